Background: an optimization exercise with open tools, aiming at small area. Do not read the settings as production practice. Where RTL was checked, it was by simulation tests only, not by an equivalence proof against the original. Runs are listed by start time; runs that overlapped did not see each other's results, and the first one shown may already differ from the original design. Some runs may be left out. An edit can pass the tests and still lose a function that they never use. For runs 2 and 3, only the layout was checked, not whether the RTL still works. No activity file was given, so power comes from the tool's default toggle rates.

File: design/flow/config.mk
export PLATFORM = sky130hd
export DESIGN_NAME = regfile_mp
export DESIGN_NICKNAME = regfile_mp
export VERILOG_FILES = /design/flow/design.v
export SDC_FILE = /design/flow/constraint.sdc
export NUM_CORES = 4
export LEC_CHECK = 0
export CAP_MARGIN = 20
export CORE_MARGIN = 2
export CORE_UTILIZATION = 30
export SLEW_MARGIN = 20
File: design/flow/constraint.sdc
create_clock -name core_clock -period 6.0 [get_ports {clk}]
set_input_delay 1.2000 -clock core_clock [delete_from_list [all_inputs] [get_ports {clk}]]
set_output_delay 1.2000 -clock core_clock [all_outputs]
set_load 0.01 [all_outputs]
File: design/flow/design.v
package regfile_pkg;
    typedef enum logic {
        ST_CLEAR = 1'b0,
        ST_READY = 1'b1
    } state_t;
    localparam int ZERO_REG = 0;
endpackage
module regfile_clear_fsm
#(
    parameter  int DEPTH = 32,
    localparam int AW    = $clog2(DEPTH)
) (
    input  logic          clk,
    input  logic          rst,
    output logic          busy,
    output logic [AW-1:0] clr_idx
);
    localparam logic [AW-1:0] LAST_IDX  = AW'(DEPTH - 1);
    localparam logic [AW-1:0] FIRST_IDX = AW'(1);
    regfile_pkg::state_t        r_state;
    regfile_pkg::state_t        w_state_next;
    logic [AW-1:0] r_idx;
    logic [AW-1:0] w_idx_next;
    always_ff @(posedge clk) begin
        if (rst) begin
            r_state <= regfile_pkg::ST_CLEAR;
            r_idx   <= FIRST_IDX;
        end else begin
            r_state <= w_state_next;
            r_idx   <= w_idx_next;
        end
    end
    always_comb begin
        w_state_next = r_state;
        w_idx_next   = r_idx;
        if (r_state == regfile_pkg::ST_CLEAR) begin
            if (r_idx == LAST_IDX) begin
                w_state_next = regfile_pkg::ST_READY;
            end else begin
                w_idx_next = r_idx + FIRST_IDX;
            end
        end
    end
    assign busy    = (r_state == regfile_pkg::ST_CLEAR);
    assign clr_idx = r_idx;
endmodule
module regfile_mp
#(
    parameter  int N     = 32,
    parameter  int DEPTH = 32,
    localparam int AW    = $clog2(DEPTH)
) (
    input  logic          clk,
    input  logic          rst,
    input  logic [AW-1:0] rs1,
    input  logic [AW-1:0] rs2,
    input  logic [AW-1:0] rd0,
    input  logic [AW-1:0] rd1,
    input  logic [N-1:0]  wd0,
    input  logic [N-1:0]  wd1,
    input  logic          we0,
    input  logic          we1,
    output logic [N-1:0]  read_data1,
    output logic [N-1:0]  read_data2,
    output logic          busy
);
    localparam logic [AW-1:0] ZERO_ADDR = AW'(regfile_pkg::ZERO_REG);
    logic          w_busy;
    logic [AW-1:0] w_clr_idx;
    logic          w_wen0;
    logic          w_wen1;
    logic [AW-1:0] w_rs [2];
    logic [N-1:0]  r_mem [DEPTH];
    regfile_clear_fsm #(
        .DEPTH (DEPTH)
    ) u_clear_fsm (
        .clk     (clk),
        .rst     (rst),
        .busy    (w_busy),
        .clr_idx (w_clr_idx)
    );
    assign w_wen0 = we0 && (rd0 != ZERO_ADDR);
    assign w_wen1 = we1 && (rd1 != ZERO_ADDR);
    always_ff @(posedge clk) begin
        if (w_busy) begin
            r_mem[w_clr_idx] <= '0;
        end else begin
            if (w_wen0) begin
                r_mem[rd0] <= wd0;
            end
            if (w_wen1) begin
                r_mem[rd1] <= wd1;
            end
        end
    end
    assign w_rs[0] = rs1;
    assign w_rs[1] = rs2;
    genvar gi;
    generate
        for (gi = 0; gi < 2; gi++) begin : g_rd
            logic [N-1:0] w_val;
            always_comb begin
                w_val = r_mem[w_rs[gi]];
                if (w_busy || (w_rs[gi] == ZERO_ADDR)) begin
                    w_val = '0;
                end
            end
        end
    endgenerate
    assign read_data1 = g_rd[0].w_val;
    assign read_data2 = g_rd[1].w_val;
    assign busy       = w_busy;
endmodule
File: design/flow/run.sh
#!/bin/bash
# synth_recipe.tcl (not shown) runs the flow's synth.tcl, then flattens the netlist and writes it again
# the make line also repeats each setting of config.mk as NAME=value (left out here)
make -C /OpenROAD-flow-scripts/flow DESIGN_CONFIG=/design/flow/config.mk WORK_HOME=/design/flow/orfs CLKGATE_MAP_FILE= SYNTH_SCRIPT=/design/flow/synth_recipe.tcl finish
==> insert_results.sql, run 1 <==
INSERT INTO impl_metrics (metric_group, metric, value, unit) VALUES
('synth', 'synthesis.nets', '5429', ''),
('drt', 'firstDrtPassIters', '6', ''),
('power', 'power_per_cell_area', '241', 'mW/mm^2'),
('critical_path', 'critPathArrivalTime', '4260', 'ps'),
('placement', 'dp_hpwl', '149000', 'um'),
('sta', 'post-route-period-util', '0.909', ''),
('synth', 'synth_fa_ha_area_frac', '0.000423', ''),
('clocking', 'clk_path_buf_depth', '3', ''),
('sta', 'max_slew.worst_pin.slew', '1220', 'ps'),
('sta', 'rsz0062_at_grt', 'no', ''),
('critical_path', 'worstPathRequired', '4800', 'ps'),
('floorplanning', 'core', '0.195', 'sq mm'),
('clocking', 'cts-buffers-inserted', '102', ''),
('cells_and_area', 'synthToLayoutAreaGrowth', '13.5', '%'),
('synth', 'synth_simple_gate_area_share', '0.101', ''),
('synth', 'synth_cell_type_count', '55', ''),
('floorplanning', 'effective_utilization_at_floorplan', '0.303', ''),
('synth', 'syn-instance-count', '5339', ''),
('sta', 'timing.final.setup_violations', '0', ''),
('sta', 'fin_skew', '26.8', 'ps'),
('synth', 'avgSynthCellArea', '11.1', 'sq um'),
('sta', 'final.setup.tns', '0', 'ps'),
('cells_and_area', 'fillers', '19100', ''),
('global_routing', 'global_route.usage.met3', '0.0510', ''),
('global_routing', 'grtUsageMet1', '0.287', ''),
('synth', 'synthFlopType', 'edfxtp_1', ''),
('global_routing', 'grt_pass1_wl', '343000', 'um'),
('cells_and_area', 'fin_nets', '5236', ''),
('drt', 'ant_nets', '0', ''),
('global_routing', 'global_routing_s_busiest_layer', 'met2', ''),
('sta', 'final.min_clock_period', '5460', 'ps'),
('drt', 'drt_iter0_drc', '7580', ''),
('synth', 'muxShareOfSynthArea', '0.184', ''),
('power', 'static-leakage-power', '22.0', 'nW'),
('cells_and_area', 'drive_gt1_frac', '0.138', ''),
('outcome', 'outcome', 'complete, no violations', ''),
('drt', 'route.final.wire_length', '247000', 'um'),
('sta', 'slew_headroom', '0.185', ''),
('synth', 'edff_count_synth', '1024', ''),
('clocking', 'cts_root_buf', 'clkbuf_16', ''),
('floorplanning', 'io-pin-count', '153', ''),
('critical_path', 'path_class', 'primary input to output port', ''),
('global_routing', 'gr-usage-met2', '0.372', ''),
('sta', 'holdWs', '554', 'ps'),
('synth', 'dominant_combinational_cell_family_by_area_after_synthesis', 'multiplexers', ''),
('drt', 'route.detailed.wl_per_inst', '31.4', 'um'),
('floorplanning', 'chipHeight', '448', 'um'),
('hold_path', 'worst_hold_path.num_cells', '2', ''),
('clocking', 'postCtsResizedCells', '0', ''),
('synth', 'synth.yosys.seq_area_share', '0.522', ''),
('sta', 'report.final.hold_viol_count', '0', ''),
('sta', 'max_freq', '183', 'MHz'),
('clocking', 'cts_hold_repair.buffers', '0', ''),
('synth', 'synth_compound_gate_area_share', '0.138', ''),
('clocking', 'clk_pin_slew', '70', 'ps'),
('cells_and_area', 'finalNonFillerCells', '7869', ''),
('sta', 'drv_slew', '0', ''),
('clocking', 'tritoncts', 'built', ''),
('placement', 'placed_cells', '7666', ''),
('hold_path', 'worst_hold_path_type', 'flip-flop to flip-flop', ''),
('global_routing', 'vias_in_the_first_global_route', '45000', ''),
('global_routing', 'grt_start_max_net_pins', '65', ''),
('floorplanning', 'row_count', '162', ''),
('synth', 'share_of_flip_flops_with_an_asynchronous_set_or_reset', '0', ''),
('cells_and_area', 'layout_commonest_cell', 'nand2_1', ''),
('critical_path', 'end_kind', 'output port', ''),
('global_routing', 'overflow_left_after_global_routing', '0', ''),
('critical_path', 'critical_path.max_fanout', '47', ''),
('clocking', 'clock_sink_count', '1030', ''),
('cells_and_area', 'final_cell_mix', 'nand2_1, edfxtp_1, o21ai_0', ''),
('synth', 'synthXorXnorAreaFrac', '0.000444', '');
[cell usage after synthesis, types with 15 or more instances]
cell,instances,area share
a22o_1,26,0.0039
buf_2,221,0.019
a22oi_1,255,0.032
nand3_1,134,0.011
mux4_2,252,0.096
a32oi_1,16,0.0024
mux2i_1,520,0.088
nand4_1,66,0.0070
nor2_1,15,0.00095
a21oi_1,67,0.0057
nor3_1,28,0.0024
a31oi_1,25,0.0026
clkbuf_1,332,0.021
buf_4,77,0.0098
and3_1,34,0.0036
inv_1,36,0.0023
edfxtp_1,1024,0.52
o21ai_1,170,0.014
nand2_1,1090,0.069
o21ai_0,832,0.070
o21bai_1,31,0.0039
[metrics by stage]
step	worst slack [ps]	cell area, sq um
5_1_grt	590	67100
4_1_cts	692	67100
6_report	543	67100
2_1_floorplan	1860	59100
3_3_place_gp	676	63600
3_5_place_dp	691	63700
[kinds of logic (layout without fill, tap and decap cells)]
kind of cell,Yosys count,in the layout
AO/OA/AOI/OAI,1434,1434
AND/OR/NAND/NOR,1414,1414
flip-flops,1030,1030
multiplexers,772,772
buffers and inverters,684,576
XOR/XNOR,3,3
adder cells (fa/ha/maj),2,2
other,0,14
[path summary, 6_finish.rpt]
kind | from | end | slack (ps)
setup / recovery | rs2[0] | read_data2[19] | 540
hold / removal | u_clear_fsm.r_idx[4] | u_clear_fsm.r_idx[4] | 550
setup reg to reg | u_clear_fsm.r_state | r_mem[29][18] | 2250
hold reg to reg | u_clear_fsm.r_idx[4] | u_clear_fsm.r_idx[4] | 550
[cell type report]
| type | instances | area (sq um) | area share |
|---|---|---|---|
| repair buffers | 351 | 3600 | 0.0537 |
| clock inverters | 65 | 756 | 0.0113 |
| inverters | 36 | 135 | 0.00201 |
| well taps | 2624 | 3280 | 0.0489 |
| diodes | 14 | 35.0 | 0.000522 |
| multi-input cells | 3625 | 25700 | 0.384 |
| clock buffers | 124 | 2680 | 0.0399 |
| flip-flops and latches | 1030 | 30900 | 0.460 |
[where the power goes]
part | switching (mW) | internal (mW) | leakage [nW] | total, mW
sequential | 0.0577 | 7.93 | 9.15 | 7.99
clock | 3.03 | 3.83 | 1.66 | 6.87
combinational | 0.849 | 0.470 | 11.2 | 1.32
total | 3.94 | 12.2 | 22.0 | 16.2
[sequential cells by signal, summed over array words and instances, names as in the netlist]
name	flops
r_mem	1024
u_clear_fsm.r_idx	5
u_clear_fsm.r_state	1
[layer usage]
metal | routed length (um) | share of wire | vias up
li1 | - | - | 19600
met1 | 85000 | 0.34 | 23100
met2 | 112000 | 0.45 | 3613
met3 | 27700 | 0.11 | 914
met4 | 22400 | 0.091 | 4
met5 | 134 | 0.00054 | -
[worst max-delay path, stage by stage]
cell,delay (ps)
buf_8,410
o21ba_2,1070
and3_1,290
a21oi_1,50
nand4_1,410
clkdlybuf4s50_1,660
==> inputs of run 2 (changes only) <==
==> design/flow/design.v (replaced) <==
package regfile_pkg;
    localparam int ZERO_REG = 0;
endpackage
module regfile_clear_fsm
#(
    parameter  int DEPTH = 32,
    localparam int AW    = $clog2(DEPTH)
) (
    input  logic clk,
    input  logic rst,
    output logic busy
);
    logic [AW-1:0] r_cnt;
    always_ff @(posedge clk) begin
        if (rst) begin
            r_cnt <= AW'(DEPTH - 1);
        end else if (r_cnt != '0) begin
            r_cnt <= r_cnt - AW'(1);
        end
    end
    assign busy = (r_cnt != '0);
endmodule
module regfile_wbit (
    input  logic s1,
    input  logic s0,
    input  logic h,
    input  logic d1,
    input  logic d0,
    input  logic q,
    output logic y
);
    assign y = (s1 & d1) | (s0 & d0) | (h & q);
endmodule
module regfile_aoi3 (
    input  logic [2:0] s,
    input  logic [2:0] d,
    output logic       y
);
    assign y = ~|(s & d);
endmodule
module regfile_aoi2 (
    input  logic [1:0] s,
    input  logic [1:0] d,
    output logic       y
);
    assign y = ~|(s & d);
endmodule
module regfile_nand11 (
    input  logic [10:0] x,
    output logic        y
);
    assign y = ~&x;
endmodule
module regfile_rbit (
    input  logic [30:0] s,
    input  logic [30:0] d,
    output logic        y
);
    logic [10:0] w_t;
    genvar gi;
    generate
        for (gi = 0; gi < 10; gi++) begin : g_a3
            regfile_aoi3 u_aoi3 (
                .s (s[3*gi +: 3]),
                .d (d[3*gi +: 3]),
                .y (w_t[gi])
            );
        end
    endgenerate
    regfile_aoi2 u_aoi2 (
        .s (s[30:29]),
        .d (d[30:29]),
        .y (w_t[10])
    );
    regfile_nand11 u_or (
        .x (w_t),
        .y (y)
    );
endmodule
module regfile_mp
#(
    parameter  int N     = 32,
    parameter  int DEPTH = 32,
    localparam int AW    = $clog2(DEPTH)
) (
    input  logic          clk,
    input  logic          rst,
    input  logic [AW-1:0] rs1,
    input  logic [AW-1:0] rs2,
    input  logic [AW-1:0] rd0,
    input  logic [AW-1:0] rd1,
    input  logic [N-1:0]  wd0,
    input  logic [N-1:0]  wd1,
    input  logic          we0,
    input  logic          we1,
    output logic [N-1:0]  read_data1,
    output logic [N-1:0]  read_data2,
    output logic          busy
);
    logic             w_busy;
    logic             w_wok;
    logic [N-1:0]     r_mem  [1:DEPTH-1];
    logic [N-1:0]     w_next [1:DEPTH-1];
    logic [DEPTH-1:1] w_sel1;    
    logic [DEPTH-1:1] w_sel0;    
    logic [DEPTH-1:1] w_hold;    
    logic [DEPTH-1:1] w_rd1;     
    logic [DEPTH-1:1] w_rd2;     
    regfile_clear_fsm #(
        .DEPTH (DEPTH)
    ) u_clear_fsm (
        .clk  (clk),
        .rst  (rst),
        .busy (w_busy)
    );
    assign w_wok = !rst && !w_busy;
    genvar gr, gb;
    generate
        for (gr = 1; gr < DEPTH; gr++) begin : g_reg
            assign w_sel1[gr] = w_wok && we1 && (rd1 == AW'(gr));
            assign w_sel0[gr] = w_wok && we0 && (rd0 == AW'(gr)) && !w_sel1[gr];
            assign w_hold[gr] = !rst && !w_sel1[gr] && !w_sel0[gr];
            assign w_rd1[gr]  = (rs1 == AW'(gr));
            assign w_rd2[gr]  = (rs2 == AW'(gr));
            for (gb = 0; gb < N; gb++) begin : g_bit
                regfile_wbit u_wbit (
                    .s1 (w_sel1[gr]),
                    .s0 (w_sel0[gr]),
                    .h  (w_hold[gr]),
                    .d1 (wd1[gb]),
                    .d0 (wd0[gb]),
                    .q  (r_mem[gr][gb]),
                    .y  (w_next[gr][gb])
                );
            end
            always_ff @(posedge clk) begin
                r_mem[gr] <= w_next[gr];
            end
        end
    endgenerate
    generate
        for (gb = 0; gb < N; gb++) begin : g_rd
            logic [DEPTH-2:0] w_col;
            for (gr = 1; gr < DEPTH; gr++) begin : g_col
                assign w_col[gr-1] = r_mem[gr][gb];
            end
            regfile_rbit u_rbit1 (
                .s (w_rd1),
                .d (w_col),
                .y (read_data1[gb])
            );
            regfile_rbit u_rbit2 (
                .s (w_rd2),
                .d (w_col),
                .y (read_data2[gb])
            );
        end
    endgenerate
    assign busy = w_busy;
endmodule
--- a/design/flow/config.mk
+++ b/design/flow/config.mk
@@ -9,3 +9,6 @@
 export CORE_MARGIN = 2
-export CORE_UTILIZATION = 30
+export CORE_UTILIZATION = 50
+export MIN_ROUTING_LAYER = met2
 export SLEW_MARGIN = 20
+export SYNTH_HIERARCHICAL = 1
+export SYNTH_MINIMUM_KEEP_SIZE = 0
==> insert_results.sql, run 2 <==
INSERT INTO impl_metrics (metric_group, metric, value, unit) VALUES
('outcome', 'outcome', 'stopped before the end', ''),
('outcome', 'flow.stopped_at', 'global routing', ''),
('outcome', 'tool_error', '[ERROR GRT-0116] Global routing finished with congestion. Check the congestion regions in the DRC Viewer.', ''),
('global_routing', 'grt_start_max_net_pins', '42', ''),
('global_routing', 'overflow_left_after_global_routing', '4', ''),
('placement', 'preCtsSetupSlack', '116', 'ps'),
('synth', 'synth_top_area_cell', 'dfxtp_1', ''),
('placement', 'dp_hpwl', '138000', 'um'),
('clocking', 'postCtsResizedCells', '0', ''),
('floorplanning', 'row_count', '108', ''),
('synth', 'synth_top_area_frac', '0.455', ''),
('clocking', 'cts_root_buf', 'clkbuf_16', ''),
('clocking', 'cts.repair_timing.setup_buffer_count', '0', ''),
('floorplanning', 'die-width', '300', 'um'),
('clocking', 'cts_hold_repair.buffers', '0', ''),
('synth', 'avgSynthCellArea', '10.4', 'sq um'),
('synth', 'syn-instance-count', '4225', ''),
('synth', 'share_of_flip_flops_with_an_asynchronous_set_or_reset', '0', ''),
('synth', 'synthesis.nets', '4314', ''),
('global_routing', 'vias_in_the_first_global_route', '73300', ''),
('synth', 'netlist_top_cells_area', 'dfxtp_1, a222oi_1, inv_1, nand4_1, a22oi_2', ''),
('floorplanning', 'chipHeight', '300', 'um'),
('floorplanning', 'io-pin-count', '153', ''),
('clocking', 'cts-htree-levels', '3', ''),
('placement', 'place.port_buffers', '152', ''),
('synth', 'edff_count_synth', '0', ''),
('synth', 'synth_cell_type_count', '38', ''),
('clocking', 'clk_path_buf_depth', '3', ''),
('synth', 'synth-warning-count', '11', ''),
('clocking', 'cts-buffers-inserted', '108', ''),
('clocking', 'clock_sink_count', '997', ''),
('global_routing', 'grt.total_usage', '0.827', ''),
('synth', 'yosys-top-cells-count', 'a222oi_1, dfxtp_1, inv_1', ''),
('synth', 'synth_seq_cells', '997', ''),
('placement', 'place.gp.congestion', '1.10', ''),
('global_routing', 'grt_pass1_wl', '375000', 'um'),
('synth', 'synth.yosys.seq_area_share', '0.455', ''),
('placement', 'placed_cell_area', '0.0501', 'sq mm'),
('synth', 'synthFlopType', 'dfxtp_1', ''),
('synth', 'synthMostInstantiatedCell', 'a222oi_1', ''),
('floorplanning', 'effective_utilization_at_floorplan', '0.505', ''),
('synth', 'synth_cell_area', '0.0439', 'sq mm');
[run 2: cell types whose count changed after synthesis, sizes merged, moves of 959 or more]
cell and change:
a222oi +1632, dfxtp +991, edfxtp -1024, inv +959, nand2 -1082, o21ai -1002
[run 2: kinds of logic after synthesis]
logic type               count (synthesis)  share of synthesized area
AO/OA/AOI/OAI                         1711                      0.393
buffers and inverters                 1022                     0.0877
AND/OR/NAND/NOR                        491                     0.0638
adder cells (fa/ha/maj)                  1                   0.000285
flip-flops                             997                      0.455
XOR/XNOR                                 3                   0.000599
[run 2: modules after synthesis (local to each module, per instance), excerpt]
module / times used / flip-flops and latches / cell area, sq um / cells
regfile_aoi3: 640 / 0 / 10.0 / 1
regfile_aoi2: 64 / 0 / 12.5 / 1
regfile_mp: 1 / 992 / 21300 / 1258
regfile_wbit: 992 / 0 / 13.8 / 2
regfile_nand11: 64 / 0 / 23.8 / 4
[run 2: power groups by stage]
stage / clock, mW / combinational [mW] / sequential, mW
2_1_floorplan: 0 / 0.169 / 6.77
3_5_place_dp: 0 / 0.787 / 6.77
3_3_place_gp: 0 / 0.786 / 6.77
4_1_cts: 7.32 / 0.789 / 6.62
[run 2: how the worst min path moves through the flow]
stage	from	to	slack, ps	cells past startpoint
after CTS	r_mem[2][26]	r_mem[2][26]	500	2
after detailed placement	r_mem[2][26]	r_mem[2][26]	490	2
after global placement	r_mem[19][13]	r_mem[19][13]	480	2
after floorplan	r_mem[10][0]	r_mem[10][0]	470	2
[run 2: through the flow]
| stage | util | hold slack [ps] | cells | power, mW |
|---|---|---|---|---|
| 2_1_floorplan | - | 468 | 4225 | 6.94 |
| 3_3_place_gp | 0.576 | 480 | 5765 | 7.56 |
| 3_5_place_dp | 0.576 | 488 | 5765 | 7.56 |
| 4_1_cts | 0.621 | 502 | 5968 | 14.7 |
[run 2: layer usage]
layer  track usage  GRT overflow
met1             -             -
met2         0.864             1
met3         0.908             1
met4         0.651             2
met5         0.675             0
==> inputs of run 3 (changes only) <==
--- a/design/flow/config.mk
+++ b/design/flow/config.mk
@@ -9,3 +9,3 @@
 export CORE_MARGIN = 2
-export CORE_UTILIZATION = 50
+export CORE_UTILIZATION = 60
 export MIN_ROUTING_LAYER = met2
==> insert_results.sql, run 3 <==
INSERT INTO impl_metrics (metric_group, metric, value, unit) VALUES
('global_routing', 'grt_pass1_wl', '362000', 'um'),
('synth', 'synth-warning-count', '11', ''),
('synth', 'synth_seq_cells', '997', ''),
('synth', 'yosys-top-cells-count', 'a222oi_1, dfxtp_1, inv_1', ''),
('synth', 'synthMostInstantiatedCell', 'a222oi_1', ''),
('synth', 'synth_cell_area', '0.0439', 'sq mm'),
('placement', 'placed_cell_area', '0.0493', 'sq mm'),
('clocking', 'cts_root_buf', 'clkbuf_16', ''),
('global_routing', 'vias_in_the_first_global_route', '74400', ''),
('clocking', 'clock_sink_count', '997', ''),
('global_routing', 'grt_start_max_net_pins', '36', ''),
('synth', 'synth_top_area_cell', 'dfxtp_1', ''),
('clocking', 'postCtsResizedCells', '0', ''),
('floorplanning', 'die-width', '274', 'um'),
('floorplanning', 'row_count', '99', ''),
('synth', 'synth_top_area_frac', '0.455', ''),
('clocking', 'cts_hold_repair.buffers', '0', ''),
('global_routing', 'grt.total_usage', '0.941', ''),
('synth', 'netlist_top_cells_area', 'dfxtp_1, a222oi_1, inv_1, nand4_1, a22oi_2', ''),
('placement', 'place.gp.congestion', '1.15', ''),
('synth', 'syn-instance-count', '4225', ''),
('synth', 'synth_cell_type_count', '38', ''),
('floorplanning', 'effective_utilization_at_floorplan', '0.604', ''),
('placement', 'place.port_buffers', '152', ''),
('synth', 'synthFlopType', 'dfxtp_1', ''),
('clocking', 'cts.repair_timing.setup_buffer_count', '0', ''),
('synth', 'avgSynthCellArea', '10.4', 'sq um'),
('outcome', 'flow.stopped_at', 'global routing', ''),
('outcome', 'tool_error', '[ERROR GRT-0116] Global routing finished with congestion. Check the congestion regions in the DRC Viewer.', ''),
('synth', 'edff_count_synth', '0', ''),
('floorplanning', 'io-pin-count', '153', ''),
('global_routing', 'overflow_left_after_global_routing', '1080', ''),
('clocking', 'clk_path_buf_depth', '3', ''),
('outcome', 'outcome', 'stopped before the end', ''),
('placement', 'dp_hpwl', '133000', 'um'),
('floorplanning', 'chipHeight', '274', 'um'),
('clocking', 'cts-htree-levels', '3', ''),
('placement', 'placed_cells', '5536', ''),
('synth', 'synthesis.nets', '4314', ''),
('synth', 'synth.yosys.seq_area_share', '0.455', ''),
('clocking', 'cts-buffers-inserted', '102', ''),
('synth', 'share_of_flip_flops_with_an_asynchronous_set_or_reset', '0', '');
==> run 3: through the flow <==
| stage | hold slack (ps) | worst slack (ps) | utilization |
|---|---|---|---|
| after floorplan | 468 | 269 | - |
| after detailed placement | 490 | 47.9 | 0.679 |
| after CTS | 504 | 32.8 | 0.729 |
| after global placement | 479 | 52.9 | 0.679 |
==> run 3: power groups by stage <==
| stage | clock (mW) | sequential, mW | combinational (mW) |
|---|---|---|---|
| after floorplan | 0 | 6.77 | 0.169 |
| after global placement | 0 | 6.77 | 0.731 |
| after detailed placement | 0 | 6.77 | 0.734 |
| after CTS | 6.89 | 6.62 | 0.738 |
==> run 3: worst max-delay path by stage <==
stage | slack, ps | from | cells after the start | endpoint
after floorplan | 270 | rd1[1] | 6 | r_mem[5][0]
after global placement | 50 | rs2[0] | 7 | read_data2[22]
after detailed placement | 50 | rs2[0] | 7 | read_data2[22]
after CTS | 30 | rs2[0] | 7 | read_data2[22]
==> run 3: layer usage <==
layer / track usage / GRT overflow
met5: 0.924 / 122
met4: 0.841 / 232
met3: 1.00 / 540
met2: 0.941 / 186
met1: - / -
==> run 3: kinds of logic after synthesis <==
family                   count (synthesis)  share of synthesized area
AND/OR/NAND/NOR                        491                     0.0638
buffers and inverters                 1022                     0.0877
XOR/XNOR                                 3                   0.000599
AO/OA/AOI/OAI                         1711                      0.393
adder cells (fa/ha/maj)                  1                   0.000285
flip-flops                             997                      0.455
==> run 3: per-module statistics from Yosys, one instance, submodules excluded, a selection <==
module / times used / cells inside / area, sq um / flip-flops and latches
regfile_aoi3: 640 / 1 / 10.0 / 0
regfile_mp: 1 / 1258 / 21300 / 992
regfile_nand11: 64 / 4 / 23.8 / 0
regfile_wbit: 992 / 2 / 13.8 / 0
regfile_aoi2: 64 / 1 / 12.5 / 0
==> inputs of run 4 (changes only) <==
--- a/design/flow/design.v
+++ b/design/flow/design.v
@@ -22,2 +22,19 @@
 endmodule
+module regfile_whold (
+    input  logic h,
+    input  logic q,
+    output logic w        
+);
+    assign w = ~(h & q);
+endmodule
+module regfile_wdata (
+    input  logic s1,
+    input  logic d1,
+    input  logic s0,
+    input  logic d0,
+    input  logic w,
+    output logic y
+);
+    assign y = (s1 & d1) | (s0 & d0) | ~w;
+endmodule
 module regfile_wbit (
@@ -31,23 +48,44 @@
 );
-    assign y = (s1 & d1) | (s0 & d0) | (h & q);
-endmodule
-module regfile_aoi3 (
-    input  logic [2:0] s,
-    input  logic [2:0] d,
+    logic w_hold_n;
+    regfile_whold u_hold (
+        .h (h),
+        .q (q),
+        .w (w_hold_n)
+    );
+    regfile_wdata u_data (
+        .s1 (s1),
+        .d1 (d1),
+        .s0 (s0),
+        .d0 (d0),
+        .w  (w_hold_n),
+        .y  (y)
+    );
+endmodule
+module regfile_rsel8 (
+    input  logic [7:0] s,
+    input  logic [7:0] d,
     output logic       y
 );
-    assign y = ~|(s & d);
-endmodule
-module regfile_aoi2 (
-    input  logic [1:0] s,
-    input  logic [1:0] d,
+    assign y = |(s & d);
+endmodule
+module regfile_rsel6 (
+    input  logic [5:0] s,
+    input  logic [5:0] d,
     output logic       y
 );
-    assign y = ~|(s & d);
-endmodule
-module regfile_nand11 (
-    input  logic [10:0] x,
-    output logic        y
-);
-    assign y = ~&x;
+    assign y = |(s & d);
+endmodule
+module regfile_rsel1n (
+    input  logic s,
+    input  logic d,
+    output logic n
+);
+    assign n = ~(s & d);
+endmodule
+module regfile_ror (
+    input  logic [3:0] x,
+    input  logic       n,
+    output logic       y
+);
+    assign y = (|x) | ~n;
 endmodule
@@ -58,10 +96,11 @@
 );
-    logic [10:0] w_t;
+    logic [3:0] w_g;
+    logic       w_n;
     genvar gi;
     generate
-        for (gi = 0; gi < 10; gi++) begin : g_a3
-            regfile_aoi3 u_aoi3 (
-                .s (s[3*gi +: 3]),
-                .d (d[3*gi +: 3]),
-                .y (w_t[gi])
+        for (gi = 0; gi < 3; gi++) begin : g_s8
+            regfile_rsel8 u_rsel8 (
+                .s (s[8*gi +: 8]),
+                .d (d[8*gi +: 8]),
+                .y (w_g[gi])
             );
@@ -69,9 +108,15 @@
     endgenerate
-    regfile_aoi2 u_aoi2 (
-        .s (s[30:29]),
-        .d (d[30:29]),
-        .y (w_t[10])
-    );
-    regfile_nand11 u_or (
-        .x (w_t),
+    regfile_rsel6 u_rsel6 (
+        .s (s[29:24]),
+        .d (d[29:24]),
+        .y (w_g[3])
+    );
+    regfile_rsel1n u_rsel1 (
+        .s (s[30]),
+        .d (d[30]),
+        .n (w_n)
+    );
+    regfile_ror u_or (
+        .x (w_g),
+        .n (w_n),
         .y (y)
==> design/flow/flow/run.sh (new file) <==
#!/bin/bash
# Own layout flow: the standard ORFS flow (standard synthesis unchanged), with
#  - a global-routing layer derating of its own (flow/fastroute.tcl),
#  - port buffers of a plain buffer cell instead of a delay cell,
#  - clock tree synthesis with clkbuf_16 buffers and no dummy loads.
# The make run writes its full output to standard_flow.log in this folder; ORFS's own
# per-step logs are under orfs/logs/.
set -euo pipefail
HERE=$(pwd)
CTS="-sink_clustering_enable -repair_clock_nets -buf_list sky130_fd_sc_hd__clkbuf_16 -dont_use_dummy_load"
bash standard.sh "FASTROUTE_TCL=$HERE/flow/fastroute.tcl" "CTS_ARGS=$CTS" \
    "BUFFER_PORTS_ARGS=-buffer_cell sky130_fd_sc_hd__buf_2" finish > "$HERE/standard_flow.log" 2>&1
==> design/flow/flow/fastroute.tcl (new file) <==
# Global routing layers as the platform sets them, with met1 derated more: the pin-dense
# standard cells leave fewer met1 tracks free than the global router assumes.
set_global_routing_layer_adjustment $::env(MIN_ROUTING_LAYER)-$::env(MAX_ROUTING_LAYER) 0.2
set_global_routing_layer_adjustment met1 0.4

set_routing_layers -clock $::env(MIN_CLK_ROUTING_LAYER)-$::env(MAX_ROUTING_LAYER)
set_routing_layers -signal $::env(MIN_ROUTING_LAYER)-$::env(MAX_ROUTING_LAYER)
==> design/flow/standard.sh (new file) <==
#!/bin/bash
# synth_recipe.tcl (not shown) runs the flow's synth.tcl, then flattens the netlist and writes it again
# the make line also repeats each setting of config.mk as NAME=value (left out here)
make -C /OpenROAD-flow-scripts/flow DESIGN_CONFIG=/design/flow/config.mk WORK_HOME=/design/flow/orfs CLKGATE_MAP_FILE= SYNTH_SCRIPT=/design/flow/synth_recipe.tcl "${@:-finish}"
--- a/design/flow/config.mk
+++ b/design/flow/config.mk
@@ -9,4 +9,3 @@
 export CORE_MARGIN = 2
-export CORE_UTILIZATION = 60
-export MIN_ROUTING_LAYER = met2
+export CORE_UTILIZATION = 50
 export SLEW_MARGIN = 20
removed: design/flow/run.sh
==> insert_results.sql, run 4 <==
INSERT INTO impl_metrics (metric_group, metric, value, unit) VALUES
('outcome', 'outcome', 'complete, no violations', ''),
('synth', 'share_of_flip_flops_with_an_asynchronous_set_or_reset', '0', ''),
('synth', 'edff_count_synth', '0', ''),
('synth', 'synth_top_area_cell', 'dfxtp_1', ''),
('global_routing', 'number_of_antenna_violations_at_the_first_check_in_global_routing', '31', ''),
('drt', 'route.final.wire_length', '267000', 'um'),
('hold_path', 'worst_hold_path.num_cells', '2', ''),
('power', 'peak_vdd_ir', '0.000230', 'V'),
('clocking', 'cts_hold_repair.buffers', '0', ''),
('synth', 'synth_seq_cells', '997', ''),
('clocking', 'cts-buffers-inserted', '108', ''),
('global_routing', 'overflow_left_after_global_routing', '0', ''),
('clocking', 'tritoncts', 'built', ''),
('placement', 'place.port_buffers', '152', ''),
('sta', 'max_freq', '177', 'MHz'),
('cells_and_area', 'largest_register_ffs', '992', ''),
('drt', 'remaining_drc_errors', '0', ''),
('cells_and_area', 'layout_commonest_cell', 'nand2_1', ''),
('power', 'power_frac_seq', '0.498', ''),
('critical_path', 'critPathArrivalTime', '4450', 'ps'),
('placement', 'place.gp.congestion', '1.02', ''),
('global_routing', 'grt.total_usage', '0.601', ''),
('flow_run', 'maximum_capacitance_violations', '0', ''),
('global_routing', 'global_route.usage.met3', '0.411', ''),
('sta', 'slew_headroom', '0.194', ''),
('sta', 'timing.final.setup_violations', '0', ''),
('critical_path', 'path_class', 'primary input to output port', ''),
('floorplanning', 'effective_utilization_at_floorplan', '0.505', ''),
('cells_and_area', 'reg.largest.list', 'r_mem (992), u_clear_fsm.r_cnt (5)', ''),
('critical_path', 'worst_setup_path_start_kind', 'primary input', ''),
('global_routing', 'grtUsageMet1', '0.759', ''),
('global_routing', 'grt_pass1_wl', '376000', 'um'),
('power', 'power_frac_clock', '0.438', ''),
('global_routing', 'grt_start_max_net_pins', '52', ''),
('clocking', 'cts_root_buf', 'clkbuf_16', ''),
('sta', 'fin_skew', '54.8', 'ps'),
('floorplanning', 'core', '0.0917', 'sq mm'),
('placement', 'placed_cell_area', '0.0513', 'sq mm'),
('clocking', 'postCtsResizedCells', '0', ''),
('sta', 'final.setup.tns', '0', 'ps'),
('cells_and_area', 'drive_gt1_frac', '0.102', ''),
('floorplanning', 'chipHeight', '308', 'um'),
('clocking', 'clk_latency_worst_skew_pair', '740', 'ps'),
('cells_and_area', 'synthToLayoutAreaGrowth', '17.0', '%'),
('drt', 'ant_nets', '0', ''),
('hold_path', 'worst_hold_path.endpoint', 'r_mem[21][16]', ''),
('sta', 'post-route-period-util', '0.941', ''),
('clocking', 'cts.repair_timing.setup_buffer_count', '0', ''),
('clocking', 'clock_sink_count', '997', ''),
('synth', 'synthFlopType', 'dfxtp_1', ''),
('power', 'share_comb_of_total_power', '0.064', ''),
('cells_and_area', 'fin_area', '0.0541', 'sq mm'),
('sta', 'final.min_clock_period', '5650', 'ps'),
('synth', 'synth_cell_type_count', '37', ''),
('power', 'power_per_cell_area', '246', 'mW/mm^2'),
('global_routing', 'gr-usage-met2', '0.730', ''),
('floorplanning', 'row_count', '111', ''),
('synth', 'synth_top_area_frac', '0.432', ''),
('drt', 'route.detailed.wl_per_inst', '36.5', 'um'),
('power', 'switching_power_summed_over_all_nets', '3.44', 'mW'),
('floorplanning', 'io-pin-count', '153', ''),
('synth', 'synthMostInstantiatedCell', 'nand2_1', ''),
('synth', 'synthesis.nets', '5754', ''),
('sta', 'drv_slew', '0', ''),
('synth', 'netlist_top_cells_area', 'dfxtp_1, a22oi_1, nand2_1, nand4_1, or4_1', ''),
('cells_and_area', 'fin_nets', '6189', ''),
('placement', 'dp_hpwl', '154000', 'um'),
('clocking', 'cts-htree-levels', '3', ''),
('drt', 'firstDrtPassIters', '9', ''),
('critical_path', 'crit-reg2reg-capture', 'r_mem[16][14]', ''),
('cells_and_area', 'final_cell_mix', 'nand2_1, a22oi_1, dfxtp_1', ''),
('sta', 'rsz0062_at_grt', 'no', ''),
('global_routing', 'global_routing_s_busiest_layer', 'met1', ''),
('power', 'static-leakage-power', '22.6', 'nW'),
('floorplanning', 'die-width', '308', 'um'),
('critical_path', 'end_kind', 'output port', ''),
('clocking', 'clk_pin_slew', '50', 'ps'),
('synth', 'avgSynthCellArea', '8.16', 'sq um'),
('hold_path', 'worst_hold_path_type', 'flip-flop to flip-flop', ''),
('critical_path', 'worstPathRequired', '4800', 'ps'),
('floorplanning', 'design.die.area', '0.0950', 'sq mm'),
('synth', 'synth.yosys.seq_area_share', '0.432', ''),
('critical_path', 'reg2reg_slack', '1700', 'ps'),
('cells_and_area', 'top_register', 'r_mem', ''),
('drt', 'vias', '55000', ''),
('synth', 'yosys-top-cells-count', 'nand2_1, a22oi_1, dfxtp_1', ''),
('synth', 'synth-warning-count', '11', ''),
('critical_path', 'critical_path.max_fanout', '13', ''),
('power', 'netSwitchingFraction', '0.259', ''),
('synth', 'synth_cell_area', '0.0463', 'sq mm'),
('synth', 'syn-instance-count', '5665', ''),
('sta', 'report.final.hold_viol_count', '0', ''),
('critical_path', 'r2r_cells', '10', ''),
('hold_path', 'hold_start', 'r_mem[21][16]', ''),
('power', 'internal-power', '9.85', 'mW'),
('drt', 'post_drt_via_cell_ratio', '7.51', ''),
('clocking', 'clk_path_buf_depth', '3', ''),
('critical_path', 'r2r_start', 'u_clear_fsm.r_cnt[0]', ''),
('drt', 'drt_iter0_drc', '7814', ''),
('global_routing', 'vias_in_the_first_global_route', '52800', ''),
('sta', 'max_slew.worst_pin.slew', '1200', 'ps');
[run 4: cell types whose count changed after synthesis]
cell | previous run | this run
nand2_1 | 9 | 2057
a22oi_1 | 0 | 1952
a222oi_1 | 1632 | 0
inv_1 | 995 | 3
a22oi_2 | 64 | 0
nand2b_1 | 9 | 73
nand4_1 | 130 | 194
or3_1 | 67 | 3
or4_1 | 1 | 65
[run 4: worst max-delay path by stage]
stage	to	depth (start not counted)	startpoint	slack, ps
after global routing	read_data1[1]	9	rs1[2]	460
after floorplan	r_mem[5][0]	6	rd1[1]	160
final	read_data1[1]	9	rs1[2]	350
after global placement	read_data1[1]	8	rs1[2]	730
after CTS	read_data1[1]	9	rs1[2]	710
after detailed placement	read_data1[1]	8	rs1[2]	730
[run 4: through the flow]
step | instances | utilization | worst slack [ps] | hold WS (ps) | power (mW)
3_5_place_dp | 7176 | 0.560 | 727 | 443 | 7.54
4_1_cts | 7284 | 0.590 | 712 | 451 | 13.2
6_report | 7315 | 0.591 | 351 | 451 | 13.3
5_1_grt | 7304 | 0.590 | 460 | 463 | 13.5
3_3_place_gp | 7176 | 0.560 | 729 | 437 | 7.54
2_1_floorplan | 5665 | - | 159 | 431 | 6.93
[run 4: per-module statistics from Yosys, one instance, submodules excluded, excerpt]
module,flip-flops and latches,cells,area [sq um],copies in the design
regfile_ror,0,2,13.8,64
regfile_rsel8,0,5,36.3,192
regfile_whold,0,1,3.75,992
regfile_rsel1n,0,1,3.75,64
regfile_rsel6,0,4,27.5,64
regfile_wdata,0,2,11.3,992
regfile_mp,992,1258,21300,1
[run 4: critical path: stages]
cell      delay, ps
buf_2           110
nand2b_1        880
nor2_4          330
buf_4           280
a22oi_1         170
nand4_1         120
nand2b_1        420
or4_1           680
buf_2           210
[run 4: final cells by class]
class                           instances  area [sq um]
Fill cell                            8505         37500
Multi-Input combinational cell       4638         27200
Sequential cell                       997         20000
Clock buffer                          108          2700
Timing Repair Buffer                  352          2650
Tap cell                             1186          1480
Antenna cell                           31          77.6
Inverter                                3          11.3
[run 4: cell families after synthesis]
kind of cell	count (synthesis)	share of synthesized area
and+or+nand+nor	2667	0.246
AOI/OAI and AO/OA	1967	0.319
DFF	997	0.432
buffers and inverters	30	0.00268
xor gates and xnor gates	3	0.000568
adders and majority gates	1	0.000270
[run 4: per-layer routing]
metal,vias to the layer above,share of wire
li1,22700,-
met1,25400,0.33
met2,5357,0.38
met3,1516,0.19
met4,38,0.096
met5,-,0.0036
[run 4: power groups by stage]
stage	Combinational, mW	Clock [mW]	Sequential [mW]
floorplan	0.164	0	6.77
global placement	0.769	0	6.77
detailed placement	0.771	0	6.77
CTS	0.772	5.78	6.62
global route	0.822	6.02	6.62
finish	0.852	5.82	6.62
==> inputs of run 5 (changes only) <==
--- a/design/flow/flow/run.sh
+++ b/design/flow/flow/run.sh
@@ -4,3 +4,3 @@
 #  - port buffers of a plain buffer cell instead of a delay cell,
-#  - clock tree synthesis with clkbuf_16 buffers and no dummy loads.
+#  - clock tree synthesis with small clkbuf_8 leaf clusters and no dummy loads.
 # The make run writes its full output to standard_flow.log in this folder; ORFS's own
@@ -9,3 +9,3 @@
 HERE=$(pwd)
-CTS="-sink_clustering_enable -repair_clock_nets -buf_list sky130_fd_sc_hd__clkbuf_16 -dont_use_dummy_load"
+CTS="-sink_clustering_enable -repair_clock_nets -sink_clustering_size 16 -sink_clustering_max_diameter 45 -buf_list sky130_fd_sc_hd__clkbuf_8 -dont_use_dummy_load"
 bash standard.sh "FASTROUTE_TCL=$HERE/flow/fastroute.tcl" "CTS_ARGS=$CTS" \
==> insert_results.sql, run 5 <==
INSERT INTO impl_metrics (metric_group, metric, value, unit) VALUES
('outcome', 'outcome', 'complete, no violations', ''),
('clocking', 'postCtsResizedCells', '0', ''),
('synth', 'synth_cell_area', '0.0463', 'sq mm'),
('global_routing', 'grt.total_usage', '0.603', ''),
('synth', 'synth_seq_cells', '997', ''),
('synth', 'syn-instance-count', '5665', ''),
('synth', 'dominant_combinational_cell_family_by_area_after_synthesis', 'compound AO/OA/AOI/OAI gates', ''),
('floorplanning', 'design.die.area', '0.0950', 'sq mm'),
('placement', 'place.port_buffers', '152', ''),
('sta', 'slew_headroom', '0.123', ''),
('sta', 'post-route-period-util', '0.940', ''),
('clocking', 'clk_latency_worst_skew_pair', '850', 'ps'),
('power', 'peak_vdd_ir', '0.000232', 'V'),
('cells_and_area', 'final_cell_mix', 'nand2_1, a22oi_1, dfxtp_1', ''),
('global_routing', 'global_route.usage.met3', '0.414', ''),
('cells_and_area', 'top_register', 'r_mem', ''),
('global_routing', 'grt_start_max_net_pins', '52', ''),
('clocking', 'tritoncts', 'built', ''),
('drt', 'vias', '55200', ''),
('synth', 'edff_count_synth', '0', ''),
('synth', 'netlist_top_cells_area', 'dfxtp_1, a22oi_1, nand2_1, nand4_1, or4_1', ''),
('drt', 'route.detailed.wl_per_inst', '36.5', 'um'),
('critical_path', 'critical_path.max_fanout', '13', ''),
('global_routing', 'vias_in_the_first_global_route', '52900', ''),
('synth', 'synthMostInstantiatedCell', 'nand2_1', ''),
('floorplanning', 'row_count', '111', ''),
('global_routing', 'global_routing_s_busiest_layer', 'met1', ''),
('sta', 'max_freq', '177', 'MHz'),
('synth', 'share_of_flip_flops_with_an_asynchronous_set_or_reset', '0', ''),
('cells_and_area', 'fin_nets', '6222', ''),
('global_routing', 'grt_pass1_wl', '376000', 'um'),
('clocking', 'cts.repair_timing.setup_buffer_count', '0', ''),
('clocking', 'cts_hold_repair.buffers', '0', ''),
('drt', 'drt_iter0_drc', '7916', ''),
('critical_path', 'path_class', 'primary input to output port', ''),
('cells_and_area', 'finalCoreUtilization', '0.582', ''),
('synth', 'synthFlopType', 'dfxtp_1', ''),
('synth', 'synthesis.nets', '5754', ''),
('clocking', 'clock_sink_count', '997', ''),
('synth', 'synth_top_area_frac', '0.432', ''),
('cells_and_area', 'largest_register_ffs', '992', ''),
('synth', 'synth_compound_gate_area_share', '0.319', ''),
('global_routing', 'gr-usage-met2', '0.727', ''),
('cells_and_area', 'reg.largest.list', 'r_mem (992), u_clear_fsm.r_cnt (5)', ''),
('flow_run', 'maximum_capacitance_violations', '0', ''),
('synth', 'synth_top_area_cell', 'dfxtp_1', ''),
('synth', 'synthXorXnorAreaFrac', '0.000568', ''),
('synth', 'synth_simple_gate_area_share', '0.246', ''),
('global_routing', 'overflow_left_after_global_routing', '0', ''),
('clocking', 'cts_root_buf', 'clkbuf_8', ''),
('drt', 'remaining_drc_errors', '0', ''),
('power', 'power_per_cell_area', '227', 'mW/mm^2'),
('drt', 'ant_nets', '0', ''),
('synth', 'synth-warning-count', '11', ''),
('clocking', 'clk_path_buf_depth', '3', ''),
('placement', 'place.gp.congestion', '1.02', ''),
('floorplanning', 'core', '0.0917', 'sq mm'),
('global_routing', 'grtUsageMet1', '0.763', ''),
('floorplanning', 'io-pin-count', '153', ''),
('cells_and_area', 'drive_gt1_frac', '0.107', ''),
('sta', 'report.final.hold_viol_count', '0', ''),
('synth', 'muxShareOfSynthArea', '0', ''),
('clocking', 'clk_pin_slew', '60', 'ps'),
('synth', 'synth.yosys.seq_area_share', '0.432', ''),
('placement', 'dp_hpwl', '154000', 'um'),
('synth', 'yosys-top-cells-count', 'nand2_1, a22oi_1, dfxtp_1', ''),
('drt', 'post_drt_via_cell_ratio', '7.53', ''),
('hold_path', 'worst_hold_path_type', 'flip-flop to flip-flop', ''),
('synth', 'synth_cell_type_count', '37', ''),
('critical_path', 'end_kind', 'output port', ''),
('clocking', 'cts-buffers-inserted', '141', ''),
('cells_and_area', 'synthToLayoutAreaGrowth', '15.3', '%'),
('floorplanning', 'chipHeight', '308', 'um'),
('critical_path', 'worst_setup_path_start_kind', 'primary input', ''),
('sta', 'fin_skew', '49.4', 'ps'),
('sta', 'timing.final.setup_violations', '0', ''),
('drt', 'route.final.wire_length', '268000', 'um'),
('sta', 'holdWs', '452', 'ps'),
('cells_and_area', 'layout_commonest_cell', 'nand2_1', ''),
('cells_and_area', 'finalNonFillerCells', '7337', ''),
('placement', 'placed_cells', '7176', ''),
('sta', 'final.setup.tns', '0', 'ps'),
('synth', 'synth_fa_ha_area_frac', '0.000271', ''),
('floorplanning', 'effective_utilization_at_floorplan', '0.505', ''),
('sta', 'layout_setup_ws', '359', 'ps'),
('global_routing', 'number_of_antenna_violations_at_the_first_check_in_global_routing', '33', ''),
('drt', 'firstDrtPassIters', '11', ''),
('sta', 'max_slew.worst_pin.slew', '1310', 'ps'),
('placement', 'preCtsSetupSlack', '727', 'ps'),
('sta', 'final.min_clock_period', '5640', 'ps'),
('sta', 'rsz0062_at_grt', 'no', ''),
('critical_path', 'worstPathRequired', '4800', 'ps'),
('power', 'static-leakage-power', '22.3', 'nW'),
('critical_path', 'critPathArrivalTime', '4440', 'ps'),
('floorplanning', 'die-width', '308', 'um'),
('sta', 'drv_slew', '0', ''),
('synth', 'avgSynthCellArea', '8.16', 'sq um'),
('clocking', 'cts-htree-levels', '4', '');
## run 5: worst paths after layout
| check | to | cells after the start | slack (ps) | from |
|---|---|---|---|---|
| max | read_data1[1] | 9 | 360 | rs1[2] |
| min | r_mem[21][4] | 2 | 450 | r_mem[21][4] |
| max reg2reg | r_mem[16][28] | 10 | 1660 | u_clear_fsm.r_cnt[0] |
| min reg2reg | r_mem[21][4] | 2 | 450 | r_mem[21][4] |
## run 5: kinds of logic (layout without fill, tap and decap cells)
group | Yosys count | count (layout)
buf+inv | 30 | 496
fa+ha+maj | 1 | 1
xor+xnor | 3 | 3
compound gates | 1967 | 1967
flops | 997 | 997
other cells | 0 | 20
simple gates | 2667 | 2667
## run 5: routing by layer
layer,share of wire,up-vias
li1,-,22700
met1,0.33,25600
met2,0.38,5387
met3,0.19,1530
met4,0.095,44
met5,0.0037,-
## run 5: worst max-delay path: stages
cell and delay (ps):
buf_2 110, nand2b_1 860, nor2_4 330, buf_4 280, a22oi_1 150, nand4_1 100
nand2b_1 430, or4_1 720, buf_2 230
## run 5: where the power goes
group / total [mW] / internal [mW] / switching (mW)
logic: 0.851 / 0.101 / 0.751
registers: 6.62 / 6.62 / 0.00173
clock network: 4.65 / 2.07 / 2.57
## run 5: per-module statistics from Yosys, one instance, submodules excluded, excerpt
| module | area, sq um | times used | cells inside | flops+latches |
|---|---|---|---|---|
| regfile_whold | 3.75 | 992 | 1 | 0 |
| regfile_rsel6 | 27.5 | 64 | 4 | 0 |
| regfile_ror | 13.8 | 64 | 2 | 0 |
| regfile_mp | 21300 | 1 | 1258 | 992 |
| regfile_wdata | 11.3 | 992 | 2 | 0 |
| regfile_rsel1n | 3.75 | 64 | 1 | 0 |
| regfile_rsel8 | 36.3 | 192 | 5 | 0 |
## run 5: cell type report
cell class | instances | area [sq um]
Multi-Input combinational cell | 4638 | 27200
Timing Repair Buffer | 352 | 2650
Clock buffer | 141 | 1940
Tap cell | 1186 | 1480
Sequential cell | 997 | 20000
Antenna cell | 20 | 50.0
Inverter | 3 | 11.3
Fill cell | 8633 | 38300
## run 5: through the flow
stage | power [mW] | area (sq um)
2_1_floorplan | 6.93 | 46300
3_3_place_gp | 7.54 | 51300
3_5_place_dp | 7.54 | 51300
4_1_cts | 12.0 | 53300
5_1_grt | 12.3 | 53300
6_report | 12.1 | 53300
==> inputs of run 6 (changes only) <==
--- a/design/flow/config.mk
+++ b/design/flow/config.mk
@@ -7,6 +7,6 @@
 export LEC_CHECK = 0
-export CAP_MARGIN = 20
+export CAP_MARGIN = 10
 export CORE_MARGIN = 2
-export CORE_UTILIZATION = 50
-export SLEW_MARGIN = 20
+export CORE_UTILIZATION = 55
+export SLEW_MARGIN = 10
 export SYNTH_HIERARCHICAL = 1
==> insert_results.sql, run 6 <==
INSERT INTO impl_metrics (metric_group, metric, value, unit) VALUES
('outcome', 'outcome', 'complete, no violations', ''),
('clocking', 'clk_pin_slew', '70', 'ps'),
('global_routing', 'grt_start_max_net_pins', '35', ''),
('cells_and_area', 'finalCoreUtilization', '0.638', ''),
('cells_and_area', 'finalNonFillerCells', '7272', ''),
('floorplanning', 'io-pin-count', '153', ''),
('power', 'peak_vdd_ir', '0.000249', 'V'),
('cells_and_area', 'synthToLayoutAreaGrowth', '15.0', '%'),
('synth', 'synth_seq_cells', '997', ''),
('clocking', 'postCtsResizedCells', '0', ''),
('cells_and_area', 'fin_area', '0.0532', 'sq mm'),
('cells_and_area', 'largest_register_ffs', '992', ''),
('clocking', 'tritoncts', 'built', ''),
('synth', 'share_of_flip_flops_with_an_asynchronous_set_or_reset', '0', ''),
('drt', 'ant_nets', '0', ''),
('placement', 'place.port_buffers', '152', ''),
('sta', 'slew_headroom', '0.0425', ''),
('synth', 'synth_cell_type_count', '37', ''),
('drt', 'route.detailed.wl_per_inst', '34.4', 'um'),
('cells_and_area', 'final_cell_mix', 'nand2_1, a22oi_1, dfxtp_1', ''),
('sta', 'final.setup.tns', '0', 'ps'),
('placement', 'placed_cells', '7085', ''),
('critical_path', 'path_class', 'primary input to output port', ''),
('floorplanning', 'core', '0.0834', 'sq mm'),
('drt', 'route.final.wire_length', '250000', 'um'),
('cells_and_area', 'top_register', 'r_mem', ''),
('clocking', 'cts.repair_timing.setup_buffer_count', '0', ''),
('synth', 'netlist_top_cells_area', 'dfxtp_1, a22oi_1, nand2_1, nand4_1, or4_1', ''),
('synth', 'synthMostInstantiatedCell', 'nand2_1', ''),
('power', 'finalPower', '11.9', 'mW'),
('global_routing', 'overflow_left_after_global_routing', '0', ''),
('floorplanning', 'row_count', '106', ''),
('sta', 'drv_slew', '0', ''),
('sta', 'max_slew.worst_pin.slew', '1430', 'ps'),
('clocking', 'cts-buffers-inserted', '131', ''),
('floorplanning', 'effective_utilization_at_floorplan', '0.554', ''),
('cells_and_area', 'reg.largest.list', 'r_mem (992), u_clear_fsm.r_cnt (5)', ''),
('drt', 'remaining_drc_errors', '0', ''),
('hold_path', 'worst_hold_path_type', 'flip-flop to flip-flop', ''),
('sta', 'final.min_clock_period', '5560', 'ps'),
('global_routing', 'grt_pass1_wl', '355000', 'um'),
('synth', 'synth_top_area_cell', 'dfxtp_1', ''),
('placement', 'preCtsSetupSlack', '754', 'ps'),
('synth', 'syn-instance-count', '5665', ''),
('cells_and_area', 'layout_commonest_cell', 'nand2_1', ''),
('synth', 'synthesis.nets', '5754', ''),
('critical_path', 'critPathArrivalTime', '4360', 'ps'),
('sta', 'report.final.hold_viol_count', '0', ''),
('clocking', 'cts_hold_repair.buffers', '0', ''),
('synth', 'avgSynthCellArea', '8.16', 'sq um'),
('placement', 'dp_hpwl', '151000', 'um'),
('drt', 'post_drt_via_cell_ratio', '7.55', ''),
('global_routing', 'grt.total_usage', '0.617', ''),
('synth', 'synthFlopType', 'dfxtp_1', ''),
('floorplanning', 'die-width', '294', 'um'),
('synth', 'synth-warning-count', '11', ''),
('cells_and_area', 'fillers', '7563', ''),
('sta', 'timing.final.setup_violations', '0', ''),
('cells_and_area', 'drive_gt1_frac', '0.108', ''),
('sta', 'layout_setup_ws', '444', 'ps'),
('flow_run', 'maximum_capacitance_violations', '0', ''),
('critical_path', 'end_kind', 'output port', ''),
('synth', 'synth_top_area_frac', '0.432', ''),
('clocking', 'cts_root_buf', 'clkbuf_8', ''),
('critical_path', 'worstPathRequired', '4800', 'ps'),
('floorplanning', 'design.die.area', '0.0864', 'sq mm'),
('cells_and_area', 'fin_nets', '6228', ''),
('clocking', 'clk_latency_worst_skew_pair', '850', 'ps'),
('critical_path', 'worst_setup_path_start_kind', 'primary input', ''),
('clocking', 'clock_sink_count', '997', ''),
('synth', 'synth_cell_area', '0.0463', 'sq mm'),
('drt', 'drt_iter0_drc', '8025', ''),
('synth', 'synth.yosys.seq_area_share', '0.432', ''),
('synth', 'edff_count_synth', '0', ''),
('clocking', 'clk_path_buf_depth', '3', ''),
('sta', 'holdWs', '452', 'ps'),
('global_routing', 'vias_in_the_first_global_route', '52600', ''),
('drt', 'vias', '54900', ''),
('sta', 'fin_skew', '52.4', 'ps'),
('sta', 'max_freq', '180', 'MHz'),
('clocking', 'cts-htree-levels', '4', ''),
('placement', 'place.gp.congestion', '1.07', ''),
('drt', 'firstDrtPassIters', '14', ''),
('global_routing', 'number_of_antenna_violations_at_the_first_check_in_global_routing', '44', ''),
('critical_path', 'critical_path.max_fanout', '17', ''),
('floorplanning', 'chipHeight', '294', 'um'),
('power', 'power_per_cell_area', '223', 'mW/mm^2'),
('sta', 'rsz0062_at_grt', 'no', ''),
('synth', 'yosys-top-cells-count', 'nand2_1, a22oi_1, dfxtp_1', ''),
('sta', 'post-route-period-util', '0.926', ''),
('power', 'static-leakage-power', '22.3', 'nW'),
('placement', 'placed_cell_area', '0.0512', 'sq mm');
## run 6: cell counts after synthesis
Identical to the previous run, type by type.
## run 6: worst paths after layout
| check | from | endpoint | slack (ps) | cells after the start |
|---|---|---|---|---|
| max | rs1[3] | read_data1[11] | 440 | 9 |
| min | r_mem[21][8] | r_mem[21][8] | 450 | 2 |
| max reg2reg | u_clear_fsm.r_cnt[0] | r_mem[28][16] | 1330 | 11 |
| min reg2reg | r_mem[21][8] | r_mem[21][8] | 450 | 2 |
## run 6: layout make-up
type / instances / area, sq um / share of cell area
Antenna cell: 55 / 138 / 0.00259
Clock buffer: 131 / 1800 / 0.0339
Inverter: 3 / 11.3 / 0.000212
Multi-Input combinational cell: 4638 / 27200 / 0.512
Sequential cell: 997 / 20000 / 0.375
Tap cell: 1080 / 1350 / 0.0254
Timing Repair Buffer: 368 / 2690 / 0.0506
## run 6: kinds of logic (layout without fill, tap and decap cells)
logic type / Yosys count / count (layout) / share of synthesized area
DFF: 997 / 997 / 0.432
other: 0 / 55 / 0
and+or+nand+nor: 2667 / 2667 / 0.246
xor gates and xnor gates: 3 / 3 / 0.000568
AOI/OAI and AO/OA: 1967 / 1967 / 0.319
adders and majority gates: 1 / 1 / 0.000270
buffers and inverters: 30 / 502 / 0.00268
## run 6: worst max-delay path, stage by stage
cell and delay, ps:
buf_2 160, nand2b_1 800, nor2_4 320, buf_12 270
a22oi_1 190, nand4_1 120, nand2b_1 470, or4_1 610
buf_2 170
## run 6: where the power goes
part	leakage (nW)	total (mW)	switching, mW	internal, mW
Combinational	13.3	0.831	0.729	0.102
Sequential	8.03	6.62	0.00151	6.62
Clock	0.942	4.42	2.49	1.93
Total	22.3	11.9	3.22	8.65
## run 6: modules after synthesis (local to each module, per instance), a selection
module / times used / cells
regfile_mp: 1 / 1258
regfile_rsel8: 192 / 5
regfile_rsel6: 64 / 4
regfile_ror: 64 / 2
regfile_wdata: 992 / 2
regfile_rsel1n: 64 / 1
regfile_whold: 992 / 1
## run 6: routing by layer
| metal | global-route usage | up-vias | share of wire |
|---|---|---|---|
| li1 | - | 22700 | - |
| met1 | 0.762 | 25300 | 0.33 |
| met2 | 0.744 | 5310 | 0.38 |
| met3 | 0.464 | 1550 | 0.20 |
| met4 | 0.412 | 48 | 0.090 |
| met5 | 0.170 | - | 0.0051 |
==> inputs of run 7 (changes only) <==
--- a/design/flow/flow/run.sh
+++ b/design/flow/flow/run.sh
@@ -9,3 +9,3 @@
 HERE=$(pwd)
-CTS="-sink_clustering_enable -repair_clock_nets -sink_clustering_size 16 -sink_clustering_max_diameter 45 -buf_list sky130_fd_sc_hd__clkbuf_8 -dont_use_dummy_load"
+CTS="-sink_clustering_enable -repair_clock_nets -sink_clustering_size 20 -sink_clustering_max_diameter 50 -buf_list sky130_fd_sc_hd__clkbuf_8 -dont_use_dummy_load"
 bash standard.sh "FASTROUTE_TCL=$HERE/flow/fastroute.tcl" "CTS_ARGS=$CTS" \
--- a/design/flow/config.mk
+++ b/design/flow/config.mk
@@ -7,6 +7,6 @@
 export LEC_CHECK = 0
-export CAP_MARGIN = 10
+export CAP_MARGIN = 20
 export CORE_MARGIN = 2
-export CORE_UTILIZATION = 55
-export SLEW_MARGIN = 10
+export CORE_UTILIZATION = 50
+export SLEW_MARGIN = 20
 export SYNTH_HIERARCHICAL = 1
==> insert_results.sql, run 7 <==
INSERT INTO impl_metrics (metric_group, metric, value, unit) VALUES
('placement', 'place.gp.congestion', '1.02', ''),
('clocking', 'cts.repair_timing.setup_buffer_count', '0', ''),
('critical_path', 'r2r_start', 'u_clear_fsm.r_cnt[0]', ''),
('hold_path', 'worst_hold_path.endpoint', 'r_mem[7][25]', ''),
('sta', 'rsz0062_at_grt', 'no', ''),
('synth', 'synth_top_area_cell', 'dfxtp_1', ''),
('power', 'power_frac_clock', '0.377', ''),
('power', 'netSwitchingFraction', '0.276', ''),
('synth', 'synthesis.nets', '5754', ''),
('placement', 'dp_hpwl', '154000', 'um'),
('floorplanning', 'io-pin-count', '153', ''),
('global_routing', 'grt_pass1_wl', '375000', 'um'),
('sta', 'final.setup.tns', '0', 'ps'),
('global_routing', 'grt.total_usage', '0.601', ''),
('placement', 'placed_cells', '7176', ''),
('sta', 'layout_setup_ws', '476', 'ps'),
('sta', 'max_freq', '181', 'MHz'),
('floorplanning', 'effective_utilization_at_floorplan', '0.505', ''),
('synth', 'share_of_flip_flops_with_an_asynchronous_set_or_reset', '0', ''),
('placement', 'preCtsSetupSlack', '727', 'ps'),
('hold_path', 'worst_hold_path.num_cells', '2', ''),
('synth', 'yosys-top-cells-count', 'nand2_1, a22oi_1, dfxtp_1', ''),
('sta', 'drv_slew', '0', ''),
('clocking', 'clk_latency_worst_skew_pair', '870', 'ps'),
('sta', 'post-route-period-util', '0.921', ''),
('global_routing', 'overflow_left_after_global_routing', '0', ''),
('clocking', 'clock_sink_count', '997', ''),
('cells_and_area', 'reg.largest.list', 'r_mem (992), u_clear_fsm.r_cnt (5)', ''),
('synth', 'netlist_top_cells_area', 'dfxtp_1, a22oi_1, nand2_1, nand4_1, or4_1', ''),
('drt', 'route.final.wire_length', '267000', 'um'),
('global_routing', 'vias_in_the_first_global_route', '52800', ''),
('power', 'peak_vdd_ir', '0.000235', 'V'),
('sta', 'slew_headroom', '0.166', ''),
('clocking', 'cts_hold_repair.buffers', '0', ''),
('synth', 'synth-warning-count', '11', ''),
('cells_and_area', 'drive_gt1_frac', '0.106', ''),
('sta', 'report.final.hold_viol_count', '0', ''),
('critical_path', 'path_common_cell', 'buf_2', ''),
('critical_path', 'worstPathRequired', '4800', 'ps'),
('power', 'share_comb_of_total_power', '0.071', ''),
('cells_and_area', 'synthToLayoutAreaGrowth', '15.1', '%'),
('critical_path', 'cpPeakStageDelay', '880', 'ps'),
('synth', 'synth_top_area_frac', '0.432', ''),
('floorplanning', 'row_count', '111', ''),
('drt', 'remaining_drc_errors', '0', ''),
('sta', 'final.min_clock_period', '5520', 'ps'),
('floorplanning', 'chipHeight', '308', 'um'),
('cells_and_area', 'finalNonFillerCells', '7339', ''),
('power', 'power_frac_seq', '0.552', ''),
('critical_path', 'crit_chain', 'buf_2, nand2b_1, nor2_4, buf_12, a22oi_1, nand3_1, or4_1, buf_2', ''),
('floorplanning', 'design.die.area', '0.0950', 'sq mm'),
('clocking', 'cts-htree-levels', '4', ''),
('critical_path', 'reg2reg_slack', '1720', 'ps'),
('hold_path', 'hold_start', 'r_mem[7][25]', ''),
('clocking', 'clk_path_buf_depth', '3', ''),
('global_routing', 'number_of_antenna_violations_at_the_first_check_in_global_routing', '29', ''),
('synth', 'syn-instance-count', '5665', ''),
('cells_and_area', 'final_cell_mix', 'nand2_1, a22oi_1, dfxtp_1', ''),
('critical_path', 'path_class', 'primary input to output port', ''),
('critical_path', 'cpMaxStageDelayCell', 'nand2b_1', ''),
('synth', 'edff_count_synth', '0', ''),
('power', 'internal-power', '8.68', 'mW'),
('placement', 'place.port_buffers', '152', ''),
('synth', 'synth.yosys.seq_area_share', '0.432', ''),
('power', 'switching_power_summed_over_all_nets', '3.31', 'mW'),
('drt', 'post_drt_via_cell_ratio', '7.46', ''),
('synth', 'synthFlopType', 'dfxtp_1', ''),
('clocking', 'postCtsResizedCells', '0', ''),
('floorplanning', 'die-width', '308', 'um'),
('cells_and_area', 'top_register', 'r_mem', ''),
('cells_and_area', 'fin_nets', '6214', ''),
('drt', 'vias', '54700', ''),
('critical_path', 'crit-reg2reg-capture', 'r_mem[16][31]', ''),
('clocking', 'cts-buffers-inserted', '133', ''),
('drt', 'ant_nets', '0', ''),
('drt', 'drt_iter0_drc', '7480', ''),
('sta', 'fin_skew', '59.7', 'ps'),
('power', 'finalPower', '12.0', 'mW'),
('flow_run', 'maximum_capacitance_violations', '0', ''),
('critical_path', 'critPathArrivalTime', '4320', 'ps'),
('synth', 'synthMostInstantiatedCell', 'nand2_1', ''),
('global_routing', 'grt_start_max_net_pins', '52', ''),
('cells_and_area', 'fin_area', '0.0533', 'sq mm'),
('floorplanning', 'core', '0.0917', 'sq mm'),
('sta', 'holdWs', '451', 'ps'),
('clocking', 'tritoncts', 'built', ''),
('critical_path', 'end_kind', 'output port', ''),
('clocking', 'cts_root_buf', 'clkbuf_8', ''),
('drt', 'route.detailed.wl_per_inst', '36.3', 'um'),
('cells_and_area', 'fillers', '8645', ''),
('critical_path', 'worst_setup_path_start_kind', 'primary input', ''),
('critical_path', 'r2r_cells', '10', ''),
('cells_and_area', 'finalCoreUtilization', '0.581', ''),
('power', 'power_per_cell_area', '225', 'mW/mm^2'),
('hold_path', 'worst_hold_path_type', 'flip-flop to flip-flop', ''),
('critical_path', 'critical_path.max_fanout', '18', ''),
('synth', 'synth_cell_area', '0.0463', 'sq mm'),
('cells_and_area', 'layout_commonest_cell', 'nand2_1', ''),
('synth', 'avgSynthCellArea', '8.16', 'sq um'),
('power', 'static-leakage-power', '22.3', 'nW'),
('cells_and_area', 'largest_register_ffs', '992', ''),
('sta', 'timing.final.setup_violations', '0', ''),
('synth', 'synth_seq_cells', '997', ''),
('sta', 'max_slew.worst_pin.slew', '1240', 'ps'),
('drt', 'firstDrtPassIters', '10', ''),
('outcome', 'outcome', 'complete, no violations', ''),
('synth', 'synth_cell_type_count', '37', ''),
('placement', 'placed_cell_area', '0.0513', 'sq mm'),
('clocking', 'clk_pin_slew', '50', 'ps');
==> run 7: cell counts after synthesis <==
Identical to the previous run, type by type.
==> run 7: cell type report <==
class | count | area, sq um | area share
Inverter | 3 | 11.3 | 0.000211
Multi-Input combinational cell | 4638 | 27200 | 0.512
Clock buffer | 133 | 1830 | 0.0344
Antenna cell | 30 | 75.1 | 0.00141
Tap cell | 1186 | 1480 | 0.0279
Sequential cell | 997 | 20000 | 0.375
Timing Repair Buffer | 352 | 2650 | 0.0498
==> run 7: critical path: cells and delay by family <==
| family | cells | cell delay (ps) |
|---|---|---|
| buffers and inverters | 3 | 600 |
| AO/OA/AOI/OAI | 1 | 220 |
| AND/OR/NAND/NOR | 4 | 2240 |
==> run 7: how the worst max path moves through the flow <==
stage,start,to,slack [ps],cells after the start
2_1_floorplan,rd1[1],r_mem[5][0],160,6
3_3_place_gp,rs1[2],read_data1[1],730,8
3_5_place_dp,rs1[2],read_data1[1],730,8
4_1_cts,rs1[2],read_data1[1],720,8
5_1_grt,rs1[2],read_data1[1],560,8
6_report,rs1[2],read_data1[1],480,8
==> run 7: metal layers <==
| layer | vias up | GRT usage | share of wire |
|---|---|---|---|
| met5 | - | 0.0625 | 0.0025 |
| met4 | 32 | 0.451 | 0.097 |
| met3 | 1471 | 0.415 | 0.19 |
| met2 | 5229 | 0.725 | 0.38 |
| met1 | 25300 | 0.760 | 0.33 |
| li1 | 22700 | - | - |
==> run 7: power by group through the flow <==
| stage | clock network [mW] | logic [mW] | registers (mW) |
|---|---|---|---|
| after floorplan | 0 | 0.164 | 6.77 |
| after global placement | 0 | 0.769 | 6.77 |
| after detailed placement | 0 | 0.771 | 6.77 |
| after CTS | 4.47 | 0.771 | 6.62 |
| after global routing | 4.73 | 0.820 | 6.62 |
| final | 4.52 | 0.850 | 6.62 |
==> run 7: modules after synthesis, one instance, submodules excluded, a selection <==
module / copies in the design / cells / cell area (sq um) / flip-flops and latches
regfile_whold: 992 / 1 / 3.75 / 0
regfile_rsel8: 192 / 5 / 36.3 / 0
regfile_mp: 1 / 1258 / 21300 / 992
regfile_rsel6: 64 / 4 / 27.5 / 0
regfile_ror: 64 / 2 / 13.8 / 0
regfile_wdata: 992 / 2 / 11.3 / 0
regfile_rsel1n: 64 / 1 / 3.75 / 0
==> run 7: cell families (layout without fill, tap and decap cells) <==
kind of cell,count (synthesis),count (layout),share of synthesized area
buffers and inverters,30,488,0.00268
xor gates and xnor gates,3,3,0.000568
adders and majority gates,1,1,0.000270
AOI/OAI and AO/OA,1967,1967,0.319
and+or+nand+nor,2667,2667,0.246
other,0,30,0
DFF,997,997,0.432
==> inputs of run 8 (changes only) <==
--- a/design/flow/config.mk
+++ b/design/flow/config.mk
@@ -7,6 +7,6 @@
 export LEC_CHECK = 0
-export CAP_MARGIN = 20
+export CAP_MARGIN = 10
 export CORE_MARGIN = 2
-export CORE_UTILIZATION = 50
-export SLEW_MARGIN = 20
+export CORE_UTILIZATION = 55
+export SLEW_MARGIN = 10
 export SYNTH_HIERARCHICAL = 1
==> insert_results.sql, run 8 <==
INSERT INTO impl_metrics (metric_group, metric, value, unit) VALUES
('synth', 'synth-warning-count', '11', ''),
('cells_and_area', 'drive_gt1_frac', '0.105', ''),
('clocking', 'cts-htree-levels', '3', ''),
('outcome', 'outcome', 'complete, no violations', ''),
('sta', 'slew_headroom', '0.0283', ''),
('sta', 'post-route-period-util', '0.923', ''),
('synth', 'share_of_flip_flops_with_an_asynchronous_set_or_reset', '0', ''),
('power', 'internal-power', '8.35', 'mW'),
('critical_path', 'cpPeakStageDelay', '800', 'ps'),
('floorplanning', 'design.die.area', '0.0864', 'sq mm'),
('power', 'power_frac_seq', '0.578', ''),
('clocking', 'cts_hold_repair.buffers', '0', ''),
('cells_and_area', 'finalCoreUtilization', '0.634', ''),
('floorplanning', 'io-pin-count', '153', ''),
('synth', 'synth_top_area_frac', '0.432', ''),
('critical_path', 'cp_num_cells', '9', ''),
('clocking', 'cts-buffers-inserted', '111', ''),
('drt', 'firstDrtPassIters', '10', ''),
('floorplanning', 'row_count', '106', ''),
('sta', 'max_freq', '181', 'MHz'),
('floorplanning', 'die-width', '294', 'um'),
('drt', 'remaining_drc_errors', '0', ''),
('hold_path', 'worst_hold_path.num_cells', '2', ''),
('synth', 'synthesis.nets', '5754', ''),
('sta', 'report.final.hold_viol_count', '0', ''),
('global_routing', 'global_routing_s_busiest_layer', 'met1', ''),
('sta', 'rsz0062_at_grt', 'no', ''),
('drt', 'route.final.wire_length', '250000', 'um'),
('global_routing', 'grt_start_max_net_pins', '35', ''),
('floorplanning', 'core', '0.0834', 'sq mm'),
('drt', 'route.detailed.wl_per_inst', '34.4', 'um'),
('global_routing', 'vias_in_the_first_global_route', '52400', ''),
('sta', 'final.min_clock_period', '5540', 'ps'),
('critical_path', 'end_kind', 'output port', ''),
('power', 'power_frac_clock', '0.350', ''),
('hold_path', 'worst_hold_path_type', 'flip-flop to flip-flop', ''),
('synth', 'edff_count_synth', '0', ''),
('synth', 'muxShareOfSynthArea', '0', ''),
('synth', 'synth_fa_ha_area_frac', '0.000271', ''),
('sta', 'holdWs', '452', 'ps'),
('floorplanning', 'chipHeight', '294', 'um'),
('sta', 'fin_skew', '59.1', 'ps'),
('synth', 'dominant_combinational_cell_family_by_area_after_synthesis', 'compound AO/OA/AOI/OAI gates', ''),
('placement', 'dp_hpwl', '151000', 'um'),
('power', 'switching_power_summed_over_all_nets', '3.11', 'mW'),
('synth', 'synth_top_area_cell', 'dfxtp_1', ''),
('sta', 'timing.final.setup_violations', '0', ''),
('power', 'netSwitchingFraction', '0.272', ''),
('clocking', 'clock_sink_count', '997', ''),
('synth', 'synthMostInstantiatedCell', 'nand2_1', ''),
('cells_and_area', 'largest_register_ffs', '992', ''),
('synth', 'synth_cell_type_count', '37', ''),
('flow_run', 'maximum_capacitance_violations', '0', ''),
('clocking', 'clk_latency_worst_skew_pair', '810', 'ps'),
('cells_and_area', 'top_register', 'r_mem', ''),
('placement', 'place.port_buffers', '152', ''),
('synth', 'synth_compound_gate_area_share', '0.319', ''),
('sta', 'max_slew.worst_pin.slew', '1450', 'ps'),
('global_routing', 'grt_pass1_wl', '354000', 'um'),
('critical_path', 'critPathArrivalTime', '4340', 'ps'),
('drt', 'ant_nets', '0', ''),
('critical_path', 'timing.critical_path.max_delay_family', 'simple AND/OR/NAND/NOR gates', ''),
('global_routing', 'grtUsageMet1', '0.755', ''),
('critical_path', 'cp_buf_inv_count', '3', ''),
('synth', 'synth_cell_area', '0.0463', 'sq mm'),
('global_routing', 'number_of_antenna_violations_at_the_first_check_in_global_routing', '51', ''),
('synth', 'synth_simple_gate_area_share', '0.246', ''),
('critical_path', 'cpMaxStageDelayCell', 'nand2b_1', ''),
('critical_path', 'path_class', 'primary input to output port', ''),
('global_routing', 'global_route.usage.met3', '0.457', ''),
('sta', 'drv_slew', '0', ''),
('clocking', 'cts.repair_timing.setup_buffer_count', '0', ''),
('drt', 'drt_iter0_drc', '7860', ''),
('power', 'power_per_cell_area', '217', 'mW/mm^2'),
('global_routing', 'gr-usage-met2', '0.742', ''),
('synth', 'synthXorXnorAreaFrac', '0.000568', ''),
('critical_path', 'r2r_cells', '11', ''),
('drt', 'post_drt_via_cell_ratio', '7.53', ''),
('synth', 'synthFlopType', 'dfxtp_1', ''),
('critical_path', 'worstPathRequired', '4800', 'ps'),
('cells_and_area', 'synthToLayoutAreaGrowth', '14.4', '%'),
('synth', 'avgSynthCellArea', '8.16', 'sq um'),
('placement', 'place.gp.congestion', '1.07', ''),
('clocking', 'clk_path_buf_depth', '3', ''),
('floorplanning', 'effective_utilization_at_floorplan', '0.554', ''),
('clocking', 'tritoncts', 'built', ''),
('cells_and_area', 'fin_nets', '6207', ''),
('power', 'peak_vdd_ir', '0.000233', 'V'),
('critical_path', 'crit_chain', 'buf_2, nand2b_1, nor2_4, buf_12, a22oi_1, nand4_1, nand2b_1, or4_1, buf_2', ''),
('cells_and_area', 'fillers', '7585', ''),
('cells_and_area', 'final_cell_mix', 'nand2_1, a22oi_1, dfxtp_1', ''),
('clocking', 'clk_pin_slew', '60', 'ps'),
('synth', 'synth.yosys.seq_area_share', '0.432', ''),
('synth', 'synth_seq_cells', '997', ''),
('cells_and_area', 'layout_commonest_cell', 'nand2_1', ''),
('synth', 'yosys-top-cells-count', 'nand2_1, a22oi_1, dfxtp_1', ''),
('critical_path', 'critical_path.max_fanout', '17', ''),
('clocking', 'postCtsResizedCells', '0', ''),
('power', 'share_comb_of_total_power', '0.072', ''),
('global_routing', 'grt.total_usage', '0.614', ''),
('cells_and_area', 'reg.largest.list', 'r_mem (992), u_clear_fsm.r_cnt (5)', ''),
('critical_path', 'worst_setup_path_start_kind', 'primary input', ''),
('global_routing', 'overflow_left_after_global_routing', '0', ''),
('synth', 'netlist_top_cells_area', 'dfxtp_1, a22oi_1, nand2_1, nand4_1, or4_1', ''),
('drt', 'vias', '54500', ''),
('synth', 'syn-instance-count', '5665', ''),
('sta', 'final.setup.tns', '0', 'ps'),
('power', 'static-leakage-power', '22.1', 'nW'),
('clocking', 'cts_root_buf', 'clkbuf_8', '');
run 8: tightest hold or removal path: cells and delay by family (launching register included):
| family | cells | cell delay, ps |
|---|---|---|
| flip-flops | 1 | 320 |
| AND/OR/NAND/NOR | 2 | 90 |
run 8: per-layer routing:
layer	share of wire	vias to the layer above	wire length (um)
li1	-	22700	-
met1	0.32	24900	81000
met2	0.37	5293	93300
met3	0.20	1578	50700
met4	0.091	56	22800
met5	0.0073	-	1820
run 8: path summary, 6_finish.rpt:
| path | startpoint | end | slack [ps] |
|---|---|---|---|
| max | rs1[3] | read_data1[11] | 460 |
| min | r_mem[2][24] | r_mem[2][24] | 450 |
| max reg2reg | u_clear_fsm.r_cnt[0] | r_mem[28][16] | 1300 |
| min reg2reg | r_mem[2][24] | r_mem[2][24] | 450 |
run 8: modules after synthesis (local to each module, per instance), a selection:
module	cells inside	flip-flops and latches
regfile_wdata	2	0
regfile_rsel1n	1	0
regfile_rsel6	4	0
regfile_mp	1258	992
regfile_whold	1	0
regfile_rsel8	5	0
regfile_ror	2	0
run 8: power groups by stage:
stage                     Combinational [mW]  Sequential (mW)  Clock (mW)
after floorplan                        0.164             6.77           0
after global placement                 0.740             6.77           0
after detailed placement               0.745             6.77           0
after CTS                              0.745             6.62        3.97
after global routing                   0.798             6.62        4.22
final                                  0.827             6.62        4.01
run 8: cells by family after synthesis:
| group | Yosys count |
|---|---|
| simple gates | 2667 |
| flops | 997 |
| xor+xnor | 3 |
| fa+ha+maj | 1 |
| buf+inv | 30 |
| compound gates | 1967 |
run 8: area by class of cell:
type                            count  area [sq um]  share of cell area
Multi-Input combinational cell   4638         27200               0.515
Sequential cell                   997         20000               0.377
Timing Repair Buffer              367          2680              0.0506
Clock buffer                      111          1530              0.0289
Tap cell                         1080          1350              0.0255
Antenna cell                       52           130             0.00246
Inverter                            3          11.3            0.000213
run 8: through the flow:
stage | worst slack (ps) | total power [mW] | cell area [sq um] | std cells
6_report | 462 | 11.5 | 52900 | 7248
5_1_grt | 447 | 11.6 | 52900 | 7245
4_1_cts | 752 | 11.3 | 52800 | 7196
3_5_place_dp | 754 | 7.51 | 51200 | 7085
3_3_place_gp | 761 | 7.51 | 51200 | 7085
2_1_floorplan | 159 | 6.93 | 46300 | 5665

[static timing again, ports no longer ideal]
Ports are ideal in the flow. The routed layouts listed here were re-timed in OpenROAD. Step 1 assumes that a clkbuf_16 drives the clock port and a buf_2 every other input. Step 2 also shifts input and output timing later by t, the mid clock arrival at the registers, as if the neighbouring blocks saw the same clock. Slacks: ideal ports / drivers / drivers and shift; pairs: ideal ports / drivers.
run	t (ns)	slack for setup (ns)	clock arrival spread, ns	pins driven straight from the clock port
run 1	0.843	0.543 / 0.493 / 0.493	0.037 / 0.037	1
run 4	0.793	0.351 / 0.314 / 0.314	0.070 / 0.070	1
run 5	0.922	0.359 / 0.315 / 0.315	0.086 / 0.086	1
run 6	0.916	0.444 / 0.364 / 0.364	0.089 / 0.089	1
run 7	0.936	0.476 / 0.440 / 0.440	0.093 / 0.093	1
run 8	0.838	0.462 / 0.384 / 0.384	0.091 / 0.092	1
After both steps every run listed still meets setup and hold. For run 6, which loses most, drivers alone change the setup slack by -0.080 ns; drivers and shift together by -0.080 ns.
